This design comes from an exercise in tuning for small area and a short achievable clock period on the open sky130 flow, not from production work.
Function was checked by simulation only, so behaviour that the tests miss may differ from the original.
The runs stand in the order in which they began. Some may have run side by side, so a run need not build on the results above it, and the first need not be the original design.
Not every run is shown, and edits may drop behaviour that the tests do not exercise.

`flow/constraint.sdc`:
```
create_clock -name core_clock -period 4.5 [get_ports {clk}]
set_input_delay 0.9000 -clock core_clock [delete_from_list [all_inputs] [get_ports {clk}]]
set_output_delay 0.9000 -clock core_clock [all_outputs]
set_load 0.01 [all_outputs]
```
`flow/config.mk`:
```
export PLATFORM = sky130hd
export DESIGN_NAME = store_trace_monitor
export DESIGN_NICKNAME = store_trace_monitor
export VERILOG_FILES = /design/flow/design.v
export SDC_FILE = /design/flow/constraint.sdc
export NUM_CORES = 4
export LEC_CHECK = 0
export CAP_MARGIN = 20
export CORE_MARGIN = 2
export CORE_UTILIZATION = 40
export SLEW_MARGIN = 20
```
`flow/run.sh`:
```
#!/bin/bash
# synth_recipe.tcl (not shown) runs the flow's synth.tcl, then flattens the netlist and writes it again
# the make line also repeats each setting of config.mk as NAME=value (left out here)
make -C /OpenROAD-flow-scripts/flow DESIGN_CONFIG=/design/flow/config.mk WORK_HOME=/design/flow/orfs CLKGATE_MAP_FILE= SYNTH_SCRIPT=/design/flow/synth_recipe.tcl finish
```
`flow/design.v`:
```
package trace_pkg;
    localparam int          STAMP_W   = 32;
    localparam logic [31:0] NO_FINISH = 32'hffff_ffff;
    typedef struct packed {
        logic [STAMP_W-1:0] cycle;
        logic [31:0]        addr;
        logic [31:0]        data;
    } trace_entry_t;
    typedef enum logic [1:0] {
        RUN   = 2'd0,
        DRAIN = 2'd1,
        DONE  = 2'd2
    } mon_state_t;
endpackage
module trace_fifo #(
    parameter int DEPTH = 16
) (
    input  logic         clk,
    input  logic         reset,
    input  logic         push,
    input  logic         pop,
    input  trace_pkg::trace_entry_t push_entry,
    output logic         full,
    output logic         empty,
    output logic         last,
    output trace_pkg::trace_entry_t head
);
    localparam int AW = $clog2(DEPTH);
    localparam int EW = trace_pkg::STAMP_W + 64;   
    logic [EW-1:0] r_mem [0:DEPTH-1];
    logic [AW:0]   r_wptr;
    logic [AW:0]   r_rptr;
    logic          w_pop_ok;
    assign empty    = (r_wptr == r_rptr);
    assign full     = (r_wptr[AW] != r_rptr[AW]) && (r_wptr[AW-1:0] == r_rptr[AW-1:0]);
    assign last     = ((r_wptr - r_rptr) == (AW+1)'(1));
    assign w_pop_ok = pop & ~empty;
    assign head     = r_mem[r_rptr[AW-1:0]];
    always_ff @(posedge clk or negedge reset) begin
        if (!reset) begin
            r_wptr <= '0;
            r_rptr <= '0;
        end else begin
            if (push)     r_wptr <= r_wptr + (AW+1)'(1);
            if (w_pop_ok) r_rptr <= r_rptr + (AW+1)'(1);
        end
    end
    always_ff @(posedge clk) begin
        if (push) r_mem[r_wptr[AW-1:0]] <= push_entry;
    end
endmodule
module store_trace_monitor #(
    parameter int DEPTH   = 16,
    parameter int CYCLE_W = 16,
    parameter int CNT_W   = 16
) (
    input  logic               clk,
    input  logic               reset,
    input  logic [31:0]        pc,
    input  logic [31:0]        pc_finished,
    input  logic               memwrite,
    input  logic [31:0]        aluout,
    input  logic [31:0]        writedata,
    output logic               halt,
    output logic               trace_valid,
    input  logic               trace_ready,
    output logic [CYCLE_W-1:0] trace_cycle,
    output logic [31:0]        trace_addr,
    output logic [31:0]        trace_data,
    output logic               done,
    output logic               overflow,
    output logic [CNT_W-1:0]   store_count,
    output logic [CNT_W-1:0]   drop_count
);
    trace_pkg::mon_state_t r_state;
    trace_pkg::mon_state_t w_state_nxt;
    logic [CYCLE_W-1:0] r_cycle;
    logic [CNT_W-1:0]   r_store_cnt;
    logic [CNT_W-1:0]   r_drop_cnt;
    logic               r_ovf;
    logic               w_hit, w_capture, w_pop, w_push, w_drop;
    logic               w_full, w_empty, w_last;
    trace_pkg::trace_entry_t w_entry, w_head;
    assign w_hit     = (pc == pc_finished);
    assign halt      = w_hit | (r_state != trace_pkg::RUN);
    assign w_capture = memwrite & ~halt;
    assign w_pop     = trace_valid & trace_ready;
    assign w_push    = w_capture & (~w_full | w_pop);
    assign w_drop    = w_capture & w_full & ~w_pop;
    assign w_entry.cycle = trace_pkg::STAMP_W'(r_cycle + CYCLE_W'(1));
    assign w_entry.addr  = aluout;
    assign w_entry.data  = writedata;
    trace_fifo #(.DEPTH(DEPTH)) u_fifo (
        .clk        (clk),
        .reset      (reset),
        .push       (w_push),
        .pop        (w_pop),
        .push_entry (w_entry),
        .full       (w_full),
        .empty      (w_empty),
        .last       (w_last),
        .head       (w_head)
    );
    always_comb begin
        w_state_nxt = r_state;
        case (r_state)
            trace_pkg::RUN:     if (w_hit) w_state_nxt = trace_pkg::DRAIN;
            trace_pkg::DRAIN:   if (w_empty || (w_pop && w_last)) w_state_nxt = trace_pkg::DONE;
            trace_pkg::DONE:    w_state_nxt = trace_pkg::DONE;
            default: w_state_nxt = trace_pkg::RUN;
        endcase
    end
    always_ff @(posedge clk or negedge reset) begin
        if (!reset) begin
            r_state     <= trace_pkg::RUN;
            r_cycle     <= '0;
            r_store_cnt <= '0;
            r_drop_cnt  <= '0;
            r_ovf       <= 1'b0;
        end else begin
            r_state <= w_state_nxt;
            if (r_state == trace_pkg::RUN) r_cycle <= r_cycle + CYCLE_W'(1);
            if (w_push && (r_store_cnt != '1)) r_store_cnt <= r_store_cnt + CNT_W'(1);
            if (w_drop) begin
                r_ovf <= 1'b1;
                if (r_drop_cnt != '1) r_drop_cnt <= r_drop_cnt + CNT_W'(1);
            end
        end
    end
    assign trace_valid = ~w_empty;
    assign trace_cycle = trace_valid ? CYCLE_W'(w_head.cycle) : '0;
    assign trace_addr  = trace_valid ? w_head.addr : '0;
    assign trace_data  = trace_valid ? w_head.data : '0;
    assign done        = (r_state == trace_pkg::DONE);
    assign overflow    = r_ovf;
    assign store_count = r_store_cnt;
    assign drop_count  = r_drop_cnt;
endmodule
```
==> results.yml, run 1 <==
worst_setup_path:
  worst_ep_arrival_time_ns: 3.49
  startpoint_type: "flip-flop"
  r2r_end: "u_fifo.r_mem[14][6]"
  crit_type: "reg2out"
  critPathMaxFanout: 12
  cp-startpoint: "u_fifo.r_rptr[0]"
  reg2regPathDepth: 11
  crit-reg2reg-launch: "u_fifo.r_rptr[0]"
  cp.required_ns: 3.60
  cp-end-kind: "output pin"
  r2r_slack_ns: 1.04
yosys:
  synthFlopType: "edfxtp_1"
  synth_edf_count: 1280
  async_reset_ff_share_pct: 4.55
  yosys_warnings: 2
  ys_top_cells_by_count: "1280 x edfxtp_1, 400 x mux4_2, 90 x and2_1, 61 x dfrtp_1"
  synthTopCellsByArea: "edfxtp_1 74%, mux4_2 17%, dfrtp_1 2.9%, and2_1 1.1%, xnor2_1 0.89%"
  syn_area_mm2: 0.0521
  avgSynthCellArea_um2: 23.6
  synthesis.nets: 2361
  synth_top_area_cell: "edfxtp_1"
  synth_cell_types: 40
  ys_ff_latch: 1341
  yosysSeqAreaShare_pct: 76.6
  syn_inst: 2212
  synth.most_common_cell: "edfxtp_1"
  synth_top_area_share_pct: 73.7
clocking:
  cts_root_buf: "clkbuf_16"
  worstSkewPairLatency_ns: 0.75
  clockBufferDepth: 3
  clock-sinks: 1341
  cts_tree: "built"
  path_clk_slew_ns: 0.06
  cts_hold_buf: 0
  htreeDepth: 4
  cts_buffers: 139
layout:
  layout.nets: 2744
  final_cell_area_mm2: 0.0626
  drive_gt1_share_pct: 27.8
  area_delta_synth_final_pct: 20.1
placed_design:
  dp_hpwl_mm: 64.5
  placed_area_mm2: 0.0574
  port_buffers: 247
  place.gp.congestion: 0.784
drt:
  drt_wl_total_mm: 124
  ant_nets: 0
  wire_per_inst_um: 27.9
  vias: 24524
  first_pass_iters: 7
  drc_errors: 0
  vias_per_cell: 5.52
  drt_iter0_drc: 2273
sta:
  skew_ns: 0.0244
  fmax_mhz: 228
  setup_violations: 0
  hold_violations: 0
  maxSlewViolCount: 0
  worstMarginPinSlew_ns: 1.08
  fin_crit_sh_pct: 97.5
  min_period_ns: 4.39
  relSlewSlack_pct: 27.9
  rsz0062_at_grt: "true"
global_route:
  grt_max_degree: 112
  grt_use_total_pct: 18.8
  antenna_found_initial: 11
  first_global_vias: 26022
  grt_overflow: 0
  grt_pass1_wl_mm: 180
die:
  core-area_mm2: 0.129
  num_rows: 132
  die_h_um: 365
  pin_count: 248
  initial_utilization_pct: 40.3
  die-area_mm2: 0.133
  fp.dieW_um: 365
outcome:
  outcome: "complete, no violations"
flow_run:
  cap_viol_max_count: 0
min_path:
  hold_path_class: "in2async"
metrics by stage:
stage / std cells / hold WS, ns / utilization [%] / setup WS [ns] / setup TNS (ns)
final: 4446 / 0.296 / 48.4 / 0.114 / 0
after floorplan: 2212 / 0.462 / - / -0.101 / -24.36
after global placement: 4171 / 0.477 / 44.4 / 0.269 / 0
after CTS: 4440 / 0.291 / 48.3 / 0.00215 / 0
after global routing: 4444 / 0.337 / 48.4 / -0.0244 / -0.0350
after detailed placement: 4171 / 0.476 / 44.4 / 0.365 / 0
cell usage in the layout (no fill, tap or decap), drive strengths merged, types with 19 or more instances in the layout:
cell type and n:
inv 23, buf 98, mux4 400, dfrtp 61
clkdlybuf4s50 222, nand3 19, clkbuf 167, edfxtp 1280
xnor2 53, nand4 24, and2 90, nand2 24
and3 21, clkinv 57, xor2 48
sequential cells by signal (all words and copies together), names as in the netlist:
register       flops
u_fifo.r_wptr      5
r_drop_cnt        16
r_store_cnt       16
u_fifo.r_rptr      5
r_ovf              1
r_state            2
r_cycle           16
u_fifo.r_mem    1280
worst max-delay path, cell delays in order, from the launching register on:
cell,delay (ns)
dfrtp_4,0.42
buf_4,0.16
buf_4,0.18
bufbuf_16,0.32
mux4_2,0.51
mux4_2,0.47
and2_1,0.20
clkdlybuf4s50_1,0.48
repair_timing:
item	CTS	global route
cloned	12	1
gates resized for setup	40	9
hold endpoints to repair	0	0
setup buffers	11	1
setup endpoints to repair	73	18
cell families (layout without fill, tap and decap cells):
group / Yosys count / after routing / share of synthesized area, %
compound gates: 7 / 7 / 0.0840
xor+xnor: 101 / 101 / 1.70
fa+ha+maj: 17 / 17 / 0.422
buf+inv: 122 / 610 / 1.25
flops: 1341 / 1341 / 76.6
mux: 408 / 408 / 17.4
other cells: 0 / 4 / 0
simple gates: 216 / 216 / 2.46
how the worst max path moves through the flow:
| stage | end | slack, ns | depth (start not counted) |
|---|---|---|---|
| floorplan | u_fifo.r_mem[12][0] | -0.10 | 10 |
| finish | trace_data[29] | 0.11 | 7 |
| detailed placement | u_fifo.r_mem[11][45] | 0.36 | 9 |
| CTS | trace_data[15] | 0.002 | 7 |
| global route | trace_data[5] | -0.02 | 7 |
| global placement | halt | 0.27 | 8 |
area by class of cell:
class | instances | area, µm²
fillers | 10363 | 66800
well taps | 1742 | 2180
diodes | 4 | 10.0
clock buffers | 166 | 3760
repair buffers | 350 | 4210
multi-input cells | 749 | 11700
flip-flops and latches | 1341 | 40000
clock inverters | 80 | 717
inverters | 14 | 57.6
metal layers:
layer / share of wire [%] / GRT usage [%]
met5: 0.060 / 0
met4: 2.0 / 5.24
met3: 6.9 / 3.97
met2: 49 / 30.4
met1: 42 / 26.0
Power of run 1 is not shown: the default activity estimate is doubtful for this run.
==> inputs of run 2 (changes only) <==
==> flow/design.v (replaced) <==
package trace_pkg;
    localparam int          STAMP_W   = 16;
    localparam logic [31:0] NO_FINISH = 32'hffff_ffff;
    typedef struct packed {
        logic [STAMP_W-1:0] cycle;
        logic [31:0]        addr;
        logic [31:0]        data;
    } trace_entry_t;
endpackage
module trace_fifo #(
    parameter int DEPTH = 16,
    parameter int EW    = 80
) (
    input  logic          clk,
    input  logic          reset,
    input  logic          push,
    input  logic          ready,       
    input  logic [EW-1:0] push_entry,
    output logic          valid,       
    output logic          full,
    output logic          last,        
    output logic [EW-1:0] head         
);
    localparam int BD = DEPTH - 1;
    localparam int CW = $clog2(BD + 1);
    logic [EW-1:0] r_mem [0:BD-1];
    logic [BD-1:0] r_wsel, r_rsel;      
    logic [CW-1:0] r_bcnt;
    logic          r_bempty, r_bfull;
    logic          r_hv;
    logic [EW-1:0] r_head;
    logic          w_pop, w_bpush, w_bpop, w_selb, w_selin;
    logic [CW-1:0] w_bcnt_nxt;
    logic [EW-1:0] w_bout;
    assign valid = r_hv;
    assign full  = r_hv & r_bfull;
    assign last  = r_hv & r_bempty;
    assign head  = r_head;
    assign w_pop   = r_hv & ready;
    assign w_selb  = r_hv & ~r_bempty;           
    assign w_selin = push & ~w_selb;             
    assign w_bpush = push & r_hv & ~(ready & r_bempty);
    assign w_bpop  = w_pop & ~r_bempty;
    always_comb begin
        w_bout = '0;
        for (int i = 0; i < BD; i++)
            w_bout = w_bout | ({EW{r_rsel[i]}} & r_mem[i]);
    end
    always_comb begin
        w_bcnt_nxt = r_bcnt;
        if (w_bpush & ~w_bpop) w_bcnt_nxt = r_bcnt + CW'(1);
        else if (~w_bpush & w_bpop) w_bcnt_nxt = r_bcnt - CW'(1);
    end
    always_ff @(posedge clk or negedge reset) begin
        if (!reset) begin
            r_wsel   <= BD'(1);
            r_rsel   <= BD'(1);
            r_bcnt   <= '0;
            r_bempty <= 1'b1;
            r_bfull  <= 1'b0;
            r_hv     <= 1'b0;
            r_head   <= '0;
        end else begin
            if (w_bpush) r_wsel <= {r_wsel[BD-2:0], r_wsel[BD-1]};
            if (w_bpop)  r_rsel <= {r_rsel[BD-2:0], r_rsel[BD-1]};
            r_bcnt   <= w_bcnt_nxt;
            r_bempty <= (w_bcnt_nxt == '0);
            r_bfull  <= (w_bcnt_nxt == CW'(BD));
            r_hv     <= r_hv ? (~ready | ~r_bempty | push) : push;
            if (~r_hv | ready)
                r_head <= ({EW{w_selb}} & w_bout) | ({EW{w_selin}} & push_entry);
        end
    end
    always_ff @(posedge clk) begin
        for (int i = 0; i < BD; i++)
            if (r_wsel[i] & (~r_bfull | ready)) r_mem[i] <= push_entry;
    end
endmodule
module store_trace_monitor #(
    parameter int DEPTH   = 16,
    parameter int CYCLE_W = 16,
    parameter int CNT_W   = 16
) (
    input  logic               clk,
    input  logic               reset,
    input  logic [31:0]        pc,
    input  logic [31:0]        pc_finished,
    input  logic               memwrite,
    input  logic [31:0]        aluout,
    input  logic [31:0]        writedata,
    output logic               halt,
    output logic               trace_valid,
    input  logic               trace_ready,
    output logic [CYCLE_W-1:0] trace_cycle,
    output logic [31:0]        trace_addr,
    output logic [31:0]        trace_data,
    output logic               done,
    output logic               overflow,
    output logic [CNT_W-1:0]   store_count,
    output logic [CNT_W-1:0]   drop_count
);
    localparam int EW = CYCLE_W + 64;
    logic               r_halted, r_done;
    logic [CYCLE_W-1:0] r_stamp;       
    logic [CNT_W-1:0]   r_store_cnt;
    logic [CNT_W-1:0]   r_drop_cnt;
    logic               r_ovf;
    logic               w_hit, w_capture, w_pop, w_push, w_drop;
    logic               w_valid, w_full, w_last;
    logic [EW-1:0]      w_head;
    assign w_hit     = (pc == pc_finished);
    assign halt      = w_hit | r_halted;
    assign w_capture = memwrite & ~halt;
    assign w_pop     = w_valid & trace_ready;
    assign w_push    = w_capture & (~w_full | trace_ready);
    assign w_drop    = w_capture & w_full & ~trace_ready;
    trace_fifo #(.DEPTH(DEPTH), .EW(EW)) u_fifo (
        .clk        (clk),
        .reset      (reset),
        .push       (w_push),
        .ready      (trace_ready),
        .push_entry ({r_stamp, aluout, writedata}),
        .valid      (w_valid),
        .full       (w_full),
        .last       (w_last),
        .head       (w_head)
    );
    always_ff @(posedge clk or negedge reset) begin
        if (!reset) begin
            r_halted    <= 1'b0;
            r_done      <= 1'b0;
            r_stamp     <= CYCLE_W'(1);
            r_store_cnt <= '0;
            r_drop_cnt  <= '0;
            r_ovf       <= 1'b0;
        end else begin
            if (w_hit) r_halted <= 1'b1;
            if (r_halted & (~w_valid | (w_pop & w_last))) r_done <= 1'b1;
            if (~r_halted) r_stamp <= r_stamp + CYCLE_W'(1);
            if (w_push && (r_store_cnt != '1)) r_store_cnt <= r_store_cnt + CNT_W'(1);
            if (w_drop) begin
                r_ovf <= 1'b1;
                if (r_drop_cnt != '1) r_drop_cnt <= r_drop_cnt + CNT_W'(1);
            end
        end
    end
    assign trace_valid = w_valid;
    assign {trace_cycle, trace_addr, trace_data} = w_head;
    assign done        = r_done;
    assign overflow    = r_ovf;
    assign store_count = r_store_cnt;
    assign drop_count  = r_drop_cnt;
endmodule
==> run 2 against run 1 <==
First-iteration DRC count increased by 36%; highest routed layer unchanged; register-to-register slack better by 0.72 ns; global-route usage increased by 3.5 points; routed wire length increased by 17%; critical path depth is 1 lower.
==> results.yml, run 2 <==
die:
  die-area_mm2: 0.128
  fp.dieW_um: 358
  num_rows: 130
  die_h_um: 358
  core-area_mm2: 0.125
  pin_count: 248
  initial_utilization_pct: 40.2
sta:
  min_period_ns: 3.96
  maxSlewViolCount: 0
  fmax_mhz: 253
  setup_ws_ns: 0.544
  fin_crit_sh_pct: 87.9
  relSlewSlack_pct: 27.8
  finalSetupTns_ns: 0
  setup_violations: 0
  worstMarginPinSlew_ns: 1.08
  skew_ns: 0.0288
  rsz0062_at_grt: "false"
  hold_violations: 0
worst_setup_path:
  path_cells: "clkdlybuf4s50_1 -> xor2_1 -> nor4_1 -> and4_4 -> a21o_1 -> clkdlybuf4s50_1"
  r2r_slack_ns: 1.76
  critPathMaxFanout: 4
  crit-reg2reg-launch: "u_fifo.r_rsel[9]"
  startpoint_type: "input pin"
  reg2regPathDepth: 7
  worst_ep_arrival_time_ns: 3.06
  cp.required_ns: 3.60
  crit_top_cell: "clkdlybuf4s50_1"
  slowest_stage: "clkdlybuf4s50_1"
  slowest_delay_ns: 0.55
  cp-end-kind: "output pin"
  r2r_end: "u_fifo.r_head[37]"
  crit_type: "in2out"
drt:
  ant_nets: 0
  drt_iter0_drc: 3080
  vias: 29503
  first_pass_iters: 5
  drt_wl_total_mm: 145
  wire_per_inst_um: 29.3
  vias_per_cell: 5.97
  drc_errors: 0
global_route:
  first_global_vias: 29033
  grt_overflow: 0
  grt_use_total_pct: 22.3
  grt_pass1_wl_mm: 206
  grt_max_degree: 83
  antenna_found_initial: 6
layout:
  drive_gt1_share_pct: 10.7
  largest_register_ffs: 1200
  num-fill-cells: 10498
  layout_commonest_cell: "edfxtp_1"
  layout.nets: 3311
  area_delta_synth_final_pct: 18.9
  layout_common_cells: "1200 x edfxtp_1, 246 x clkdlybuf4s50_1, 240 x a22o_1, 240 x a221oi_1, 176 x nor2_1"
  top_regs: "u_fifo.r_mem (1200), u_fifo.r_head (80)"
clocking:
  cts_hold_buf: 0
  cts_root_buf: "clkbuf_16"
  cts_tree: "built"
  clock-sinks: 1368
  worstSkewPairLatency_ns: 0.76
  ctsResizeCount: 0
  post_cts_buffers: 0
  htreeDepth: 4
  clockBufferDepth: 3
  path_clk_slew_ns: 0.06
  cts_buffers: 143
yosys:
  synth_top_area_cell: "edfxtp_1"
  muxShareOfSynthArea_pct: 0.740
  yosys.area_share.simple_pct: 3.82
  synth_edf_count: 1200
  synth_cell_types: 46
  yosysSeqAreaShare_pct: 80.1
  syn_inst: 2877
  synth_xor_area_share_pct: 1.36
  syn_area_mm2: 0.0502
  avgSynthCellArea_um2: 17.5
  synth_compound_area_share_pct: 12.4
  synth_comb_area_leader: "compound AO/OA/AOI/OAI gates"
  synthFlopType: "edfxtp_1"
  synthesis.nets: 3014
  synth.most_common_cell: "edfxtp_1"
  synthAdderAreaFrac_pct: 0.125
  synthTopCellsByArea: "edfxtp_1 72%, dfrtp_1 8.2%, a221oi_1 4.2%, a22o_1 4.2%, a21oi_1 1.6%"
  yosys_warnings: 3
  ys_top_cells_by_count: "1200 x edfxtp_1, 240 x a221oi_1, 240 x a22o_1, 176 x nor2_1, 164 x dfrtp_1"
  ys_ff_latch: 1368
  synth_top_area_share_pct: 71.7
  async_reset_ff_share_pct: 12.3
placed_design:
  dp_hpwl_mm: 73.0
  port_buffers: 247
  place_ws_ns: 0.567
  place.gp.congestion: 0.755
outcome:
  outcome: "complete, no violations"
flow_run:
  cap_viol_max_count: 0
min_path:
  hold_path_class: "in2async"
-- run 2: critical path, delay by kind of cell --
kind	cells	cell delay, ns
buf+inv	2	0.96
simple gates	2	0.91
xor+xnor	1	0.16
compound gates	1	0.12
-- run 2: how the worst max path moves through the flow --
stage | start | to | slack [ns]
3_5_place_dp | pc_finished[9] | halt | 0.57
6_report | pc_finished[28] | halt | 0.54
4_1_cts | pc_finished[28] | halt | 0.57
2_1_floorplan | trace_ready | u_fifo.r_mem[0][0] | 0.89
3_3_place_gp | pc_finished[28] | halt | 0.50
5_1_grt | pc_finished[11] | halt | 0.48
-- run 2: cell type report --
type,count,area (µm²),share of cell area [%]
inverter,9,33.8,0.0566
antenna,2,5.00,0.00838
clock buffer,200,3970,6.64
sequential,1368,40300,67.5
clock inverter,63,515,0.863
multi-input combinational,1321,9340,15.6
tap,1650,2060,3.46
timing repair buffer,331,3510,5.87
-- run 2: logic make-up (layout without fill, tap and decap cells) --
group,Yosys count,count (layout)
flip-flops,1368,1368
AO/OA/AOI/OAI,816,816
AND/OR/NAND/NOR,389,389
buffers and inverters,188,603
XOR/XNOR,78,78
multiplexers,33,33
adder cells (fa/ha/maj),5,5
other,0,2
-- run 2: per-layer routing --
metal | GRT usage, % | wire [µm] | vias to the layer above | part of all wire [%]
met4 | 7.31 | 3550 | 6 | 2.5
li1 | - | - | 12389 | -
met5 | 0 | 38 | - | 0.026
met2 | 36.8 | 70900 | 1350 | 49
met1 | 30.2 | 59400 | 15534 | 41
met3 | 3.68 | 10900 | 224 | 7.5
-- run 2: per-stage QoR --
stage / util [%] / hold WS (ns) / instances / instance area, µm²
floorplan: - / 0.451 / 2877 / 50200
global placement: 44.2 / 0.441 / 4679 / 55200
detailed placement: 44.2 / 0.444 / 4679 / 55200
CTS: 47.7 / 0.157 / 4942 / 59700
global route: 47.8 / 0.181 / 4943 / 59700
finish: 47.8 / 0.159 / 4944 / 59700
Power of run 2 is not shown: the default activity estimate is doubtful for this run.
==> inputs of run 3 (changes only) <==
--- a/flow/config.mk
+++ b/flow/config.mk
@@ -8,4 +8,6 @@
 export CAP_MARGIN = 20
 export CORE_MARGIN = 2
 export CORE_UTILIZATION = 40
+export SETUP_SLACK_MARGIN = 1.6
 export SLEW_MARGIN = 20
+export TNS_END_PERCENT = 5
==> run 3 against run 2 <==
Sequential cell count did not move; sequential share of layout area fell by 0.35 points; cell count rose by 0.73%; worst setup slack improved by 0.96 ns; register-to-register slack improved by 0.03 ns; synthesized cell count did not move; highest routed layer unchanged; non-clock buffer count rose by 36; utilization rose by 0.25 points; critical path type unchanged; still clean; clock-buffer cell count rose by 14; via count barely moved.
==> results.yml, run 3 <==
yosys:
  synth_cell_types: 46
  syn_area_mm2: 0.0502
  ys_ff_latch: 1368
  async_reset_ff_share_pct: 12.3
  synthTopCellsByArea: "edfxtp_1 72%, dfrtp_1 8.2%, a221oi_1 4.2%, a22o_1 4.2%, a21oi_1 1.6%"
  syn_inst: 2877
  ys_top_cells_by_count: "1200 x edfxtp_1, 240 x a221oi_1, 240 x a22o_1, 176 x nor2_1, 164 x dfrtp_1"
  yosysSeqAreaShare_pct: 80.1
  synth.most_common_cell: "edfxtp_1"
  avgSynthCellArea_um2: 17.5
  synth_top_area_cell: "edfxtp_1"
  synth_edf_count: 1200
  synthFlopType: "edfxtp_1"
  yosys_warnings: 3
  synth_top_area_share_pct: 71.7
  synthesis.nets: 3014
global_route:
  grt_pass1_wl_mm: 207
  grt_max_degree: 91
  grt_use_total_pct: 22.3
  grt_overflow: 0
  antenna_found_initial: 5
  first_global_vias: 29226
layout:
  final_cell_area_mm2: 0.0600
  top_regs: "u_fifo.r_mem (1200), u_fifo.r_head (80)"
  drive_gt1_share_pct: 13.2
  layout_common_cells: "1200 x edfxtp_1, 240 x a22o_1, 240 x a221oi_1, 181 x clkdlybuf4s50_1, 176 x nor2_1"
  layout.nets: 3346
  layout_commonest_cell: "edfxtp_1"
  largest_register_ffs: 1200
  area_delta_synth_final_pct: 19.6
  fin_cells: 4980
die:
  fp.dieW_um: 358
  initial_utilization_pct: 40.2
  die_h_um: 358
  die-area_mm2: 0.128
  pin_count: 248
  num_rows: 130
  core-area_mm2: 0.125
worst_setup_path:
  path_cells: "clkdlybuf4s15_1 -> xor2_1 -> nor4_2 -> and4_4 -> a21o_1 -> buf_2"
  reg2regPathDepth: 7
  r2r_slack_ns: 1.79
  cp-end-kind: "output pin"
  crit_cells: 6
  slowest_delay_ns: 0.35
  startpoint_type: "input pin"
  path_buf_inv: 2
  cp_top_family: "simple AND/OR/NAND/NOR gates"
  critPathMaxFanout: 2
  cp.required_ns: 3.60
  slowest_stage: "nor4_2"
  worst_ep_arrival_time_ns: 2.10
  crit_type: "in2out"
flow_run:
  cap_viol_max_count: 0
sta:
  min_period_ns: 3.00
  setup_violations: 0
  hold_violations: 0
  rsz0062_at_grt: "true"
  relSlewSlack_pct: 27.4
  finalSetupTns_ns: 0
  worstMarginPinSlew_ns: 1.09
  maxSlewViolCount: 0
  worst_hold_slack_ns: 0.234
  fin_crit_sh_pct: 66.6
  fmax_mhz: 334
  skew_ns: 0.0266
min_path:
  hold_path_class: "in2async"
drt:
  drt_wl_total_mm: 145
  first_pass_iters: 5
  vias_per_cell: 5.93
  drc_errors: 0
  vias: 29525
  drt_iter0_drc: 3207
  wire_per_inst_um: 29.0
  ant_nets: 0
clocking:
  cts_root_buf: "clkbuf_16"
  cts_tree: "built"
  clockBufferDepth: 3
  cts_buffers: 142
  worstSkewPairLatency_ns: 0.75
  htreeDepth: 4
  path_clk_slew_ns: 0.06
  clock-sinks: 1368
outcome:
  outcome: "complete, no violations"
placed_design:
  dp_cells: 4678
  placed_area_mm2: 0.0553
  place.gp.congestion: 0.776
  port_buffers: 247
  dp_hpwl_mm: 72.4
## run 3: cell counts after synthesis
No cell type changed its count.
## run 3: stage by stage
stage | setup slack (ns) | util (%)
2_1_floorplan | 0.892 | -
3_3_place_gp | 0.572 | 44.2
3_5_place_dp | 0.590 | 44.2
4_1_cts | 1.57 | 48.0
5_1_grt | 1.45 | 48.0
6_report | 1.50 | 48.0
## run 3: logic make-up after synthesis
group                    after synthesis  synth area share, %
flip-flops                          1368                 80.1
AO/OA/AOI/OAI                        816                 12.4
AND/OR/NAND/NOR                      389                 3.82
buffers and inverters                188                 1.42
XOR/XNOR                              78                 1.36
multiplexers                          33                0.740
adder cells (fa/ha/maj)                5                0.125
## run 3: area by class of cell
type	count	area [µm²]
well taps	1650	2060
repair buffers	367	3690
inverters	9	33.8
fillers	10430	65000
clock buffers	214	4030
clock inverters	48	514
multi-input cells	1321	9400
diodes	3	7.51
flip-flops and latches	1368	40300
## run 3: path summary, 6_finish.rpt
check / startpoint / endpoint
worst max-delay path: pc_finished[31] / halt
worst min-delay path: reset / u_fifo.r_head[47]
worst max register to register: u_fifo.r_rsel[11] / u_fifo.r_head[55]
worst min register to register: r_ovf / r_ovf
max in group asynchronous: reset / u_fifo.r_head[27]
min in group core_clock: r_ovf / r_ovf
## run 3: repair_timing
item	in CTS	in global routing
gates resized for setup	179	11
hold buffers	0	0
setup buffers	34	2
cloned	0	0
pin swaps	41	6
setup endpoints to repair	57	21
## run 3: layer usage
layer	vias to the layer above	part of all wire (%)	track usage, %
met3	225	6.9	3.39
met1	15623	42	30.9
li1	12450	-	-
met4	6	2.4	6.58
met5	-	0.020	0
met2	1221	49	36.7
Power of run 3 is not shown: the default activity estimate is doubtful for this run.
==> inputs of run 4 (changes only) <==
--- a/flow/config.mk
+++ b/flow/config.mk
@@ -7,7 +7,8 @@
 export LEC_CHECK = 0
 export CAP_MARGIN = 20
 export CORE_MARGIN = 2
-export CORE_UTILIZATION = 40
-export SETUP_SLACK_MARGIN = 1.6
+export CORE_UTILIZATION = 60
+export CTS_BUF_LIST = sky130_fd_sc_hd__clkbuf_8
+export CTS_CLUSTER_DIAMETER = 45
+export CTS_CLUSTER_SIZE = 18
 export SLEW_MARGIN = 20
-export TNS_END_PERCENT = 5
==> run 4 against run 3 <==
Still clean; non-clock buffer count fell by 37; worst setup slack got worse by 1.0 ns; critical path depth did not move; worst hold slack got worse by 0.11 ns; clock-buffer cell count fell by 69; highest routed layer unchanged.
==> results.yml, run 4 <==
yosys:
  syn_area_mm2: 0.0502
  ys_top_cells_by_count: "1200 x edfxtp_1, 240 x a221oi_1, 240 x a22o_1, 176 x nor2_1, 164 x dfrtp_1"
  synth.most_common_cell: "edfxtp_1"
  syn_inst: 2877
  synthFlopType: "edfxtp_1"
  synthesis.nets: 3014
  synth_top_area_share_pct: 71.7
  ys_ff_latch: 1368
  synth_cell_types: 46
  yosysSeqAreaShare_pct: 80.1
  synth_edf_count: 1200
  yosys_warnings: 3
  synth_top_area_cell: "edfxtp_1"
  avgSynthCellArea_um2: 17.5
  synthTopCellsByArea: "edfxtp_1 72%, dfrtp_1 8.2%, a221oi_1 4.2%, a22o_1 4.2%, a21oi_1 1.6%"
  async_reset_ff_share_pct: 12.3
worst_setup_path:
  crit_type: "in2out"
  path_cells: "clkdlybuf4s50_1 -> xor2_1 -> nor4_1 -> and4_4 -> a21o_1 -> clkdlybuf4s50_1"
  cp.required_ns: 3.60
  r2r_slack_ns: 1.66
  cp-end-kind: "output pin"
  crit_top_cell: "clkdlybuf4s50_1"
  critPathCapture: "halt"
  reg2regPathDepth: 7
  worst_ep_arrival_time_ns: 3.10
  critPathMaxFanout: 4
  r2r_end: "u_fifo.r_head[3]"
  startpoint_type: "input pin"
  slowest_delay_ns: 0.54
  slowest_stage: "clkdlybuf4s50_1"
  cp-startpoint: "pc_finished[28]"
  crit-reg2reg-launch: "u_fifo.r_rsel[5]"
layout:
  area_delta_synth_final_pct: 15.2
  layout.nets: 3304
  layout_common_cells: "1200 x edfxtp_1, 246 x clkdlybuf4s50_1, 240 x a22o_1, 240 x a221oi_1, 176 x nor2_1"
  layout_commonest_cell: "edfxtp_1"
  fin_cells: 4368
  largest_register_ffs: 1200
  num-fill-cells: 5387
  top_regs: "u_fifo.r_mem (1200), u_fifo.r_head (80)"
  drive_gt1_share_pct: 12.1
die:
  die_h_um: 293
  die-area_mm2: 0.0860
  initial_utilization_pct: 60.3
  num_rows: 106
  core-area_mm2: 0.0833
  pin_count: 248
  fp.dieW_um: 293
sta:
  fin_crit_sh_pct: 89.0
  worst_hold_slack_ns: 0.124
  setup_ws_ns: 0.495
  skew_ns: 0.0578
  fmax_mhz: 250
  min_period_ns: 4.00
  maxSlewViolCount: 0
  hold_violations: 0
  worstMarginPinSlew_ns: 1.07
  relSlewSlack_pct: 28.5
  setup_violations: 0
  finalSetupTns_ns: 0
  rsz0062_at_grt: "false"
clocking:
  clock-sinks: 1368
  ctsResizeCount: 0
  htreeDepth: 4
  cts_buffers: 137
  worstSkewPairLatency_ns: 0.83
  cts_tree: "built"
  cts_hold_buf: 0
  clockBufferDepth: 3
  cts_root_buf: "clkbuf_8"
  path_clk_slew_ns: 0.07
  post_cts_buffers: 0
drt:
  drt_iter0_drc: 3719
  vias_per_cell: 6.83
  drc_errors: 0
  first_pass_iters: 5
  vias: 29829
  drt_wl_total_mm: 142
  wire_per_inst_um: 32.5
  ant_nets: 0
global_route:
  grt_pass1_wl_mm: 204
  first_global_vias: 29823
  grt_max_degree: 93
  grt_overflow: 0
  grt_use_total_pct: 33.3
  antenna_found_initial: 8
placed_design:
  port_buffers: 247
  dp_cells: 4108
  place_ws_ns: 0.561
  dp_hpwl_mm: 72.8
  place.gp.congestion: 0.839
outcome:
  outcome: "complete, no violations"
min_path:
  hold_path_class: "in2async"
flow_run:
  cap_viol_max_count: 0
[run 4: worst max-delay path: cells and delay by family]
| family | cells | cell delay, ns |
|---|---|---|
| buffers and inverters | 2 | 1.02 |
| and+or+nand+nor | 2 | 0.88 |
| xor gates and xnor gates | 1 | 0.19 |
| AOI/OAI and AO/OA | 1 | 0.12 |
[run 4: worst min-delay path by stage]
| stage | start | to | slack, ns | cells after the start |
|---|---|---|---|---|
| finish | reset | r_drop_cnt[7] | 0.12 | 1 |
| global route | reset | r_drop_cnt[5] | 0.19 | 1 |
| CTS | reset | r_drop_cnt[5] | 0.16 | 1 |
| detailed placement | r_done | r_done | 0.47 | 1 |
| global placement | r_ovf | r_ovf | 0.46 | 1 |
| floorplan | u_fifo.r_bcnt[3] | u_fifo.r_bcnt[3] | 0.45 | 1 |
[run 4: stage by stage]
step                utilization, %  area, µm²
floorplan                        -      50200
global placement              65.6      54600
detailed placement            65.6      54600
CTS                           69.4      57800
global route                  69.5      57900
finish                        69.5      57900
[run 4: area by class of cell]
type	instances	area [µm²]	area share, %
antenna	8	20.0	0.0346
sequential	1368	40300	69.6
timing repair buffer	330	3600	6.22
multi-input combinational	1321	9340	16.1
clock buffer	145	2000	3.45
tap	1080	1350	2.34
clock inverter	107	1230	2.12
inverter	9	33.8	0.0584
[run 4: logic make-up (layout without fill, tap and decap cells)]
group	after synthesis	in the layout	share of synthesized area, %
AO/OA/AOI/OAI	816	816	12.4
XOR/XNOR	78	78	1.36
adder cells (fa/ha/maj)	5	5	0.125
buffers and inverters	188	591	1.42
flip-flops	1368	1368	80.1
multiplexers	33	33	0.740
other	0	8	0
AND/OR/NAND/NOR	389	389	3.82
[run 4: routing by layer]
layer / vias up / part of all wire, % / global-route usage (%) / wire [µm]
met5: - / 0.0091 / 0 / 13
met4: 2 / 2.9 / 10.8 / 4110
met1: 15521 / 39 / 46.3 / 55100
met3: 269 / 9.7 / 6.84 / 13800
li1: 12342 / - / - / -
met2: 1695 / 49 / 53.5 / 69100
Power of run 4 is not shown: the default activity estimate is doubtful for this run.
==> inputs of run 5 (changes only) <==
--- a/flow/config.mk
+++ b/flow/config.mk
@@ -7,8 +7,7 @@
 export LEC_CHECK = 0
 export CAP_MARGIN = 20
 export CORE_MARGIN = 2
-export CORE_UTILIZATION = 60
-export CTS_BUF_LIST = sky130_fd_sc_hd__clkbuf_8
-export CTS_CLUSTER_DIAMETER = 45
-export CTS_CLUSTER_SIZE = 18
+export CORE_UTILIZATION = 40
+export SETUP_SLACK_MARGIN = 2.1
 export SLEW_MARGIN = 20
+export TNS_END_PERCENT = 5
==> run 5 against run 4 <==
Sequential cell count unchanged; clock-buffer cell count up 68; sequential share of layout area shrank 3.3 points; routed wire length grew 9.9%; global-route usage down 9.6 points; via count grew 2.6%; register-to-register slack improved by 0.38 ns; worst hold slack better by 0.027 ns; worst setup slack gained 1.0 ns; critical path depth is the same; synthesized area stayed put; critical path type unchanged.
==> results.yml, run 5 <==
outcome:
  outcome: "complete, no violations"
drt:
  dr_wl_met2_mm: 75.5
  first_pass_iters: 5
  wire_per_inst_um: 31.2
  top_layer_used: "met5"
  vias_per_cell: 6.10
  drt-met1-wl_mm: 62.7
  ant_nets: 0
  wl_met3_mm: 14.2
  drc_errors: 0
  drt_iter0_drc: 3561
  drt_wl_total_mm: 156
  vias: 30602
sta:
  rsz0062_at_grt: "true"
  fin_crit_sh_pct: 66.3
  hold_violations: 0
  maxSlewViolCount: 0
  setup_violations: 0
  relSlewSlack_pct: 28.3
  fmax_mhz: 335
  skew_ns: 0.0467
  worstMarginPinSlew_ns: 1.08
  min_period_ns: 2.98
  finalSetupTns_ns: 0
yosys:
  syn_inst: 2877
  synthFlopType: "edfxtp_1"
  synthTopCellsByArea: "edfxtp_1 72%, dfrtp_1 8.2%, a221oi_1 4.2%, a22o_1 4.2%, a21oi_1 1.6%"
  synth_cell_types: 46
  async_reset_ff_share_pct: 12.3
  synth_top_area_cell: "edfxtp_1"
  avgSynthCellArea_um2: 17.5
  synth_edf_count: 1200
  synth.most_common_cell: "edfxtp_1"
  ys_ff_latch: 1368
  syn_area_mm2: 0.0502
  ys_top_cells_by_count: "1200 x edfxtp_1, 240 x a221oi_1, 240 x a22o_1, 176 x nor2_1, 164 x dfrtp_1"
  yosys_warnings: 3
  synthesis.nets: 3014
  synth_top_area_share_pct: 71.7
  yosysSeqAreaShare_pct: 80.1
die:
  fp.dieW_um: 358
  pin_count: 248
  initial_utilization_pct: 40.2
  core-area_mm2: 0.125
  die_h_um: 358
  die-area_mm2: 0.128
  num_rows: 130
min_path:
  hold_path_class: "in2async"
clocking:
  worstSkewPairLatency_ns: 0.77
  clockBufferDepth: 3
  htreeDepth: 4
  clock-sinks: 1368
  path_clk_slew_ns: 0.06
  cts_tree: "built"
  cts_root_buf: "clkbuf_16"
  cts_buffers: 141
  cts_hold_buf: 0
layout:
  largest_register_ffs: 1200
  top_regs: "u_fifo.r_mem (1200), u_fifo.r_head (80)"
  num-fill-cells: 10331
  fin_util_pct: 48.6
  layout_common_cells: "1200 x edfxtp_1, 240 x a22o_1, 240 x a221oi_1, 174 x nor2_1, 171 x clkdlybuf4s50_1"
  layout.nets: 3388
  area_delta_synth_final_pct: 21.0
  layout_commonest_cell: "edfxtp_1"
  drive_gt1_share_pct: 15.8
  seq_area_mm2: 0.0403
  multi_input_area_mm2: 0.00966
global_route:
  grt_use_total_pct: 23.7
  grt_overflow: 0
  grt_pass1_wl_mm: 218
  antenna_found_initial: 5
  grt_max_degree: 83
  first_global_vias: 29640
placed_design:
  port_buffers: 247
  place.gp.congestion: 0.773
  dp_hpwl_mm: 72.2
worst_setup_path:
  slowest_delay_ns: 0.33
  cp_top_family: "simple AND/OR/NAND/NOR gates"
  crit_type: "in2out"
  startpoint_type: "input pin"
  path_cells: "buf_8 -> xor2_4 -> nor4_4 -> and4_4 -> a21o_1 -> buf_6"
  critPathMaxFanout: 2
  cp.required_ns: 3.60
  path_buf_inv: 2
  slowest_stage: "nor4_4"
  cp-end-kind: "output pin"
  worst_ep_arrival_time_ns: 2.08
flow_run:
  cap_viol_max_count: 0
==> run 5: per-layer routing <==
layer / vias to the layer above / track usage [%]
li1: 12525 / -
met5: - / 0
met2: 1622 / 38.7
met1: 16198 / 32.7
met4: 8 / 6.39
met3: 249 / 4.29
==> run 5: worst register-to-register path, stage by stage, from the launching register on <==
cell and delay (ns):
dfrtp_4 1.12, buf_12 0.37, a22oi_1 0.15, and3_1 0.21, a31oi_1 0.38, a21oi_1 0.08
nor2_1 0.11
==> run 5: repair_timing <==
action | 4_1_cts | 5_1_grt
setup buffers | 62 | 12
pin swaps | 43 | 46
gates cloned | 2 | 5
resized for setup | 218 | 121
endpoints found under the setup margin | 876 | 1320
==> run 5: final timing paths <==
path | endpoint | slack [ns] | depth (start not counted) | start
setup reg to reg | u_fifo.r_head[28] | 2.04 | 6 | u_fifo.r_rsel[10]
min in group core_clock | r_done | 0.46 | 1 | r_done
setup / recovery | halt | 1.52 | 6 | pc_finished[2]
hold / removal | u_fifo.r_head[27] | 0.15 | 1 | reset
max in group asynchronous | r_stamp[0] | 3.33 | 2 | reset
hold reg to reg | r_done | 0.46 | 1 | r_done
==> run 5: logic make-up (layout without fill, tap and decap cells) <==
| family | after synthesis | in the layout | synth area share, % |
|---|---|---|---|
| other cells | 0 | 1 | 0 |
| fa+ha+maj | 5 | 5 | 0.125 |
| compound gates | 816 | 816 | 12.4 |
| xor+xnor | 78 | 78 | 1.36 |
| simple gates | 389 | 392 | 3.82 |
| flops | 1368 | 1368 | 80.1 |
| mux | 33 | 33 | 0.740 |
| buf+inv | 188 | 674 | 1.42 |
==> run 5: area by class of cell <==
type / instances / share of cell area, %
Sequential cell: 1368 / 66.3
Multi-Input combinational cell: 1324 / 15.9
Timing Repair Buffer: 407 / 7.10
Clock buffer: 213 / 6.49
Tap cell: 1650 / 3.40
Clock inverter: 45 / 0.743
Inverter: 9 / 0.0556
Antenna cell: 1 / 0.00412
==> run 5: stage by stage <==
step	setup slack [ns]	instance area (µm²)	hold WS (ns)	cells
floorplan	1.77	50200	0.451	2877
global placement	0.517	55200	0.449	4677
detailed placement	0.511	55200	0.448	4677
CTS	1.49	60400	0.175	4999
global route	1.46	60800	0.179	5016
finish	1.52	60800	0.151	5017
Power of run 5 is not shown: the default activity estimate is doubtful for this run.
==> inputs of run 6 (changes only) <==
==> flow/flow/run.sh (new file) <==
#!/bin/bash
# The standard layout, with the port buffers that buffer_ports inserts made
# from the smallest plain buffer; timing repair upsizes those on critical paths.
set -euo pipefail
bash standard.sh BUFFER_PORTS_ARGS="-buffer_cell sky130_fd_sc_hd__buf_1" finish > standard_flow.log 2>&1
==> flow/standard.sh (new file) <==
#!/bin/bash
# synth_recipe.tcl (not shown) runs the flow's synth.tcl, then flattens the netlist and writes it again
# the make line also repeats each setting of config.mk as NAME=value (left out here)
make -C /OpenROAD-flow-scripts/flow DESIGN_CONFIG=/design/flow/config.mk WORK_HOME=/design/flow/orfs CLKGATE_MAP_FILE= SYNTH_SCRIPT=/design/flow/synth_recipe.tcl "${@:-finish}"
--- a/flow/config.mk
+++ b/flow/config.mk
@@ -7,7 +7,10 @@
 export LEC_CHECK = 0
 export CAP_MARGIN = 20
 export CORE_MARGIN = 2
-export CORE_UTILIZATION = 40
+export CORE_UTILIZATION = 60
+export CTS_BUF_LIST = sky130_fd_sc_hd__clkbuf_8
+export CTS_CLUSTER_DIAMETER = 45
+export CTS_CLUSTER_SIZE = 18
 export SETUP_SLACK_MARGIN = 2.1
 export SLEW_MARGIN = 20
 export TNS_END_PERCENT = 5
removed: flow/run.sh
==> run 6 against run 5 <==
Register-to-register slack barely moved; design area shrank 7.1%; synthesized cell count is the same; global-route usage is 9.4 points higher; sequential cell count did not move; critical endpoint unchanged; sequential share of layout area rose by 5.0 points; via count down 0.72%; routed wire length fell by 4.7%; clock-buffer cell count shrank 58; still clean on timing, DRC and antenna; cell count decreased by 12%.
==> results.yml, run 6 <==
layout:
  layout.nets: 3318
  drive_gt1_share_pct: 12.7
  largest_register_ffs: 1200
  final_cell_area_mm2: 0.0565
  area_delta_synth_final_pct: 12.5
  num-fill-cells: 5651
  layout_commonest_cell: "edfxtp_1"
  top_regs: "u_fifo.r_mem (1200), u_fifo.r_head (80)"
  fin_util_pct: 67.8
  layout_common_cells: "1200 x edfxtp_1, 245 x buf_1, 240 x a22o_1, 240 x a221oi_1, 176 x nor2_1"
clocking:
  cts_root_buf: "clkbuf_8"
  clockBufferDepth: 3
  cts_buffers: 141
  worstSkewPairLatency_ns: 0.85
  path_clk_slew_ns: 0.06
  cts_tree: "built"
  htreeDepth: 4
  clock-sinks: 1368
yosys:
  syn_inst: 2877
  yosys_warnings: 3
  yosysSeqAreaShare_pct: 80.1
  ys_top_cells_by_count: "1200 x edfxtp_1, 240 x a221oi_1, 240 x a22o_1, 176 x nor2_1, 164 x dfrtp_1"
  avgSynthCellArea_um2: 17.5
  synth_top_area_share_pct: 71.7
  synthFlopType: "edfxtp_1"
  synthTopCellsByArea: "edfxtp_1 72%, dfrtp_1 8.2%, a221oi_1 4.2%, a22o_1 4.2%, a21oi_1 1.6%"
  synth.most_common_cell: "edfxtp_1"
  async_reset_ff_share_pct: 12.3
  synth_top_area_cell: "edfxtp_1"
  synthesis.nets: 3014
  syn_area_mm2: 0.0502
  ys_ff_latch: 1368
  synth_cell_types: 46
  synth_edf_count: 1200
die:
  fp.dieW_um: 293
  die-area_mm2: 0.0860
  core-area_mm2: 0.0833
  initial_utilization_pct: 60.3
  num_rows: 106
  die_h_um: 293
  pin_count: 248
worst_setup_path:
  worst_ep_arrival_time_ns: 2.04
  reg2regPathDepth: 7
  critPathMaxFanout: 2
  r2r_slack_ns: 2.03
  cp.required_ns: 3.60
  startpoint_type: "input pin"
  crit_type: "in2out"
  cp-end-kind: "output pin"
sta:
  hold_violations: 0
  min_period_ns: 2.94
  rsz0062_at_grt: "true"
  maxSlewViolCount: 0
  fin_crit_sh_pct: 65.4
  worstMarginPinSlew_ns: 1.04
  fmax_mhz: 340
  skew_ns: 0.0398
  relSlewSlack_pct: 30.4
  finalSetupTns_ns: 0
  setup_violations: 0
drt:
  wire_per_inst_um: 33.9
  drc_errors: 0
  drt_iter0_drc: 3881
  ant_nets: 0
  vias_per_cell: 6.92
  drt_wl_total_mm: 149
  first_pass_iters: 6
  vias: 30381
placed_design:
  placed_area_mm2: 0.0528
  dp_hpwl_mm: 69.1
  place.gp.congestion: 0.908
  port_buffers: 247
global_route:
  antenna_found_initial: 8
  grt_overflow: 0
  grt_pass1_wl_mm: 203
  grt_use_total_pct: 33.1
  grt_max_degree: 83
  first_global_vias: 29180
min_path:
  min_delay_path_depth: 1
  hold_path_class: "reg2reg"
flow_run:
  cap_viol_max_count: 0
outcome:
  outcome: "complete, no violations"
[run 6: cell types whose count changed in the layout (fill, tap and decap cells not counted), sizes merged]
cell           change
clkdlybuf4s50    -171
buf              +144
clkbuf            -84
inv               +20
clkinvlp          +19
bufinv            +16
clkdlybuf4s15     -16
diode             +10
clkinv             +7
bufbuf             -1
dlygate4sd2        -1
dlygate4sd3        +1
[run 6: logic make-up (layout without fill, tap and decap cells)]
| kind of cell | Yosys count | in the layout | synth area share (%) |
|---|---|---|---|
| mux | 33 | 33 | 0.740 |
| simple gates | 389 | 392 | 3.82 |
| compound gates | 816 | 816 | 12.4 |
| fa+ha+maj | 5 | 5 | 0.125 |
| flops | 1368 | 1368 | 80.1 |
| other cells | 0 | 11 | 0 |
| buf+inv | 188 | 608 | 1.42 |
| xor+xnor | 78 | 78 | 1.36 |
[run 6: per-stage QoR]
| stage | instances | hold slack, ns | worst slack [ns] |
|---|---|---|---|
| floorplan | 2877 | 0.451 | 1.77 |
| global placement | 4100 | 0.456 | 0.952 |
| detailed placement | 4100 | 0.455 | 0.876 |
| CTS | 4367 | 0.422 | 1.58 |
| global route | 4384 | 0.480 | 1.50 |
| finish | 4391 | 0.466 | 1.56 |
[run 6: timing repair]
action	in CTS	in global routing
hold buffers	1	0
hold endpoints to repair	6	0
gates resized for setup	12	4
pin swaps	6	6
endpoints found under the setup margin	398	613
gates cloned	0	3
setup buffers	4	10
[run 6: final cells by class]
type	count	area, µm²	share of cell area [%]
clock inverters	107	1110	1.96
well taps	1080	1350	2.39
multi-input cells	1324	9430	16.7
repair buffers	337	2100	3.71
flip-flops and latches	1368	40300	71.4
clock buffers	155	2130	3.78
diodes	11	27.5	0.0487
inverters	9	33.8	0.0598
[run 6: path summary, 6_finish.rpt]
kind,end,from
max,halt,pc_finished[0]
min,r_done,r_done
max reg2reg,u_fifo.r_head[36],u_fifo.r_rsel[8]
min reg2reg,r_done,r_done
max in group asynchronous,u_fifo.r_head[62],reset
min in group asynchronous,r_drop_cnt[8],reset
[run 6: metal layers]
| metal | track usage (%) | vias up | wire length (µm) | part of all wire (%) |
|---|---|---|---|---|
| met5 | 0 | - | 13 | 0.0087 |
| met2 | 52.2 | 1913 | 70800 | 48 |
| met3 | 5.82 | 266 | 15900 | 11 |
| met4 | 10.8 | 2 | 4340 | 2.9 |
| li1 | - | 12370 | - | - |
| met1 | 47.7 | 15830 | 58000 | 39 |
[run 6: worst max-delay path, stage by stage]
cell    delay [ns]
buf_1         0.08
xor2_1        0.17
nor4_2        0.39
and4_4        0.27
a21o_1        0.10
buf_2         0.13
Power of run 6 is not shown: the default activity estimate is doubtful for this run.
==> inputs of run 7 (changes only) <==
==> flow/run.sh (new file) <==
#!/bin/bash
# synth_recipe.tcl (not shown) runs the flow's synth.tcl, then flattens the netlist and writes it again
# the make line also repeats each setting of config.mk as NAME=value (left out here)
make -C /OpenROAD-flow-scripts/flow DESIGN_CONFIG=/design/flow/config.mk WORK_HOME=/design/flow/orfs CLKGATE_MAP_FILE= SYNTH_SCRIPT=/design/flow/synth_recipe.tcl finish
--- a/flow/config.mk
+++ b/flow/config.mk
@@ -11,6 +11,6 @@
 export CTS_BUF_LIST = sky130_fd_sc_hd__clkbuf_8
 export CTS_CLUSTER_DIAMETER = 45
 export CTS_CLUSTER_SIZE = 18
-export SETUP_SLACK_MARGIN = 2.1
+export SETUP_SLACK_MARGIN = 1.6
 export SLEW_MARGIN = 20
 export TNS_END_PERCENT = 5
removed: flow/flow/run.sh
removed: flow/standard.sh
==> run 7 against run 6 <==
Worst setup slack worse by 0.041 ns; design area rose by 2.8%; synthesized area is the same; utilization is 1.9 points higher; cell count about the same; critical path depth up 12; register-to-register slack got worse by 0.34 ns.
==> results.yml, run 7 <==
global_route:
  grt_overflow: 0
  busiest_layer: "met2"
  grt_max_degree: 89
  grt_use_total_pct: 33.3
  use_met1_pct: 48.3
  met3_usage_pct: 4.83
  first_global_vias: 29620
  use_met2_pct: 54.3
  grt_pass1_wl_mm: 205
  antenna_found_initial: 7
worst_setup_path:
  crit_top_cell: "buf_4"
  cp.required_ns: 5.20
  critPathMaxFanout: 6
  startpoint_type: "input pin"
  path_cells: "clkbuf_2 -> xor2_2 -> nor4_4 -> buf_4 -> buf_4 -> buf_4 -> buf_4 -> buf_4 -> buf_4 -> buf_4 -> buf_4 -> buf_4 -> buf_4 -> nand4_1 -> o21ai_2 -> o22ai_1 -> xor2_1 -> a211oi_1"
  worst_ep_arrival_time_ns: 3.68
  slowest_stage: "nor4_4"
  cp-startpoint: "pc_finished[28]"
  cp_top_family: "buffers and inverters"
  cp-end-kind: "flip-flop"
  crit_type: "in2reg"
  slowest_delay_ns: 0.34
  path_buf_inv: 11
  crit-reg2reg-launch: "r_halted"
yosys:
  synth_top_area_cell: "edfxtp_1"
  synthFlopType: "edfxtp_1"
  yosys_warnings: 3
  syn_inst: 2877
  synth_edf_count: 1200
  avgSynthCellArea_um2: 17.5
  synth_top_area_share_pct: 71.7
  ys_ff_latch: 1368
  synthTopCellsByArea: "edfxtp_1 72%, dfrtp_1 8.2%, a221oi_1 4.2%, a22o_1 4.2%, a21oi_1 1.6%"
  syn_area_mm2: 0.0502
  synthesis.nets: 3014
  synth_cell_types: 46
  yosysSeqAreaShare_pct: 80.1
  async_reset_ff_share_pct: 12.3
  synth.most_common_cell: "edfxtp_1"
  ys_top_cells_by_count: "1200 x edfxtp_1, 240 x a221oi_1, 240 x a22o_1, 176 x nor2_1, 164 x dfrtp_1"
drt:
  drc_errors: 0
  first_pass_iters: 7
  wire_per_inst_um: 32.7
  vias_per_cell: 6.83
  vias: 30007
  drt_iter0_drc: 3368
  drt_wl_total_mm: 144
  ant_nets: 0
sta:
  fmax_mhz: 335
  relSlewSlack_pct: 26.3
  rsz0062_at_grt: "true"
  setup_violations: 0
  finalSetupTns_ns: 0
  min_period_ns: 2.98
  worstMarginPinSlew_ns: 1.11
  setup_ws_ns: 1.52
  maxSlewViolCount: 0
  skew_ns: 0.0474
  hold_violations: 0
  fin_crit_sh_pct: 66.3
clocking:
  htreeDepth: 4
  cts_buffers: 137
  worstSkewPairLatency_ns: 0.83
  cts_tree: "built"
  path_clk_slew_ns: 0.07
  clockBufferDepth: 3
  clock-sinks: 1368
  cts_root_buf: "clkbuf_8"
layout:
  drive_gt1_share_pct: 15.3
  layout_common_cells: "1200 x edfxtp_1, 240 x a22o_1, 240 x a221oi_1, 181 x clkdlybuf4s50_1, 176 x nor2_1"
  layout.nets: 3331
  fin_cells: 4394
  layout_commonest_cell: "edfxtp_1"
  fin_util_pct: 69.7
  largest_register_ffs: 1200
  top_regs: "u_fifo.r_mem (1200), u_fifo.r_head (80)"
  area_delta_synth_final_pct: 15.6
die:
  core-area_mm2: 0.0833
  initial_utilization_pct: 60.3
  die_h_um: 293
  num_rows: 106
  fp.dieW_um: 293
  pin_count: 248
  die-area_mm2: 0.0860
min_path:
  hold_path_class: "in2async"
flow_run:
  cap_viol_max_count: 0
placed_design:
  dp_cells: 4105
  place_ws_ns: 0.561
  port_buffers: 247
  place.gp.congestion: 0.928
  dp_hpwl_mm: 71.1
outcome:
  outcome: "complete, no violations"
-- run 7: cell count changes in the layout (fill, tap and decap cells not counted), sizes merged, moves of 11 or more --
cell	delta
clkdlybuf4s50	+181
buf	-190
clkinv	-11
inv	+23
clkdlybuf4s15	+12
-- run 7: metrics by stage --
step,cell area [µm²],hold WS (ns)
3_3_place_gp,54600,0.446
5_1_grt,58100,0.228
3_5_place_dp,54600,0.460
6_report,58100,0.204
2_1_floorplan,50200,0.451
4_1_cts,57900,0.184
-- run 7: kinds of logic after synthesis --
family                   after synthesis  synth area share [%]
AO/OA/AOI/OAI                        816                  12.4
AND/OR/NAND/NOR                      389                  3.82
flip-flops                          1368                  80.1
adder cells (fa/ha/maj)                5                 0.125
XOR/XNOR                              78                  1.36
buffers and inverters                188                  1.42
multiplexers                          33                 0.740
-- run 7: path summary, 6_finish.rpt --
kind / cells past startpoint / endpoint / slack [ns]
max: 18 / u_fifo.r_bempty / 1.52
min: 1 / r_drop_cnt[5] / 0.20
max reg2reg: 7 / u_fifo.r_head[15] / 1.69
min reg2reg: 1 / r_done / 0.48
max in group asynchronous: 2 / r_stamp[10] / 3.28
min in group core_clock: 1 / r_done / 0.48
-- run 7: worst reg2reg max path: cells and delay by family, from the launching register on --
kind / cells / cell delay (ns)
AND/OR/NAND/NOR: 3 / 0.82
flip-flops: 1 / 0.60
buffers and inverters: 2 / 0.56
AO/OA/AOI/OAI: 2 / 0.75
-- run 7: area by class of cell --
class                      count  area [µm²]
tap                         1080        1350
clock inverter               111        1210
inverter                       9        33.8
timing repair buffer         357        3620
sequential                  1368       40300
antenna                        5        12.5
fill                        5392       25200
clock buffer                 143        1970
multi-input combinational   1321        9570
-- run 7: layer usage --
layer / routed length [µm] / up-vias
met3: 12800 / 221
li1: - / 12391
met5: 40 / -
met4: 2910 / 6
met2: 70200 / 1708
met1: 57700 / 15681
-- run 7: timing repair --
action	CTS	global route
resized for setup	189	72
hold buffers	0	0
setup endpoints to repair	23	46
setup buffers	25	5
pin swaps	38	23
Power of run 7 is not shown: the default activity estimate is doubtful for this run.
==> inputs of run 8 (changes only) <==
--- a/flow/design.v
+++ b/flow/design.v
@@ -31,6 +31,7 @@
     logic [EW-1:0] r_head;
     logic          w_pop, w_bpush, w_bpop, w_selb, w_selin;
     logic [CW-1:0] w_bcnt_nxt;
+    logic          w_binc, w_bdec, w_bfull_nxt, w_bempty_nxt;
     logic [EW-1:0] w_bout;
     assign valid = r_hv;
     assign full  = r_hv & r_bfull;
@@ -46,11 +47,11 @@
         for (int i = 0; i < BD; i++)
             w_bout = w_bout | ({EW{r_rsel[i]}} & r_mem[i]);
     end
-    always_comb begin
-        w_bcnt_nxt = r_bcnt;
-        if (w_bpush & ~w_bpop) w_bcnt_nxt = r_bcnt + CW'(1);
-        else if (~w_bpush & w_bpop) w_bcnt_nxt = r_bcnt - CW'(1);
-    end
+    assign w_binc = w_bpush & ~w_bpop;
+    assign w_bdec = w_bpop & ~w_bpush;
+    assign w_bcnt_nxt = w_binc ? r_bcnt + CW'(1) : (w_bdec ? r_bcnt - CW'(1) : r_bcnt);
+    assign w_bfull_nxt  = w_binc ? (r_bcnt == CW'(BD - 1)) : (~w_bdec & r_bfull);
+    assign w_bempty_nxt = w_bdec ? (r_bcnt == CW'(1)) : (~w_binc & r_bempty);
     always_ff @(posedge clk or negedge reset) begin
         if (!reset) begin
             r_wsel   <= BD'(1);
@@ -64,8 +65,8 @@
             if (w_bpush) r_wsel <= {r_wsel[BD-2:0], r_wsel[BD-1]};
             if (w_bpop)  r_rsel <= {r_rsel[BD-2:0], r_rsel[BD-1]};
             r_bcnt   <= w_bcnt_nxt;
-            r_bempty <= (w_bcnt_nxt == '0);
-            r_bfull  <= (w_bcnt_nxt == CW'(BD));
+            r_bempty <= w_bempty_nxt;
+            r_bfull  <= w_bfull_nxt;
             r_hv     <= r_hv ? (~ready | ~r_bempty | push) : push;
             if (~r_hv | ready)
                 r_head <= ({EW{w_selb}} & w_bout) | ({EW{w_selin}} & push_entry);
==> flow/flow/run.sh (new file) <==
#!/bin/bash
# The standard layout with two changes:
#  - buffer_ports makes the port buffers from the smallest plain buffer
#    (timing repair upsizes those on critical paths);
#  - after the standard synthesis, fast_halt.py gives the halt port its own
#    shallow comparator (see there); the layout then runs from that netlist.
set -euo pipefail
R=orfs/results/sky130hd/store_trace_monitor/base
KNOBS=(BUFFER_PORTS_ARGS="-buffer_cell sky130_fd_sc_hd__buf_1")
bash standard.sh "${KNOBS[@]}" synth > standard_synth.log 2>&1
python3 flow/fast_halt.py $R/1_2_yosys.v > fast_halt.log 2>&1
rm -f $R/1_synth.odb $R/1_synth.sdc
bash standard.sh "${KNOBS[@]}" finish > standard_flow.log 2>&1
==> flow/flow/fast_halt.py (new file) <==
"""Give the halt port a dedicated, shallow comparator in the synthesized netlist.

halt = (pc == pc_finished) | r_halted. Synthesis maps the compare onto 4-input
NOR/AND gates whose rising edges are slow; this adds a separate balanced tree
of 2-input gates (XOR, then NOR/NAND levels) ending in an O21AI that drives the
halt port, and removes the old gate that drove it. The old compare logic still
feeds the rest of the design, so no register or other output changes.
usage: python3 fast_halt.py NETLIST.v
"""
import re
import sys

path = sys.argv[1]
text = open(path).read()

# The instance driving the port net "halt" (the only place the net is used).
uses = [m.start() for m in re.finditer(r"\(halt\)", text)]
if len(uses) != 1:
    sys.exit(f"expected one use of net halt, found {len(uses)}")
start = text.rfind(";", 0, uses[0]) + 1
end = text.find(");", uses[0]) + 2
inst = text[start:end]
print("removing:", " ".join(inst.split()))
text = text[:start] + text[end:]

P = "sky130_fd_sc_hd__"
cells, wires = [], []


def wire(name):
    wires.append(f"  wire {name};")
    return name


lvl = []
for i in range(32):
    y = wire(f"fh_x{i}")
    cells.append(f"  {P}xor2_1 fh_xor{i} (.A(pc[{i}]), .B(pc_finished[{i}]), .X({y}));")
    lvl.append(y)
kinds = ["nor2", "nand2", "nor2", "nand2"]
for n, kind in enumerate(kinds):
    nxt = []
    for j in range(0, len(lvl), 2):
        y = wire(f"fh_l{n}_{j // 2}")
        cells.append(f"  {P}{kind}_1 fh_{kind}_{n}_{j // 2} (.A({lvl[j]}), .B({lvl[j + 1]}), .Y({y}));")
        nxt.append(y)
    lvl = nxt
assert len(lvl) == 2
rhn = wire("fh_rhn")
cells.append(f"  {P}inv_1 fh_inv (.A(r_halted), .Y({rhn}));")
cells.append(f"  {P}o21ai_1 fh_out (.A1({lvl[0]}), .A2({lvl[1]}), .B1({rhn}), .Y(halt));")

k = text.rindex("endmodule")
text = text[:k] + "\n".join(wires + cells) + "\n" + text[k:]
open(path, "w").write(text)
print(f"added {len(cells)} cells")
==> flow/standard.sh (new file) <==
#!/bin/bash
# synth_recipe.tcl (not shown) runs the flow's synth.tcl, then flattens the netlist and writes it again
# the make line also repeats each setting of config.mk as NAME=value (left out here)
make -C /OpenROAD-flow-scripts/flow DESIGN_CONFIG=/design/flow/config.mk WORK_HOME=/design/flow/orfs CLKGATE_MAP_FILE= SYNTH_SCRIPT=/design/flow/synth_recipe.tcl "${@:-finish}"
--- a/flow/config.mk
+++ b/flow/config.mk
@@ -11,6 +11,6 @@
 export CTS_BUF_LIST = sky130_fd_sc_hd__clkbuf_8
 export CTS_CLUSTER_DIAMETER = 45
 export CTS_CLUSTER_SIZE = 18
-export SETUP_SLACK_MARGIN = 1.6
+export SETUP_SLACK_MARGIN = 2.0
 export SLEW_MARGIN = 20
 export TNS_END_PERCENT = 5
removed: flow/run.sh
==> run 8 against run 7 <==
Still clean on timing, DRC and antenna; global-route usage grew 0.19 points; register-to-register slack gained 0.09 ns; critical path depth shrank 10; sequential share of layout area grew 1.3 points; sequential cell count is the same; synthesized area grew 0.94%; first-iteration DRC count grew 9.6%; synthesized cell count grew 4.9%; clock-buffer cell count shrank 1; highest routed layer unchanged.
==> results.yml, run 8 <==
worst_setup_path:
  critPathMaxFanout: 2
  crit_type: "in2out"
  cp-end-kind: "output pin"
  worst_ep_arrival_time_ns: 1.86
  cp.required_ns: 3.60
  startpoint_type: "input pin"
drt:
  wire_per_inst_um: 31.8
  vias_per_cell: 6.70
  drt_iter0_drc: 3693
  vias: 30673
  drt_wl_total_mm: 146
  ant_nets: 0
  drc_errors: 0
  first_pass_iters: 6
clocking:
  cts_tree: "built"
  htreeDepth: 4
  path_clk_slew_ns: 0.08
  clock-sinks: 1368
  cts_buffers: 138
  clockBufferDepth: 3
  cts_root_buf: "clkbuf_8"
  cts_hold_buf: 0
  worstSkewPairLatency_ns: 0.83
sta:
  relSlewSlack_pct: 22.9
  skew_ns: 0.0330
  worst_hold_slack_ns: 0.179
  hold_violations: 0
  worstMarginPinSlew_ns: 1.16
  min_period_ns: 2.76
  fmax_mhz: 362
  fin_crit_sh_pct: 61.4
  finalSetupTns_ns: 0
  maxSlewViolCount: 0
  setup_violations: 0
  rsz0062_at_grt: "true"
global_route:
  antenna_found_initial: 4
  grt_overflow: 0
  grt_pass1_wl_mm: 206
  first_global_vias: 30248
  grt_max_degree: 88
  grt_use_total_pct: 33.5
yosys:
  syn_inst: 3017
  yosys_warnings: 3
  avgSynthCellArea_um2: 16.8
  synthesis.nets: 3158
  syn_area_mm2: 0.0507
die:
  pin_count: 248
  fp.dieW_um: 295
  initial_utilization_pct: 60.6
  die-area_mm2: 0.0868
  core-area_mm2: 0.0837
  num_rows: 106
  die_h_um: 295
placed_design:
  port_buffers: 247
  place.gp.congestion: 0.864
  dp_hpwl_mm: 73.0
layout:
  largest_register_ffs: 1200
  area_delta_synth_final_pct: 12.4
  drive_gt1_share_pct: 13.1
  layout_commonest_cell: "edfxtp_1"
  layout_common_cells: "1200 x edfxtp_1, 240 x a22oi_1, 225 x buf_1, 181 x nand3_1, 161 x a21oi_1"
  top_regs: "u_fifo.r_mem (1200), u_fifo.r_head (80)"
  layout.nets: 3464
  num-fill-cells: 5567
outcome:
  outcome: "complete, no violations"
flow_run:
  cap_viol_max_count: 0
min_path:
  hold_path_class: "in2async"
[run 8: changes by cell type in the layout (fill, tap and decap cells not counted), moves of 59 or more]
cell / change
buf_1: +225
clkdlybuf4s50_1: -181
nand3_1: +165
a22oi_1: +160
a221oi_1: -80
a22o_1: -80
a31oi_1: -80
nand2_1: +80
o21ai_0: +80
and3_1: -76
nor2_1: -69
xor2_1: +59
[run 8: repair_timing]
| action | 4_1_cts | 5_1_grt |
|---|---|---|
| pin swaps | 14 | 24 |
| endpoints found under the hold margin | 0 | 0 |
| gates resized for setup | 20 | 43 |
| setup buffers | 10 | 3 |
| endpoints found under the setup margin | 75 | 82 |
| cloned | 3 | 1 |
[run 8: layer usage]
layer / global-route usage [%] / vias to the layer above / wire [µm] / part of all wire, %
met2: 53.2 / 1859 / 69100 / 47
met3: 7.09 / 225 / 16200 / 11
li1: - / 12747 / - / -
met5: 0 / - / 12 / 0.0082
met4: 9.91 / 2 / 3790 / 2.6
met1: 47.5 / 15840 / 56400 / 39
[run 8: final timing paths]
check	startpoint	endpoint	slack [ns]	cells past startpoint
max	pc_finished[13]	halt	1.74	8
min	reset	u_fifo.r_rsel[2]	0.18	1
min in group core_clock	r_done	r_done	0.47	1
min reg2reg	r_done	r_done	0.47	1
max reg2reg	u_fifo.r_rsel[13]	u_fifo.r_head[65]	1.78	6
max in group asynchronous	reset	u_fifo.r_head[45]	3.28	2
[run 8: stage by stage]
step	cell area [µm²]	util, %	worst slack (ns)	cells
after floorplan	50700	-	1.62	3017
after global placement	53400	63.8	1.09	4300
final	57000	68.1	1.74	4575
after global routing	57000	68.1	1.68	4575
after detailed placement	53400	63.8	1.00	4300
after CTS	56800	67.9	1.72	4569
[run 8: cell type report]
type                    instances  area (µm²)  area share, %
clock buffers                 142        1950           3.43
repair buffers                343        2140           3.76
multi-input cells            1465        9890           17.3
clock inverters               114        1270           2.22
inverters                       7        26.3         0.0461
flip-flops and latches       1368       40300           70.7
well taps                    1134        1420           2.49
diodes                          2        5.00        0.00878
[run 8: critical path, cell delays in order]
cell	delay [ns]
buf_1	0.10
xor2_1	0.15
nor2_1	0.11
nand2_1	0.10
nor2_1	0.13
nand2_1	0.09
o21ai_2	0.14
buf_2	0.14
Power of run 8 is not shown: the default activity estimate is doubtful for this run.
==> inputs of run 9 (changes only) <==
--- a/flow/config.mk
+++ b/flow/config.mk
@@ -7,10 +7,10 @@
 export LEC_CHECK = 0
 export CAP_MARGIN = 20
 export CORE_MARGIN = 2
-export CORE_UTILIZATION = 60
+export CORE_UTILIZATION = 70
 export CTS_BUF_LIST = sky130_fd_sc_hd__clkbuf_8
-export CTS_CLUSTER_DIAMETER = 45
+export CTS_CLUSTER_DIAMETER = 70
 export CTS_CLUSTER_SIZE = 18
-export SETUP_SLACK_MARGIN = 2.0
+export SETUP_SLACK_MARGIN = 1.9
 export SLEW_MARGIN = 20
 export TNS_END_PERCENT = 5
==> run 9 against run 8 <==
Still clean on timing, DRC and antenna; fmax grew 1.4%; via count grew 0.44%; first-iteration DRC count grew 21%; non-clock buffer count shrank 6; clock-buffer cell count shrank 52; design area shrank 3.9%; utilization grew 8.4 points; routed wire length shrank 5.2%; synthesized cell count is the same; synthesized area is the same; critical path depth is the same; largest cell class unchanged.
==> results.yml, run 9 <==
worst_setup_path:
  cp-end-kind: "output pin"
  worst_ep_arrival_time_ns: 1.83
  reg2regPathDepth: 6
  crit-reg2reg-launch: "u_fifo.r_rsel[0]"
  slowest_stage: "xor2_1"
  r2r_slack_ns: 1.82
  cp.required_ns: 3.60
  r2r_end: "u_fifo.r_head[25]"
  slowest_delay_ns: 0.17
  startpoint_type: "input pin"
  cp_top_family: "simple AND/OR/NAND/NOR gates"
  crit_top_cell: "nand2_1"
  crit_type: "in2out"
  critPathMaxFanout: 2
  path_buf_inv: 2
  path_cells: "buf_1 -> xor2_1 -> nor2_1 -> nand2_1 -> nor2_2 -> nand2_1 -> o21ai_1 -> buf_2"
drt:
  wire_per_inst_um: 32.2
  drc_errors: 0
  vias: 30809
  vias_per_cell: 7.18
  drt_iter0_drc: 4482
  first_pass_iters: 6
  drt_wl_total_mm: 138
  ant_nets: 0
sta:
  maxSlewViolCount: 0
  fmax_mhz: 367
  worstMarginPinSlew_ns: 1.18
  rsz0062_at_grt: "true"
  hold_violations: 0
  finalSetupTns_ns: 0
  setup_violations: 0
  fin_crit_sh_pct: 60.6
  min_period_ns: 2.73
  relSlewSlack_pct: 21.4
  skew_ns: 0.0325
global_route:
  antenna_found_initial: 4
  grt_max_degree: 97
  use_met2_pct: 60.4
  grt_pass1_wl_mm: 200
  first_global_vias: 30488
  grt_use_total_pct: 37.4
  busiest_layer: "met2"
  use_met1_pct: 52.9
  met3_usage_pct: 6.38
  grt_overflow: 0
layout:
  multi_input_area_mm2: 0.00984
  seq_area_mm2: 0.0403
  final_cell_area_mm2: 0.0548
  largest_register_ffs: 1200
  layout_common_cells: "1200 x edfxtp_1, 245 x buf_1, 240 x a22oi_1, 181 x nand3_1, 162 x a21oi_1"
  drive_gt1_share_pct: 8.03
  area_delta_synth_final_pct: 8.08
  layout_commonest_cell: "edfxtp_1"
  num-fill-cells: 4204
  layout.nets: 3406
  top_regs: "u_fifo.r_mem (1200), u_fifo.r_head (80)"
die:
  num_rows: 98
  initial_utilization_pct: 70.8
  core-area_mm2: 0.0716
  pin_count: 248
  fp.dieW_um: 273
  die_h_um: 273
  die-area_mm2: 0.0746
yosys:
  yosys_warnings: 3
  synthesis.nets: 3158
  avgSynthCellArea_um2: 16.8
  syn_inst: 3017
  syn_area_mm2: 0.0507
clocking:
  worstSkewPairLatency_ns: 0.74
  clock-sinks: 1368
  clockBufferDepth: 3
  cts_root_buf: "clkbuf_8"
  cts_tree: "built"
  cts_buffers: 86
  path_clk_slew_ns: 0.10
  htreeDepth: 3
placed_design:
  port_buffers: 247
  placed_area_mm2: 0.0531
  place.gp.congestion: 0.870
  dp_hpwl_mm: 69.5
min_path:
  min_to: "r_done"
  min_delay_path_depth: 1
  worstHoldStart: "r_done"
  hold_path_class: "reg2reg"
outcome:
  outcome: "complete, no violations"
flow_run:
  cap_viol_max_count: 0
-- run 9: worst register-to-register path, cell delays in order, from the launching register on --
cell	delay, ns
dfstp_4	1.36
buf_4	0.51
a22o_1	0.22
a221oi_1	0.06
nand3_1	0.14
o21ai_0	0.16
a21oi_1	0.17
-- run 9: routing by layer --
layer,routed length (µm),share of wire [%]
met4,5130,3.7
met5,8,0.0058
met1,49400,36
met2,66600,48
met3,16900,12
-- run 9: how the worst max path moves through the flow --
stage / from / endpoint / cells past startpoint
after global placement: trace_ready / u_fifo.r_head[25] / 8
after detailed placement: trace_ready / u_fifo.r_head[19] / 8
after floorplan: trace_ready / u_fifo.r_mem[11][0] / 2
final: pc[16] / halt / 8
after global routing: pc[16] / halt / 8
after CTS: pc[22] / halt / 8
-- run 9: final cells by class --
type | instances | share of cell area (%)
clock buffers | 90 | 2.26
well taps | 950 | 2.17
multi-input cells | 1465 | 18.0
diodes | 3 | 0.0137
clock inverters | 70 | 0.530
repair buffers | 337 | 3.47
inverters | 7 | 0.0480
flip-flops and latches | 1368 | 73.6
-- run 9: metrics by stage --
stage	util, %	setup slack (ns)	hold slack, ns	cells
floorplan	-	1.11	0.456	3017
CTS	76.4	1.78	0.467	4281
global route	76.5	1.67	0.497	4290
global placement	74.2	1.07	0.445	4116
finish	76.5	1.77	0.470	4290
detailed placement	74.2	0.951	0.450	4116
-- run 9: repair_timing --
item	in CTS	in global routing
setup buffers	2	6
cloned	2	0
resized for setup	4	0
hold buffers	1	0
setup endpoints to repair	39	28
pin swaps	2	1
endpoints found under the hold margin	5	0
Power of run 9 is not shown: the default activity estimate is doubtful for this run.
==> inputs of run 10 (changes only) <==
--- a/flow/flow/fast_halt.py
+++ b/flow/flow/fast_halt.py
@@ -2,8 +2,8 @@
 
 halt = (pc == pc_finished) | r_halted. Synthesis maps the compare onto 4-input
 NOR/AND gates whose rising edges are slow; this adds a separate balanced tree
-of 2-input gates (XOR, then NOR/NAND levels) ending in an O21AI that drives the
-halt port, and removes the old gate that drove it. The old compare logic still
+of 2-input gates (the per-bit XORs, then NOR/NAND levels) ending in an O21AI
+that drives the halt port, and removes the old gate that drove it. The old compare logic still
 feeds the rest of the design, so no register or other output changes.
 usage: python3 fast_halt.py NETLIST.v
 """
@@ -32,11 +32,24 @@
     return name
 
 
+# Reuse the synthesized per-bit XOR of pc[i] and pc_finished[i] where there is
+# one (its output then also feeds the new tree); otherwise add one.
+xors = {}
+for m in re.finditer(r"sky130_fd_sc_hd__xor2_\d+\s+\S+\s*\((.*?)\);", text, re.S):
+    pins = dict(re.findall(r"\.(\w+)\(([^)]*)\)", m.group(1)))
+    ins = {pins.get("A"), pins.get("B")}
+    for i in range(32):
+        if ins == {f"pc[{i}]", f"pc_finished[{i}]"} and "X" in pins:
+            xors.setdefault(i, pins["X"].strip())
 lvl = []
 for i in range(32):
+    if i in xors:
+        lvl.append(xors[i])
+        continue
     y = wire(f"fh_x{i}")
     cells.append(f"  {P}xor2_1 fh_xor{i} (.A(pc[{i}]), .B(pc_finished[{i}]), .X({y}));")
     lvl.append(y)
+print(f"reused {len(xors)} XOR gates")
 kinds = ["nor2", "nand2", "nor2", "nand2"]
 for n, kind in enumerate(kinds):
     nxt = []
--- a/flow/config.mk
+++ b/flow/config.mk
@@ -11,6 +11,6 @@
 export CTS_BUF_LIST = sky130_fd_sc_hd__clkbuf_8
 export CTS_CLUSTER_DIAMETER = 70
 export CTS_CLUSTER_SIZE = 18
-export SETUP_SLACK_MARGIN = 1.9
+export SETUP_SLACK_MARGIN = 1.85
 export SLEW_MARGIN = 20
 export TNS_END_PERCENT = 5
==> run 10 against run 9 <==
Still clean on timing, DRC and antenna; register-to-register slack lost 0.04 ns; fmax is essentially flat; synthesized area shrank 0.55%; via count shrank 0.22%; synthesized cell count shrank 1.1%; critical endpoint is now u_fifo.r_head[21].
==> results.yml, run 10 <==
die:
  pin_count: 248
  initial_utilization_pct: 70.6
  fp.dieW_um: 272
  die_h_um: 272
  die-area_mm2: 0.0742
  num_rows: 98
  core-area_mm2: 0.0714
clocking:
  cts_tree: "built"
  cts_hold_buf: 0
  clockBufferDepth: 3
  path_clk_slew_ns: 0.12
  worstSkewPairLatency_ns: 0.74
  htreeDepth: 3
  clock-sinks: 1368
  cts_root_buf: "clkbuf_8"
  cts_buffers: 86
layout:
  layout_commonest_cell: "edfxtp_1"
  top_regs: "u_fifo.r_mem (1200), u_fifo.r_head (80)"
  area_delta_synth_final_pct: 8.18
  layout_common_cells: "1200 x edfxtp_1, 245 x buf_1, 240 x a22oi_1, 181 x nand3_1, 162 x a21oi_1"
  layout.nets: 3386
  multi_input_area_mm2: 0.00956
  largest_register_ffs: 1200
  seq_area_mm2: 0.0403
  drive_gt1_share_pct: 8.49
  num-fill-cells: 4125
drt:
  vias: 30740
  drc_errors: 0
  drt_iter0_drc: 4400
  vias_per_cell: 7.21
  drt_wl_total_mm: 138
  first_pass_iters: 7
  ant_nets: 0
  wire_per_inst_um: 32.4
global_route:
  first_global_vias: 30272
  grt_pass1_wl_mm: 199
  antenna_found_initial: 6
  grt_overflow: 0
  grt_max_degree: 81
  grt_use_total_pct: 37.3
flow_run:
  cap_viol_max_count: 0
worst_setup_path:
  crit_type: "reg2reg"
  path_cells: "nor2b_4 -> buf_4 -> buf_4 -> a21oi_1 -> nand3_1 -> o21ai_0 -> a21oi_1"
  startpoint_type: "flip-flop"
  cp.required_ns: 5.13
  slowest_delay_ns: 0.69
  slowest_stage: "buf_4"
  critPathMaxFanout: 46
  crit-reg2reg-launch: "u_fifo.r_hv"
  cp-end-kind: "flip-flop"
  worst_ep_arrival_time_ns: 3.36
  cp-startpoint: "u_fifo.r_hv"
yosys:
  syn_inst: 2985
  synthesis.nets: 3126
  syn_area_mm2: 0.0504
  yosys_warnings: 3
  avgSynthCellArea_um2: 16.9
placed_design:
  place.gp.congestion: 0.888
  port_buffers: 247
  dp_hpwl_mm: 70.8
sta:
  fmax_mhz: 367
  worst_hold_slack_ns: 0.114
  maxSlewViolCount: 0
  setup_violations: 0
  fin_crit_sh_pct: 60.6
  finalSetupTns_ns: 0
  rsz0062_at_grt: "true"
  skew_ns: 0.0495
  min_period_ns: 2.72
  relSlewSlack_pct: 19.4
  worstMarginPinSlew_ns: 1.21
  hold_violations: 0
outcome:
  outcome: "complete, no violations"
min_path:
  hold_path_class: "in2async"
==> run 10: final timing paths <==
kind | to | slack (ns) | depth (start not counted)
hold / removal | u_fifo.r_head[8] | 0.11 | 1
max in group asynchronous | u_fifo.r_rsel[7] | 3.09 | 2
min in group core_clock | r_done | 0.49 | 1
setup / recovery | u_fifo.r_head[21] | 1.78 | 7
hold reg to reg | r_done | 0.49 | 1
setup reg to reg | u_fifo.r_head[21] | 1.78 | 7
==> run 10: worst max-delay path, delay by kind of cell, from the launching register on <==
family	cells	cell delay, ns
buffers and inverters	2	1.35
AOI/OAI and AO/OA	3	0.44
and+or+nand+nor	2	0.31
DFF	1	0.50
==> run 10: through the flow <==
stage / instances / setup WS, ns / cell area, µm² / utilization [%]
2_1_floorplan: 2985 / 1.11 / 50400 / -
3_3_place_gp: 4092 / 1.07 / 52900 / 74.1
3_5_place_dp: 4092 / 0.905 / 52900 / 74.1
4_1_cts: 4251 / 1.81 / 54500 / 76.3
5_1_grt: 4264 / 1.70 / 54500 / 76.4
6_report: 4265 / 1.78 / 54500 / 76.4
==> run 10: cell type report <==
class / count / area share, %
Antenna cell: 5 / 0.0229
Clock buffer: 88 / 2.22
Clock inverter: 65 / 0.539
Inverter: 7 / 0.0482
Multi-Input combinational cell: 1433 / 17.5
Sequential cell: 1368 / 73.9
Tap cell: 950 / 2.18
Timing Repair Buffer: 349 / 3.57
==> run 10: layer usage <==
metal	wire, µm	GRT usage [%]
met2	67300	59.9
met4	4430	13.0
met3	16500	6.89
met5	22	0
met1	49700	52.8
==> run 10: repair_timing <==
item	CTS	global route
gates resized for setup	3	0
pin swaps	5	2
setup endpoints to repair	31	44
setup buffers	4	9
gates cloned	2	0
Power of run 10 is not shown: the default activity estimate is doubtful for this run.
==> inputs of run 11 (changes only) <==
--- a/flow/config.mk
+++ b/flow/config.mk
@@ -11,6 +11,6 @@
 export CTS_BUF_LIST = sky130_fd_sc_hd__clkbuf_8
 export CTS_CLUSTER_DIAMETER = 70
 export CTS_CLUSTER_SIZE = 18
-export SETUP_SLACK_MARGIN = 1.85
+export SETUP_SLACK_MARGIN = 1.75
 export SLEW_MARGIN = 20
 export TNS_END_PERCENT = 5
==> run 11 against run 10 <==
Design area is 0.20% lower; via count is 0.96% lower; global-route usage is 0.42 points lower; worst hold slack better by 0.19 ns; cell count is 0.54% lower; clock skew is 0.017 ns lower; critical endpoint is now u_fifo.r_head[39].
==> results.yml, run 11 <==
outcome:
  outcome: "complete, no violations"
sta:
  skew_ns: 0.0325
  fmax_mhz: 352
  setup_violations: 0
  rsz0062_at_grt: "true"
  hold_violations: 0
  min_period_ns: 2.84
  worstMarginPinSlew_ns: 1.29
  maxSlewViolCount: 0
  relSlewSlack_pct: 14.1
  fin_crit_sh_pct: 63.1
  finalSetupTns_ns: 0
global_route:
  grt_max_degree: 81
  first_global_vias: 29954
  grt_overflow: 0
  antenna_found_initial: 4
  grt_use_total_pct: 36.9
  grt_pass1_wl_mm: 198
yosys:
  syn_area_mm2: 0.0504
  avgSynthCellArea_um2: 16.9
  yosys_warnings: 3
  synthesis.nets: 3126
  syn_inst: 2985
die:
  core-area_mm2: 0.0714
  die_h_um: 272
  fp.dieW_um: 272
  die-area_mm2: 0.0742
  num_rows: 98
  pin_count: 248
  initial_utilization_pct: 70.6
placed_design:
  place.gp.congestion: 0.883
  dp_hpwl_mm: 68.3
  port_buffers: 247
layout:
  area_delta_synth_final_pct: 7.97
  layout_commonest_cell: "edfxtp_1"
  layout.nets: 3363
  top_regs: "u_fifo.r_mem (1200), u_fifo.r_head (80)"
  num-fill-cells: 4209
  largest_register_ffs: 1200
  layout_common_cells: "1200 x edfxtp_1, 246 x buf_1, 240 x a22oi_1, 181 x nand3_1, 162 x a21oi_1"
  drive_gt1_share_pct: 7.63
clocking:
  cts_buffers: 86
  cts_root_buf: "clkbuf_8"
  path_clk_slew_ns: 0.11
  clockBufferDepth: 3
  clock-sinks: 1368
  htreeDepth: 3
  worstSkewPairLatency_ns: 0.75
  cts_tree: "built"
  ctsResizeCount: 0
drt:
  ant_nets: 0
  vias: 30444
  drt_wl_total_mm: 136
  drt_iter0_drc: 4389
  drc_errors: 0
  wire_per_inst_um: 32.0
  first_pass_iters: 7
  vias_per_cell: 7.18
worst_setup_path:
  crit_type: "reg2reg"
  critPathMaxFanout: 58
  cp.required_ns: 5.15
  slowest_delay_ns: 0.55
  startpoint_type: "flip-flop"
  worst_ep_arrival_time_ns: 3.49
  path_cells: "nor2b_4 -> buf_4 -> a21oi_1 -> buf_4 -> o221a_4 -> buf_12 -> nand2_1 -> a21oi_1"
  cp_top_family: "buffers and inverters"
  slowest_stage: "o221a_4"
  cp-end-kind: "flip-flop"
  path_buf_inv: 3
flow_run:
  cap_viol_max_count: 0
min_path:
  hold_path_class: "in2async"
==> run 11: cell count changes in the layout (fill, tap and decap cells not counted), sizes merged <==
cell      delta
bufinv       -1
o221a        -2
clkbuf       +1
diode        -1
clkinvlp     -3
inv          +5
clkinv       -1
buf         -21
==> run 11: area by class of cell <==
class / count / area [µm²] / area share (%)
Multi-Input combinational cell: 1431 / 9520 / 17.5
Clock buffer: 89 / 1220 / 2.25
Sequential cell: 1368 / 40300 / 74.0
Clock inverter: 65 / 259 / 0.476
Tap cell: 950 / 1190 / 2.18
Timing Repair Buffer: 328 / 1900 / 3.49
Inverter: 7 / 26.3 / 0.0483
Antenna cell: 4 / 10.0 / 0.0184
==> run 11: final timing paths <==
check                             from                 to  slack, ns  cells after the start
setup / recovery           u_fifo.r_hv  u_fifo.r_head[39]       1.66                      8
hold / removal                   reset     r_drop_cnt[12]       0.31                      1
setup reg to reg           u_fifo.r_hv  u_fifo.r_head[39]       1.66                      8
hold reg to reg                 r_done             r_done       0.49                      1
max in group asynchronous        reset  u_fifo.r_head[30]       3.19                      2
min in group core_clock         r_done             r_done       0.49                      1
==> run 11: metrics by stage <==
stage	instance area [µm²]	util, %	cells	hold slack (ns)	setup WS (ns)
after floorplan	50400	-	2985	0.456	0.893
after global placement	52900	74.2	4082	0.468	1.15
after detailed placement	52900	74.2	4082	0.465	1.05
after CTS	54400	76.2	4236	0.322	1.71
after global routing	54400	76.3	4239	0.352	1.55
final	54400	76.3	4242	0.308	1.66
==> run 11: what timing repair did <==
action | CTS | global route
pin swaps | 0 | 1
hold buffers | 0 | 0
hold endpoints to repair | 0 | 0
endpoints found under the setup margin | 33 | 65
setup buffers | 0 | 2
==> run 11: per-layer routing <==
layer,wire length [µm],GRT usage [%],vias to the layer above
met5,13,0,-
met1,49400,52.6,15465
met2,66000,59.9,2189
met4,4850,12.4,2
met3,15600,5.72,353
li1,-,-,12435
Power of run 11 is not shown: the default activity estimate is doubtful for this run.
==> inputs of run 12 (changes only) <==
--- a/flow/config.mk
+++ b/flow/config.mk
@@ -7,10 +7,10 @@
 export LEC_CHECK = 0
 export CAP_MARGIN = 20
 export CORE_MARGIN = 2
-export CORE_UTILIZATION = 70
+export CORE_UTILIZATION = 65
 export CTS_BUF_LIST = sky130_fd_sc_hd__clkbuf_8
-export CTS_CLUSTER_DIAMETER = 70
+export CTS_CLUSTER_DIAMETER = 60
 export CTS_CLUSTER_SIZE = 18
-export SETUP_SLACK_MARGIN = 1.75
+export SETUP_SLACK_MARGIN = 1.85
 export SLEW_MARGIN = 20
 export TNS_END_PERCENT = 5
==> run 12 against run 11 <==
Clock skew decreased by 0.0062 ns; design area rose by 1.1%; utilization decreased by 4.9 points; worst setup slack improved by 0.072 ns; die area rose by 7.6%; cell count rose by 2.6%; register-to-register slack better by 0.23 ns; non-clock buffer count is 2 lower; highest routed layer unchanged.
==> results.yml, run 12 <==
global_route:
  grt_overflow: 0
  first_global_vias: 29416
  grt_pass1_wl_mm: 197
  antenna_found_initial: 4
  grt_use_total_pct: 34.4
  grt_max_degree: 100
yosys:
  syn_inst: 2985
  syn_area_mm2: 0.0504
  yosys_warnings: 3
  avgSynthCellArea_um2: 16.9
  synthesis.nets: 3126
worst_setup_path:
  critPathMaxFanout: 2
  cp.required_ns: 3.60
  cp-end-kind: "output pin"
  startpoint_type: "input pin"
  crit_type: "in2out"
  worst_ep_arrival_time_ns: 1.87
drt:
  vias_per_cell: 6.93
  drt_wl_total_mm: 137
  vias: 30171
  first_pass_iters: 7
  wire_per_inst_um: 31.4
  ant_nets: 0
  drt_iter0_drc: 4011
  drc_errors: 0
layout:
  layout_common_cells: "1200 x edfxtp_1, 245 x buf_1, 240 x a22oi_1, 181 x nand3_1, 162 x a21oi_1"
  top_regs: "u_fifo.r_mem (1200), u_fifo.r_head (80)"
  drive_gt1_share_pct: 9.04
  num-fill-cells: 4960
  seq_area_mm2: 0.0403
  largest_register_ffs: 1200
  area_delta_synth_final_pct: 9.15
  layout.nets: 3372
  layout_commonest_cell: "edfxtp_1"
  multi_input_area_mm2: 0.00955
clocking:
  path_clk_slew_ns: 0.11
  cts_buffers: 95
  clock-sinks: 1368
  cts_tree: "built"
  cts_root_buf: "clkbuf_8"
  worstSkewPairLatency_ns: 0.76
  clockBufferDepth: 3
  htreeDepth: 3
min_path:
  hold_path_class: "in2async"
placed_design:
  dp_hpwl_mm: 68.5
  place.gp.congestion: 0.919
  port_buffers: 247
sta:
  min_period_ns: 2.77
  setup_violations: 0
  fin_crit_sh_pct: 61.5
  relSlewSlack_pct: 25.1
  fmax_mhz: 361
  worstMarginPinSlew_ns: 1.12
  skew_ns: 0.0263
  rsz0062_at_grt: "true"
  finalSetupTns_ns: 0
  maxSlewViolCount: 0
  hold_violations: 0
flow_run:
  cap_viol_max_count: 0
die:
  initial_utilization_pct: 65.4
  num_rows: 102
  die-area_mm2: 0.0798
  pin_count: 248
  die_h_um: 283
  core-area_mm2: 0.0771
  fp.dieW_um: 283
outcome:
  outcome: "complete, no violations"
==> run 12: cell types whose count changed in the layout (fill, tap and decap cells not counted), moves of 2 or more <==
cell and change:
buf_4 +3, clkinv_2 +8, clkbuf_8 +13, bufinv_16 +9
inv_8 +2, inv_6 +5, buf_12 -6, clkinv_4 +3
clkinvlp_4 +6, inv_1 -26
==> run 12: area by class of cell <==
type / count / area share (%)
multi-input combinational: 1433 / 17.4
inverter: 7 / 0.0478
clock buffer: 102 / 2.55
clock inverter: 73 / 1.12
sequential: 1368 / 73.2
tap: 1040 / 2.36
timing repair buffer: 326 / 3.30
antenna: 4 / 0.0182
==> run 12: through the flow <==
step           utilization [%]  hold WS (ns)  instance area [µm²]  setup slack (ns)  cells
6_report                  71.4        0.0450                55000              1.73   4353
5_1_grt                   71.4        0.0352                55000              1.70   4351
4_1_cts                   71.3        0.0173                55000              1.78   4348
3_5_place_dp              68.7         0.442                52900              1.03   4168
3_3_place_gp              68.7         0.442                52900              1.16   4168
2_1_floorplan                -         0.456                50400              1.11   2985
==> run 12: worst paths after layout <==
kind                                       start           endpoint  slack, ns  cells past startpoint
worst max-delay path             pc_finished[12]               halt       1.73                      8
worst min-delay path                       reset   u_fifo.r_head[2]       0.04                      1
worst max register to register  u_fifo.r_rsel[8]  u_fifo.r_head[17]       1.89                      6
worst min register to register            r_done             r_done       0.47                      1
max in group asynchronous                  reset   u_fifo.r_rsel[8]       3.57                      2
min in group core_clock                   r_done             r_done       0.47                      1
==> run 12: layer usage <==
layer / part of all wire, % / vias up / GRT usage, %
met5: 0.017 / - / 0
met4: 2.5 / 4 / 8.49
met3: 11 / 270 / 5.53
met2: 48 / 1995 / 55.4
met1: 38 / 15428 / 50.2
li1: - / 12474 / -
==> run 12: what timing repair did <==
action	4_1_cts	5_1_grt
hold buffers	0	0
cloned	2	0
resized for setup	1	2
pin swaps	4	1
setup buffers	3	1
endpoints found under the setup margin	34	59
==> run 12: critical path: stages <==
cell,delay (ns)
buf_1,0.08
xor2_1,0.17
nor2_1,0.21
nand2_1,0.07
nor2_1,0.11
nand2_1,0.07
o21ai_1,0.12
buf_2,0.14
Power of run 12 is not shown: the default activity estimate is doubtful for this run.
==> inputs of run 13 (changes only) <==
--- a/flow/design.v
+++ b/flow/design.v
@@ -22,19 +22,15 @@
     output logic [EW-1:0] head         
 );
     localparam int BD = DEPTH - 1;
-    localparam int CW = $clog2(BD + 1);
-    logic [EW-1:0] r_mem [0:BD-1];
-    logic [BD-1:0] r_wsel, r_rsel;      
-    logic [CW-1:0] r_bcnt;
-    logic          r_bempty, r_bfull;
+    logic [EW-1:0] r_mem [0:BD-1];      
+    logic [BD-1:0] r_rsel;              
+    logic          r_bempty;
     logic          r_hv;
     logic [EW-1:0] r_head;
-    logic          w_pop, w_bpush, w_bpop, w_selb, w_selin;
-    logic [CW-1:0] w_bcnt_nxt;
-    logic          w_binc, w_bdec, w_bfull_nxt, w_bempty_nxt;
+    logic          w_pop, w_bpush, w_bpop, w_binc, w_bdec, w_selb, w_selin;
     logic [EW-1:0] w_bout;
     assign valid = r_hv;
-    assign full  = r_hv & r_bfull;
+    assign full  = r_hv & r_rsel[BD-1];
     assign last  = r_hv & r_bempty;
     assign head  = r_head;
     assign w_pop   = r_hv & ready;
@@ -42,39 +38,34 @@
     assign w_selin = push & ~w_selb;             
     assign w_bpush = push & r_hv & ~(ready & r_bempty);
     assign w_bpop  = w_pop & ~r_bempty;
+    assign w_binc  = w_bpush & ~w_bpop;
+    assign w_bdec  = w_bpop & ~w_bpush;
     always_comb begin
         w_bout = '0;
         for (int i = 0; i < BD; i++)
             w_bout = w_bout | ({EW{r_rsel[i]}} & r_mem[i]);
     end
-    assign w_binc = w_bpush & ~w_bpop;
-    assign w_bdec = w_bpop & ~w_bpush;
-    assign w_bcnt_nxt = w_binc ? r_bcnt + CW'(1) : (w_bdec ? r_bcnt - CW'(1) : r_bcnt);
-    assign w_bfull_nxt  = w_binc ? (r_bcnt == CW'(BD - 1)) : (~w_bdec & r_bfull);
-    assign w_bempty_nxt = w_bdec ? (r_bcnt == CW'(1)) : (~w_binc & r_bempty);
     always_ff @(posedge clk or negedge reset) begin
         if (!reset) begin
-            r_wsel   <= BD'(1);
             r_rsel   <= BD'(1);
-            r_bcnt   <= '0;
             r_bempty <= 1'b1;
-            r_bfull  <= 1'b0;
             r_hv     <= 1'b0;
             r_head   <= '0;
         end else begin
-            if (w_bpush) r_wsel <= {r_wsel[BD-2:0], r_wsel[BD-1]};
-            if (w_bpop)  r_rsel <= {r_rsel[BD-2:0], r_rsel[BD-1]};
-            r_bcnt   <= w_bcnt_nxt;
-            r_bempty <= w_bempty_nxt;
-            r_bfull  <= w_bfull_nxt;
+            if (w_binc & ~r_bempty)   r_rsel <= {r_rsel[BD-2:0], 1'b0};
+            if (w_bdec & ~r_rsel[0])  r_rsel <= {1'b0, r_rsel[BD-1:1]};
+            if (w_binc)                   r_bempty <= 1'b0;
+            else if (w_bdec & r_rsel[0])  r_bempty <= 1'b1;
             r_hv     <= r_hv ? (~ready | ~r_bempty | push) : push;
             if (~r_hv | ready)
                 r_head <= ({EW{w_selb}} & w_bout) | ({EW{w_selin}} & push_entry);
         end
     end
     always_ff @(posedge clk) begin
-        for (int i = 0; i < BD; i++)
-            if (r_wsel[i] & (~r_bfull | ready)) r_mem[i] <= push_entry;
+        if (w_bpush) begin
+            r_mem[0] <= push_entry;
+            for (int i = 1; i < BD; i++) r_mem[i] <= r_mem[i-1];
+        end
     end
 endmodule
 module store_trace_monitor #(
--- a/flow/config.mk
+++ b/flow/config.mk
@@ -7,10 +7,10 @@
 export LEC_CHECK = 0
 export CAP_MARGIN = 20
 export CORE_MARGIN = 2
-export CORE_UTILIZATION = 65
+export CORE_UTILIZATION = 70
 export CTS_BUF_LIST = sky130_fd_sc_hd__clkbuf_8
-export CTS_CLUSTER_DIAMETER = 60
+export CTS_CLUSTER_DIAMETER = 70
 export CTS_CLUSTER_SIZE = 18
-export SETUP_SLACK_MARGIN = 1.85
+export SETUP_SLACK_MARGIN = 1.9
 export SLEW_MARGIN = 20
 export TNS_END_PERCENT = 5
==> run 13 against run 12 <==
Non-clock buffer count increased by 7; highest routed layer is now met4; clock-buffer cell count down 16; still clean; synthesized area shrank 1.4%; cell count is 5.1% lower; clock skew up 0.013 ns; critical path depth unchanged; critical path type unchanged; routed wire length decreased by 8.8%; sequential share of layout area rose by 0.76 points; synthesized cell count is 3.6% lower; global-route usage decreased by 1.4 points.
==> results.yml, run 13 <==
outcome:
  outcome: "complete, no violations"
die:
  initial_utilization_pct: 70.9
  die-area_mm2: 0.0732
  fp.dieW_um: 271
  core-area_mm2: 0.0701
  die_h_um: 271
  pin_count: 248
  num_rows: 97
placed_design:
  place.gp.congestion: 0.820
  dp_cells: 3959
  placed_area_mm2: 0.0519
  place_ws_ns: 1.01
  dp_hpwl_mm: 65.6
  port_buffers: 247
drt:
  vias: 29599
  drc_errors: 0
  wire_per_inst_um: 30.2
  drt_wl_total_mm: 125
  first_pass_iters: 5
  drt_iter0_drc: 4275
  ant_nets: 0
  vias_per_cell: 7.17
worst_setup_path:
  reg2regPathDepth: 4
  critPathMaxFanout: 2
  cp-startpoint: "pc_finished[29]"
  path_buf_inv: 2
  r2r_end: "u_fifo.r_mem[10][12]"
  cp-end-kind: "output pin"
  worst_ep_arrival_time_ns: 1.85
  slowest_delay_ns: 0.16
  slowest_stage: "buf_2"
  crit_type: "in2out"
  cp.required_ns: 3.60
  crit-reg2reg-launch: "u_fifo.r_rsel[14]"
  path_cells: "buf_8 -> xor2_1 -> nor2_1 -> nand2_1 -> nor2_1 -> nand2_1 -> o21ai_1 -> buf_2"
  startpoint_type: "input pin"
  r2r_slack_ns: 1.78
  cp_top_family: "simple AND/OR/NAND/NOR gates"
layout:
  final_cell_area_mm2: 0.0538
  top_regs: "u_fifo.r_mem (1200), u_fifo.r_head (80)"
  largest_register_ffs: 1200
  seq_area_mm2: 0.0398
  fin_cells: 4131
  area_delta_synth_final_pct: 8.15
  layout_commonest_cell: "edfxtp_1"
  multi_input_area_mm2: 0.00927
  layout_common_cells: "1200 x edfxtp_1, 241 x buf_1, 240 x a22o_1, 240 x a221oi_1, 190 x nor2_1"
  drive_gt1_share_pct: 6.71
  num-fill-cells: 4112
  layout.nets: 3255
sta:
  fin_crit_sh_pct: 61.0
  maxSlewViolCount: 0
  setup_violations: 0
  fmax_mhz: 364
  hold_violations: 0
  skew_ns: 0.0395
  rsz0062_at_grt: "true"
  setup_ws_ns: 1.75
  min_period_ns: 2.75
  relSlewSlack_pct: 29.0
  finalSetupTns_ns: 0
  worstMarginPinSlew_ns: 1.07
global_route:
  grt_use_total_pct: 33.0
  grt_max_degree: 115
  first_global_vias: 28983
  grt_overflow: 0
  antenna_found_initial: 1
  grt_pass1_wl_mm: 181
yosys:
  synthesis.nets: 3014
  yosys_warnings: 3
  syn_area_mm2: 0.0497
  avgSynthCellArea_um2: 17.3
  syn_inst: 2879
clocking:
  cts_tree: "built"
  path_clk_slew_ns: 0.10
  clockBufferDepth: 3
  worstSkewPairLatency_ns: 0.75
  cts_buffers: 84
  cts_root_buf: "clkbuf_8"
  htreeDepth: 3
  cts_hold_buf: 0
  clock-sinks: 1348
flow_run:
  cap_viol_max_count: 0
min_path:
  hold_path_class: "in2async"
[run 13: how the worst max path moves through the flow]
stage / end / slack (ns) / cells past startpoint
global route: halt / 1.67 / 8
detailed placement: u_fifo.r_mem[3][53] / 1.01 / 8
floorplan: u_fifo.r_mem[0][0] / -25.95 / 6
global placement: u_fifo.r_mem[6][53] / 1.10 / 8
CTS: halt / 1.67 / 8
finish: halt / 1.75 / 8
[run 13: area by class of cell]
class / count / share of cell area [%]
tap: 940 / 2.19
antenna: 2 / 0.00931
clock inverter: 69 / 0.519
timing repair buffer: 333 / 3.71
multi-input combinational: 1332 / 17.2
clock buffer: 86 / 2.20
inverter: 21 / 0.147
sequential: 1348 / 74.0
[run 13: metal layers]
layer  track usage [%]  vias up  wire length (µm)
met5                 0        -                 0
met4              9.32        0              3020
met3              6.11      214             15000
met2              50.8     2110             58400
met1              49.5    15098             48300
li1                  -    12177                 -
[run 13: per-stage QoR]
stage	hold slack [ns]	utilization (%)
6_report	0.221	76.7
5_1_grt	0.236	76.7
4_1_cts	0.212	76.3
3_5_place_dp	0.433	74.0
3_3_place_gp	0.427	74.0
2_1_floorplan	0.426	-
[run 13: repair_timing]
action,CTS,global route
resized for setup,9,27
endpoints found under the setup margin,1189,920
pin swaps,1,7
setup buffers,5,8
gates cloned,1,1
[run 13: worst reg2reg max path, delay by kind of cell, from the launching register on]
family | cells | cell delay [ns]
buf+inv | 2 | 0.86
flops | 1 | 0.75
simple gates | 2 | 0.72
Power of run 13 is not shown: the default activity estimate is doubtful for this run.
==> inputs of run 14 (changes only) <==
--- a/flow/config.mk
+++ b/flow/config.mk
@@ -11,6 +11,6 @@
 export CTS_BUF_LIST = sky130_fd_sc_hd__clkbuf_8
 export CTS_CLUSTER_DIAMETER = 70
 export CTS_CLUSTER_SIZE = 18
-export SETUP_SLACK_MARGIN = 1.9
+export SETUP_SLACK_MARGIN = 2.0
 export SLEW_MARGIN = 20
 export TNS_END_PERCENT = 5
==> run 14 against run 13 <==
Sequential share of layout area is 0.29 points lower; worst hold slack better by 0.00091 ns; sequential cell count stayed put; synthesized cell count stayed put; utilization is 0.30 points higher; via count is 0.55% higher; worst setup slack better by 0.023 ns; critical path type unchanged.
==> results.yml, run 14 <==
clocking:
  clock-sinks: 1348
  htreeDepth: 3
  path_clk_slew_ns: 0.11
  worstSkewPairLatency_ns: 0.75
  cts_tree: "built"
  cts_root_buf: "clkbuf_8"
  cts_buffers: 84
  clockBufferDepth: 3
yosys:
  syn_area_mm2: 0.0497
  synthesis.nets: 3014
  syn_inst: 2879
  avgSynthCellArea_um2: 17.3
  yosys_warnings: 3
global_route:
  grt_use_total_pct: 33.2
  grt_overflow: 0
  busiest_layer: "met2"
  first_global_vias: 29060
  grt_max_degree: 106
  grt_pass1_wl_mm: 181
  antenna_found_initial: 1
  use_met2_pct: 50.9
  use_met1_pct: 49.5
  met3_usage_pct: 6.32
sta:
  finalSetupTns_ns: 0
  fin_crit_sh_pct: 60.5
  worstMarginPinSlew_ns: 1.07
  fmax_mhz: 367
  min_period_ns: 2.72
  skew_ns: 0.0431
  setup_violations: 0
  maxSlewViolCount: 0
  relSlewSlack_pct: 28.8
  rsz0062_at_grt: "true"
  hold_violations: 0
layout:
  fin_util_pct: 77.0
  largest_register_ffs: 1200
  layout.nets: 3263
  drive_gt1_share_pct: 6.98
  layout_common_cells: "1200 x edfxtp_1, 241 x buf_1, 240 x a22o_1, 240 x a221oi_1, 190 x nor2_1"
  top_regs: "u_fifo.r_mem (1200), u_fifo.r_head (80)"
  area_delta_synth_final_pct: 8.58
  num-fill-cells: 4073
  layout_commonest_cell: "edfxtp_1"
worst_setup_path:
  cp-startpoint: "pc[28]"
  crit-reg2reg-launch: "u_fifo.r_rsel[14]"
  crit_type: "in2out"
  cp_top_family: "simple AND/OR/NAND/NOR gates"
  r2r_end: "u_fifo.r_mem[1][16]"
  slowest_delay_ns: 0.16
  r2r_slack_ns: 1.88
  path_buf_inv: 2
  reg2regPathDepth: 4
  critPathCapture: "halt"
  crit_cells: 8
  worst_ep_arrival_time_ns: 1.82
  startpoint_type: "input pin"
  cp.required_ns: 3.60
  path_cells: "buf_8 -> xor2_1 -> nor2_1 -> nand2_1 -> nor2_1 -> nand2_1 -> o21ai_1 -> buf_2"
  cp-end-kind: "output pin"
  slowest_stage: "nor2_1"
  critPathMaxFanout: 2
min_path:
  hold_path_class: "in2async"
drt:
  drt_wl_total_mm: 128
  vias_per_cell: 7.19
  ant_nets: 0
  drt_iter0_drc: 4149
  drc_errors: 0
  vias: 29762
  first_pass_iters: 6
  wire_per_inst_um: 30.9
die:
  die_h_um: 271
  core-area_mm2: 0.0701
  fp.dieW_um: 271
  num_rows: 97
  die-area_mm2: 0.0732
  pin_count: 248
  initial_utilization_pct: 70.9
outcome:
  outcome: "complete, no violations"
flow_run:
  cap_viol_max_count: 0
placed_design:
  place.gp.congestion: 0.820
  dp_hpwl_mm: 65.6
  port_buffers: 247
-- run 14: how the worst min path moves through the flow --
| stage | cells after the start | slack (ns) | end | startpoint |
|---|---|---|---|---|
| final | 1 | 0.22 | u_fifo.r_head[7] | reset |
| after global routing | 1 | 0.24 | u_fifo.r_head[7] | reset |
| after CTS | 1 | 0.21 | u_fifo.r_head[7] | reset |
| after detailed placement | 0 | 0.43 | u_fifo.r_mem[7][18] | u_fifo.r_mem[6][18] |
| after global placement | 0 | 0.43 | u_fifo.r_mem[2][74] | u_fifo.r_mem[1][74] |
| after floorplan | 0 | 0.43 | u_fifo.r_mem[2][78] | u_fifo.r_mem[1][78] |
-- run 14: what timing repair did --
| action | in CTS | in global routing |
|---|---|---|
| gates cloned | 2 | 0 |
| hold endpoints to repair | 0 | 0 |
| hold buffers | 0 | 0 |
| setup endpoints to repair | 1221 | 783 |
| setup buffers | 7 | 14 |
| pin swaps | 7 | 8 |
| resized for setup | 24 | 15 |
-- run 14: per-stage QoR --
stage | hold WS (ns) | area (µm²) | setup WS, ns | instances
floorplan | 0.426 | 49700 | -25.95 | 2879
global placement | 0.427 | 51900 | 1.10 | 3959
detailed placement | 0.433 | 51900 | 1.01 | 3959
CTS | 0.212 | 53600 | 1.73 | 4123
global route | 0.236 | 54000 | 1.69 | 4138
finish | 0.222 | 54000 | 1.78 | 4140
-- run 14: metal layers --
layer	routed length, µm	up-vias
met5	0	-
met4	3970	0
li1	-	12211
met3	15900	273
met2	59500	2165
met1	48700	15113
-- run 14: area by class of cell --
type | count | area (µm²) | area share [%]
Antenna cell | 3 | 7.51 | 0.0139
Clock buffer | 86 | 1180 | 2.19
Clock inverter | 69 | 279 | 0.517
Inverter | 21 | 78.8 | 0.146
Multi-Input combinational cell | 1332 | 9280 | 17.2
Sequential cell | 1348 | 39800 | 73.7
Tap cell | 940 | 1180 | 2.18
Timing Repair Buffer | 341 | 2200 | 4.07
Power of run 14 is not shown: the default activity estimate is doubtful for this run.
==> inputs of run 15 (changes only) <==
--- a/flow/config.mk
+++ b/flow/config.mk
@@ -9,7 +9,7 @@
 export CORE_MARGIN = 2
 export CORE_UTILIZATION = 70
 export CTS_BUF_LIST = sky130_fd_sc_hd__clkbuf_8
-export CTS_CLUSTER_DIAMETER = 70
+export CTS_CLUSTER_DIAMETER = 55
 export CTS_CLUSTER_SIZE = 18
 export SETUP_SLACK_MARGIN = 2.0
 export SLEW_MARGIN = 20
==> run 15 against run 14 <==
Sequential share of layout area fell by 0.56 points; non-clock buffer count fell by 2; clock-buffer cell count rose by 19; critical path depth did not move; fmax rose by 0.44%; worst setup slack improved by 0.012 ns; worst hold slack improved by 0.022 ns; synthesized cell count did not move; die area did not move; sequential cell count did not move; register-to-register slack got worse by 0.08 ns; synthesized area did not move; highest routed layer is now met5.
==> results.yml, run 15 <==
die:
  die-area_mm2: 0.0732
  initial_utilization_pct: 70.9
  fp.dieW_um: 271
  die_h_um: 271
  core-area_mm2: 0.0701
  pin_count: 248
  num_rows: 97
yosys:
  avgSynthCellArea_um2: 17.3
  synthesis.nets: 3014
  syn_inst: 2879
  syn_area_mm2: 0.0497
  yosys_warnings: 3
sta:
  relSlewSlack_pct: 23.8
  maxSlewViolCount: 0
  worstMarginPinSlew_ns: 1.14
  rsz0062_at_grt: "true"
  skew_ns: 0.0498
  worst_hold_slack_ns: 0.244
  fin_crit_sh_pct: 60.2
  min_period_ns: 2.71
  finalSetupTns_ns: 0
  fmax_mhz: 369
  hold_violations: 0
  setup_violations: 0
worst_setup_path:
  r2r_slack_ns: 1.80
  slowest_delay_ns: 0.17
  worst_ep_arrival_time_ns: 1.81
  slowest_stage: "nor2_1"
  cp.required_ns: 3.60
  startpoint_type: "input pin"
  path_cells: "buf_8 -> xor2_1 -> nor2_1 -> nand2_1 -> nor2_1 -> nand2_1 -> o21ai_1 -> buf_2"
  cp-end-kind: "output pin"
  crit_type: "in2out"
  critPathMaxFanout: 2
drt:
  vias: 29828
  drc_errors: 0
  vias_per_cell: 7.17
  wire_per_inst_um: 30.1
  drt_wl_total_mm: 125
  first_pass_iters: 5
  ant_nets: 0
  drt_iter0_drc: 4234
placed_design:
  dp_hpwl_mm: 65.6
  dp_cells: 3959
  place.gp.congestion: 0.820
  port_buffers: 247
layout:
  drive_gt1_share_pct: 8.30
  area_delta_synth_final_pct: 9.41
  layout.nets: 3273
  fin_cells: 4161
  fin_util_pct: 77.6
  layout_common_cells: "1200 x edfxtp_1, 241 x buf_1, 240 x a22o_1, 240 x a221oi_1, 190 x nor2_1"
  top_regs: "u_fifo.r_mem (1200), u_fifo.r_head (80)"
  layout_commonest_cell: "edfxtp_1"
  largest_register_ffs: 1200
global_route:
  grt_pass1_wl_mm: 182
  grt_max_degree: 106
  grt_overflow: 0
  antenna_found_initial: 3
  first_global_vias: 29235
  grt_use_total_pct: 33.4
clocking:
  cts_root_buf: "clkbuf_8"
  cts_tree: "built"
  clock-sinks: 1348
  worstSkewPairLatency_ns: 0.75
  htreeDepth: 3
  path_clk_slew_ns: 0.10
  cts_buffers: 96
  clockBufferDepth: 3
  cts_hold_buf: 0
min_path:
  hold_path_class: "in2async"
outcome:
  outcome: "complete, no violations"
flow_run:
  cap_viol_max_count: 0
run 15: area by class of cell:
cell class | count | area [µm²]
sequential | 1348 | 39800
fill | 4050 | 15700
multi-input combinational | 1332 | 9270
timing repair buffer | 339 | 2080
clock buffer | 105 | 1450
tap | 940 | 1180
clock inverter | 73 | 567
inverter | 21 | 78.8
antenna | 3 | 7.51
run 15: worst max-delay path: cells and delay by family:
| family | cells | cell delay, ns |
|---|---|---|
| simple gates | 4 | 0.40 |
| buf+inv | 2 | 0.25 |
| xor+xnor | 1 | 0.15 |
| compound gates | 1 | 0.11 |
run 15: timing repair:
item | 4_1_cts | 5_1_grt
endpoints found under the setup margin | 1222 | 1214
cloned | 3 | 2
setup buffers | 7 | 9
resized for setup | 24 | 14
pin swaps | 7 | 8
run 15: layer usage:
layer	vias to the layer above	share of wire, %	global-route usage, %	wire length (µm)
met4	2	3.5	10.7	4440
met5	-	0.013	0	16
li1	12230	-	-	-
met3	305	12	6.85	15500
met2	2200	46	51.1	57300
met1	15091	38	49.4	47800
run 15: per-stage QoR:
step | setup slack [ns] | instance area [µm²]
after floorplan | -25.95 | 49700
after global placement | 1.10 | 51900
after detailed placement | 1.01 | 51900
after CTS | 1.73 | 54200
after global routing | 1.69 | 54400
final | 1.79 | 54400
run 15: path summary, 6_finish.rpt:
path,start,to,cells after the start
hold reg to reg,u_fifo.r_mem[4][71],u_fifo.r_mem[5][71],0
min in group core_clock,aluout[24],u_fifo.r_mem[0][56],1
max in group asynchronous,reset,u_fifo.r_bempty,2
setup / recovery,pc[28],halt,8
hold / removal,reset,u_fifo.r_head[7],1
setup reg to reg,u_fifo.r_rsel[9],u_fifo.r_head[76],7
Power of run 15 is not shown: the default activity estimate is doubtful for this run.
==> inputs of run 16 (changes only) <==
--- a/flow/config.mk
+++ b/flow/config.mk
@@ -11,6 +11,6 @@
 export CTS_BUF_LIST = sky130_fd_sc_hd__clkbuf_8
 export CTS_CLUSTER_DIAMETER = 55
 export CTS_CLUSTER_SIZE = 18
-export SETUP_SLACK_MARGIN = 2.0
+export SETUP_SLACK_MARGIN = 2.1
 export SLEW_MARGIN = 20
 export TNS_END_PERCENT = 5
==> run 16 against run 15 <==
Design area up 0.57%; worst hold slack worse by 0.0085 ns; highest routed layer unchanged; synthesized area unchanged; sequential share of layout area down 0.41 points; clock skew up 0.0039 ns; non-clock buffer count up 12; fmax down 0.42%; still clean; cell count up 0.31%.
==> results.yml, run 16 <==
global_route:
  grt_max_degree: 106
  grt_use_total_pct: 33.5
  first_global_vias: 29239
  grt_pass1_wl_mm: 182
  antenna_found_initial: 3
  grt_overflow: 0
die:
  die_h_um: 271
  fp.dieW_um: 271
  pin_count: 248
  initial_utilization_pct: 70.9
  num_rows: 97
  die-area_mm2: 0.0732
  core-area_mm2: 0.0701
worst_setup_path:
  worst_ep_arrival_time_ns: 1.82
  r2r_end: "u_fifo.r_mem[1][25]"
  crit-reg2reg-launch: "u_fifo.r_rsel[14]"
  reg2regPathDepth: 5
  r2r_slack_ns: 2.03
  startpoint_type: "input pin"
  critPathCapture: "halt"
  crit_type: "in2out"
  critPathMaxFanout: 2
  cp-end-kind: "output pin"
  cp-startpoint: "pc[28]"
  cp.required_ns: 3.60
layout:
  layout.nets: 3285
  largest_register_ffs: 1200
  drive_gt1_share_pct: 8.70
  layout_common_cells: "1200 x edfxtp_1, 241 x buf_1, 240 x a22o_1, 240 x a221oi_1, 190 x nor2_1"
  area_delta_synth_final_pct: 10.0
  layout_commonest_cell: "edfxtp_1"
  fin_util_pct: 78.0
  top_regs: "u_fifo.r_mem (1200), u_fifo.r_head (80)"
drt:
  first_pass_iters: 7
  ant_nets: 0
  drc_errors: 0
  vias: 30221
  wire_per_inst_um: 31.2
  vias_per_cell: 7.24
  drt_iter0_drc: 4645
  drt_wl_total_mm: 130
placed_design:
  place.gp.congestion: 0.820
  port_buffers: 247
  dp_hpwl_mm: 65.6
clocking:
  path_clk_slew_ns: 0.10
  cts_buffers: 96
  clock-sinks: 1348
  clockBufferDepth: 3
  worstSkewPairLatency_ns: 0.75
  cts_hold_buf: 0
  cts_root_buf: "clkbuf_8"
  htreeDepth: 3
  cts_tree: "built"
sta:
  min_period_ns: 2.72
  maxSlewViolCount: 0
  fmax_mhz: 367
  finalSetupTns_ns: 0
  relSlewSlack_pct: 26.6
  fin_crit_sh_pct: 60.5
  hold_violations: 0
  rsz0062_at_grt: "true"
  setup_violations: 0
  worstMarginPinSlew_ns: 1.10
  skew_ns: 0.0537
yosys:
  syn_inst: 2879
  yosys_warnings: 3
  synthesis.nets: 3014
  syn_area_mm2: 0.0497
  avgSynthCellArea_um2: 17.3
flow_run:
  cap_viol_max_count: 0
outcome:
  outcome: "complete, no violations"
min_path:
  hold_path_class: "in2async"
-- run 16: changes by cell type in the layout (fill, tap and decap cells not counted), sizes merged --
cell   delta
buf      +12
diode     +1
-- run 16: cell type report --
| type | instances | area [µm²] |
|---|---|---|
| Multi-Input combinational cell | 1332 | 9280 |
| Sequential cell | 1348 | 39800 |
| Tap cell | 940 | 1180 |
| Fill cell | 4003 | 15400 |
| Inverter | 21 | 78.8 |
| Clock inverter | 73 | 567 |
| Clock buffer | 105 | 1450 |
| Antenna cell | 4 | 10.0 |
| Timing Repair Buffer | 351 | 2360 |
-- run 16: worst min path at each step --
stage,startpoint,end
2_1_floorplan,u_fifo.r_mem[1][78],u_fifo.r_mem[2][78]
3_3_place_gp,u_fifo.r_mem[1][74],u_fifo.r_mem[2][74]
3_5_place_dp,u_fifo.r_mem[6][18],u_fifo.r_mem[7][18]
4_1_cts,reset,u_fifo.r_head[3]
5_1_grt,reset,u_fifo.r_head[7]
6_report,reset,u_fifo.r_head[7]
-- run 16: repair_timing --
item | 4_1_cts | 5_1_grt
gates resized for setup | 24 | 23
endpoints found under the hold margin | 0 | 0
setup buffers | 8 | 20
cloned | 3 | 2
pin swaps | 7 | 10
endpoints found under the setup margin | 1233 | 1193
-- run 16: stage by stage --
| step | setup slack, ns | hold WS (ns) | instances | cell area, µm² |
|---|---|---|---|---|
| 6_report | 1.78 | 0.235 | 4174 | 54700 |
| 5_1_grt | 1.69 | 0.245 | 4171 | 54700 |
| 4_1_cts | 1.73 | 0.219 | 4148 | 54200 |
| 3_5_place_dp | 1.01 | 0.433 | 3959 | 51900 |
| 3_3_place_gp | 1.10 | 0.427 | 3959 | 51900 |
| 2_1_floorplan | -25.95 | 0.426 | 2879 | 49700 |
-- run 16: per-layer routing --
layer	vias up	routed length, µm	track usage (%)
li1	12272	-	-
met1	15245	48400	49.3
met2	2390	60300	51.1
met3	312	17300	7.06
met4	2	4460	11.1
met5	-	13	0
-- run 16: critical path, cell delays in order --
cell	delay, ns
buf_8	0.10
xor2_1	0.15
nor2_1	0.17
nand2_1	0.07
nor2_1	0.11
nand2_1	0.06
o21ai_1	0.12
buf_2	0.16
Power of run 16 is not shown: the default activity estimate is doubtful for this run.
==> inputs of run 17 (changes only) <==
==> flow/flow/fast_halt.py (replaced) <==
"""Give the halt port a dedicated, shallow comparator in the synthesized netlist.

halt = (pc == pc_finished) | r_halted. Synthesis maps the compare onto 4-input
NOR/AND gates whose rising edges are slow; this adds a separate balanced tree
of 2-input gates (the per-bit XORs or XNORs, then NOR/NAND levels) ending in a
gate that drives the halt port, and removes the old gate that drove it. The old compare logic still
feeds the rest of the design, so no register or other output changes.
usage: python3 fast_halt.py NETLIST.v
"""
import re
import sys

path = sys.argv[1]
text = open(path).read()

# The instance driving the port net "halt" (the only place the net is used).
uses = [m.start() for m in re.finditer(r"\(halt\)", text)]
if len(uses) != 1:
    sys.exit(f"expected one use of net halt, found {len(uses)}")
start = text.rfind(";", 0, uses[0]) + 1
end = text.find(");", uses[0]) + 2
inst = text[start:end]
print("removing:", " ".join(inst.split()))
text = text[:start] + text[end:]

P = "sky130_fd_sc_hd__"
cells, wires = [], []


def wire(name):
    wires.append(f"  wire {name};")
    return name


# Reuse the synthesized per-bit XOR (or XNOR) of pc[i] and pc_finished[i] when
# every bit has one of the same kind (its output then also feeds the new tree);
# otherwise add XORs of its own.
found = {"xor2": {}, "xnor2": {}}
for m in re.finditer(r"sky130_fd_sc_hd__(xnor2|xor2)_\d+\s+\S+\s*\((.*?)\);", text, re.S):
    pins = dict(re.findall(r"\.(\w+)\(([^)]*)\)", m.group(2)))
    out = pins.get("X" if m.group(1) == "xor2" else "Y")
    ins = {pins.get("A"), pins.get("B")}
    for i in range(32):
        if ins == {f"pc[{i}]", f"pc_finished[{i}]"} and out:
            found[m.group(1)].setdefault(i, out.strip())
if len(found["xnor2"]) == 32:
    lvl, match = [found["xnor2"][i] for i in range(32)], True
elif len(found["xor2"]) == 32:
    lvl, match = [found["xor2"][i] for i in range(32)], False
else:
    lvl, match = [], False
    for i in range(32):
        y = wire(f"fh_x{i}")
        cells.append(f"  {P}xor2_1 fh_xor{i} (.A(pc[{i}]), .B(pc_finished[{i}]), .X({y}));")
        lvl.append(y)
print("first level:", "reused XNOR" if match else ("reused XOR" if found["xor2"] and len(found["xor2"]) == 32 else "new XOR"))

# match = 1 per bit (XNOR): NAND/NOR/NAND/NOR leaves two "16 bits match" signals,
# then halt = NAND(NAND(m0, m1), ~r_halted).
# mismatch = 1 per bit (XOR): NOR/NAND/NOR/NAND leaves two "16 bits differ somewhere"
# signals, then halt = O21AI(d0, d1, ~r_halted).
kinds = ["nand2", "nor2", "nand2", "nor2"] if match else ["nor2", "nand2", "nor2", "nand2"]
for n, kind in enumerate(kinds):
    nxt = []
    for j in range(0, len(lvl), 2):
        y = wire(f"fh_l{n}_{j // 2}")
        cells.append(f"  {P}{kind}_1 fh_{kind}_{n}_{j // 2} (.A({lvl[j]}), .B({lvl[j + 1]}), .Y({y}));")
        nxt.append(y)
    lvl = nxt
assert len(lvl) == 2
rhn = wire("fh_rhn")
cells.append(f"  {P}inv_1 fh_inv (.A(r_halted), .Y({rhn}));")
if match:
    nh = wire("fh_nhit_n")
    cells.append(f"  {P}nand2_1 fh_nhit (.A({lvl[0]}), .B({lvl[1]}), .Y({nh}));")
    cells.append(f"  {P}nand2_1 fh_out (.A({nh}), .B({rhn}), .Y(halt));")
else:
    cells.append(f"  {P}o21ai_1 fh_out (.A1({lvl[0]}), .A2({lvl[1]}), .B1({rhn}), .Y(halt));")

k = text.rindex("endmodule")
text = text[:k] + "\n".join(wires + cells) + "\n" + text[k:]
open(path, "w").write(text)
print(f"added {len(cells)} cells")
--- a/flow/config.mk
+++ b/flow/config.mk
@@ -9,8 +9,8 @@
 export CORE_MARGIN = 2
 export CORE_UTILIZATION = 70
 export CTS_BUF_LIST = sky130_fd_sc_hd__clkbuf_8
-export CTS_CLUSTER_DIAMETER = 55
+export CTS_CLUSTER_DIAMETER = 70
 export CTS_CLUSTER_SIZE = 18
-export SETUP_SLACK_MARGIN = 2.1
+export SETUP_SLACK_MARGIN = 2.0
 export SLEW_MARGIN = 20
 export TNS_END_PERCENT = 5
==> run 17 against run 16 <==
Die area is 0.55% lower; critical path depth is 1 higher; register-to-register slack worse by 0.24 ns; synthesized area is 0.56% lower; utilization is 1.2 points lower; clock skew is 0.015 ns lower; first-iteration DRC count is 9.8% lower; worst hold slack worse by 0.013 ns; fmax is 2.4% lower; largest cell class unchanged.
==> results.yml, run 17 <==
die:
  initial_utilization_pct: 70.6
  die_h_um: 270
  core-area_mm2: 0.0700
  num_rows: 97
  fp.dieW_um: 270
  pin_count: 248
  die-area_mm2: 0.0728
yosys:
  synthesis.nets: 2983
  syn_inst: 2848
  avgSynthCellArea_um2: 17.4
  syn_area_mm2: 0.0495
  yosys_warnings: 3
worst_setup_path:
  crit_type: "in2out"
  path_cells: "buf_1 -> xnor2_1 -> nand2_1 -> nor2_1 -> nand2_1 -> nor2_1 -> nand2_1 -> nand2_1 -> buf_6"
  worst_ep_arrival_time_ns: 1.89
  r2r_slack_ns: 1.79
  cp.required_ns: 3.60
  startpoint_type: "input pin"
  cp-end-kind: "output pin"
  slowest_delay_ns: 0.26
  crit_top_cell: "nand2_1"
  cp_top_family: "simple AND/OR/NAND/NOR gates"
  path_buf_inv: 2
  slowest_stage: "xnor2_1"
  critPathMaxFanout: 2
clocking:
  worstSkewPairLatency_ns: 0.73
  htreeDepth: 3
  cts_root_buf: "clkbuf_8"
  clock-sinks: 1348
  cts_tree: "built"
  cts_buffers: 84
  path_clk_slew_ns: 0.11
  clockBufferDepth: 3
drt:
  drt_wl_total_mm: 124
  ant_nets: 0
  drc_errors: 0
  drt_iter0_drc: 4192
  wire_per_inst_um: 30.3
  vias_per_cell: 7.23
  first_pass_iters: 6
  vias: 29644
placed_design:
  dp_hpwl_mm: 63.2
  place_ws_ns: 1.08
  port_buffers: 247
  place.gp.congestion: 0.857
layout:
  num-fill-cells: 4099
  top_regs: "u_fifo.r_mem (1200), u_fifo.r_head (80)"
  layout_commonest_cell: "edfxtp_1"
  fin_util_pct: 76.8
  largest_register_ffs: 1200
  drive_gt1_share_pct: 7.69
  area_delta_synth_final_pct: 8.71
  layout.nets: 3229
  layout_common_cells: "1200 x edfxtp_1, 240 x a22o_1, 240 x a221oi_1, 238 x buf_1, 180 x nor2_1"
sta:
  rsz0062_at_grt: "true"
  setup_violations: 0
  worst_hold_slack_ns: 0.223
  worstMarginPinSlew_ns: 1.15
  fmax_mhz: 359
  hold_violations: 0
  min_period_ns: 2.79
  maxSlewViolCount: 0
  fin_crit_sh_pct: 62.0
  setup_ws_ns: 1.71
  finalSetupTns_ns: 0
  relSlewSlack_pct: 23.1
  skew_ns: 0.0388
flow_run:
  cap_viol_max_count: 0
global_route:
  grt_pass1_wl_mm: 179
  antenna_found_initial: 4
  grt_use_total_pct: 33.1
  grt_overflow: 0
  grt_max_degree: 126
  first_global_vias: 28620
outcome:
  outcome: "complete, no violations"
min_path:
  hold_path_class: "in2async"
run 17: cell types whose count changed in the layout (fill, tap and decap cells not counted), sizes merged, moves of 10 or more:
cell    delta
buf       -10
clkbuf    -15
clkinv    -14
inv       +12
nand2     +12
nor2      -10
xor2      -32
run 17: cell type report:
cell class / count / area, µm² / share of cell area (%)
Clock buffer: 90 / 1240 / 2.30
Tap cell: 940 / 1180 / 2.19
Inverter: 21 / 78.8 / 0.147
Antenna cell: 2 / 5.00 / 0.00931
Multi-Input combinational cell: 1301 / 9180 / 17.1
Timing Repair Buffer: 338 / 2060 / 3.83
Sequential cell: 1348 / 39800 / 74.0
Clock inverter: 61 / 229 / 0.426
run 17: routing by layer:
| metal | vias up | routed length [µm] | global-route usage, % | part of all wire [%] |
|---|---|---|---|---|
| met5 | - | 12 | 0 | 0.0097 |
| li1 | 12078 | - | - | - |
| met2 | 2152 | 58500 | 51.2 | 47 |
| met1 | 15147 | 47700 | 49.3 | 38 |
| met4 | 2 | 3840 | 10.8 | 3.1 |
| met3 | 265 | 14200 | 5.59 | 11 |
run 17: path summary, 6_finish.rpt:
check	startpoint	end	cells after the start
worst max-delay path	pc_finished[13]	halt	9
min in group core_clock	aluout[15]	u_fifo.r_mem[0][47]	1
worst min register to register	u_fifo.r_mem[12][51]	u_fifo.r_mem[13][51]	0
worst max register to register	u_fifo.r_rsel[14]	u_fifo.r_head[57]	7
max in group asynchronous	reset	u_fifo.r_rsel[5]	2
worst min-delay path	reset	u_fifo.r_head[60]	2
run 17: what timing repair did:
| action | CTS | global route |
|---|---|---|
| pin swaps | 9 | 31 |
| hold buffers | 0 | 0 |
| endpoints found under the setup margin | 1068 | 1116 |
| setup buffers | 8 | 18 |
| resized for setup | 11 | 40 |
run 17: stage by stage:
step	area (µm²)	std cells
global placement	51700	3921
finish	53800	4101
global route	53800	4101
detailed placement	51700	3922
CTS	53300	4081
floorplan	49500	2848
Power of run 17 is not shown: the default activity estimate is doubtful for this run.

## port drivers added, routing unchanged
Ports are ideal in the flow. The routed layouts listed here were re-timed in OpenROAD.
Step 1 assumes that a clkbuf_16 drives the clock port and a buf_2 every other input.
Step 2, shift: input delay + t, output delay - t, t = (earliest + latest rising clock arrival at the registers) / 2. This alone moves slack from input paths to output paths.
a / b / c = no drivers / after step 1 / after step 2; a / b = the first two.
run	t, ns	setup WS [ns]	worst setup path at the end	latest minus earliest clock arrival (ns)	slew at the worst register clock pin (ns)
run 1	0.815	0.114 / 0.035 / 0.409	input to output	0.025 / 0.025	0.07 / 0.07
run 2	0.808	0.544 / 0.516 / 0.516	input to output	0.030 / 0.030	0.06 / 0.06
run 3	0.807	1.502 / 1.477 / 0.823	input to register	0.030 / 0.030	0.06 / 0.06
run 4	0.861	0.495 / 0.465 / 0.465	input to output	0.063 / 0.063	0.10 / 0.10
run 5	0.830	1.515 / 1.472 / 0.999	input to register	0.047 / 0.047	0.06 / 0.06
run 6	0.889	1.558 / 1.530 / 1.236	input to register	0.041 / 0.041	0.10 / 0.10
run 7	0.869	1.517 / 1.502 / 0.686	input to register	0.050 / 0.051	0.11 / 0.11
run 8	0.874	1.735 / 1.694 / 1.171	input to register	0.040 / 0.040	0.10 / 0.10
run 9	0.791	1.774 / 1.744 / 1.103	input to register	0.033 / 0.034	0.12 / 0.12
run 10	0.791	1.775 / 1.751 / 1.124	input to register	0.050 / 0.050	0.12 / 0.12
run 11	0.797	1.659 / 1.659 / 0.980	input to register	0.036 / 0.036	0.12 / 0.12
run 12	0.819	1.731 / 1.707 / 1.222	input to register	0.031 / 0.031	0.12 / 0.12
run 13	0.790	1.754 / 1.713 / 1.122	input to register	0.041 / 0.041	0.12 / 0.12
run 14	0.797	1.777 / 1.740 / 1.161	input to register	0.044 / 0.044	0.12 / 0.12
run 15	0.798	1.789 / 1.752 / 1.229	input to register	0.056 / 0.056	0.11 / 0.11
run 16	0.801	1.778 / 1.740 / 1.198	input to register	0.061 / 0.062	0.12 / 0.12
run 17	0.779	1.712 / 1.681 / 0.992	input to register	0.043 / 0.042	0.12 / 0.12
After both steps setup and hold are still met in every run listed. For run 7, which loses most, drivers alone change the setup slack by -0.015 ns; drivers and shift together by -0.831 ns.
